This is an optimization exercise on Yosys and OpenROAD, whose aim is small area, a short achievable clock period and few clock cycles, not a production implementation.
RTL that was checked went through simulation tests only; none was proved equivalent to the original.
The runs stand in the order in which they began. Some may have run side by side, so a run need not build on the results above it, and the first need not be the original design.
Not every run is shown, and edits may drop behaviour that the tests do not exercise.
The RTL of runs 1 to 3 was laid out without a check of its function.
Power and IR drop assume default switching activity.

## flow/config.mk

```make
export PLATFORM = sky130hd
export DESIGN_NAME = shared_mem_responder
export DESIGN_NICKNAME = shared_mem_responder
export VERILOG_FILES = /design/flow/design.v
export SDC_FILE = /design/flow/constraint.sdc
export NUM_CORES = 4
export LEC_CHECK = 0
export CAP_MARGIN = 20
export CORE_MARGIN = 2
export CORE_UTILIZATION = 40
export SLEW_MARGIN = 20
```

## flow/constraint.sdc

```tcl
create_clock -name core_clock -period 6.0 [get_ports {clk}]
set_input_delay 1.2000 -clock core_clock [delete_from_list [all_inputs] [get_ports {clk}]]
set_output_delay 1.2000 -clock core_clock [all_outputs]
set_load 0.01 [all_outputs]
```

## flow/design.v

```verilog
module shared_mem_responder #(
    parameter int ADDR_W = 16,
    parameter int DATA_W = 16,
    parameter int DEPTH  = 256
) (
    input  logic                clk,
    input  logic                rst_n,
    input  logic [2:0]          read,
    input  logic [2:0]          write,
    input  logic [3*ADDR_W-1:0] address,
    input  logic [3*DATA_W-1:0] data_in,
    output logic [3*DATA_W-1:0] data_out,
    output logic [2:0]          ack,
    output logic                busy,
    output logic [1:0]          grant_id,
    output logic                err_oor,
    output logic                err_proto
);
    localparam int IDX_W = $clog2(DEPTH);
    localparam int GRP_W = 2;                  
    localparam int NGRP  = 1 << GRP_W;
    logic [DATA_W-1:0] mem_q [DEPTH];
    logic [2:0] inflight_q;
    logic [2:0] elig;
    logic [2:0] pick;
    assign elig = (read | write) & ~inflight_q;
    assign pick = {elig[2] & ~elig[1] & ~elig[0], elig[1] & ~elig[0], elig[0]};
    logic              s1_valid_q;
    logic [1:0]        s1_core_q;
    logic              s1_rd_q, s1_wr_q, s1_oor_q;
    logic [IDX_W-1:0]  s1_addr_q;
    logic [DATA_W-1:0] s1_wdata_q;
    logic [ADDR_W-1:0] p_addr;
    logic [DATA_W-1:0] p_wdata;
    logic              p_rd, p_wr;
    logic [1:0]        p_core;
    assign p_addr  = ({ADDR_W{pick[0]}} & address[0*ADDR_W +: ADDR_W])
                   | ({ADDR_W{pick[1]}} & address[1*ADDR_W +: ADDR_W])
                   | ({ADDR_W{pick[2]}} & address[2*ADDR_W +: ADDR_W]);
    assign p_wdata = ({DATA_W{pick[0]}} & data_in[0*DATA_W +: DATA_W])
                   | ({DATA_W{pick[1]}} & data_in[1*DATA_W +: DATA_W])
                   | ({DATA_W{pick[2]}} & data_in[2*DATA_W +: DATA_W]);
    assign p_rd    = |(pick & read);
    assign p_wr    = |(pick & write);
    assign p_core  = {pick[2], pick[1]};
    logic              s2_valid_q;
    logic [1:0]        s2_core_q;
    logic              s2_ld_q, s2_oor_q, s2_proto_q;
    logic [GRP_W-1:0]  s2_grp_q;
    logic [DATA_W-1:0] s2_cand_q [NGRP];
    logic mem_we;
    assign mem_we = s1_valid_q & s1_wr_q & ~s1_oor_q;
    logic [2:0]          ack_q;
    logic                busy_q;
    logic [1:0]          grant_q;
    logic [3*DATA_W-1:0] data_out_q;
    logic                err_oor_q, err_proto_q;
    logic [DATA_W-1:0]   rdata;
    logic [2:0]          ack_nx;
    assign rdata  = s2_oor_q ? '0 : s2_cand_q[s2_grp_q];
    assign ack_nx = s2_valid_q ? (3'b001 << s2_core_q) : 3'b000;
    always_ff @(posedge clk or negedge rst_n) begin
        if (!rst_n) begin
            inflight_q  <= 3'b000;
            s1_valid_q  <= 1'b0;
            s2_valid_q  <= 1'b0;
            ack_q       <= 3'b000;
            busy_q      <= 1'b0;
            grant_q     <= 2'd2;
            data_out_q  <= '0;
            err_oor_q   <= 1'b0;
            err_proto_q <= 1'b0;
        end else begin
            inflight_q <= (inflight_q | pick) & ~ack_nx;
            s1_valid_q <= |pick;
            s2_valid_q <= s1_valid_q;
            ack_q      <= ack_nx;
            busy_q     <= s2_valid_q;
            if (s2_valid_q) begin
                grant_q <= s2_core_q;
                if (s2_ld_q) data_out_q[int'(s2_core_q)*DATA_W +: DATA_W] <= rdata;
                if (s2_oor_q)   err_oor_q   <= 1'b1;
                if (s2_proto_q) err_proto_q <= 1'b1;
            end
        end
    end
    always_ff @(posedge clk) begin
        s1_core_q  <= p_core;
        s1_rd_q    <= p_rd;
        s1_wr_q    <= p_wr;
        s1_oor_q   <= |p_addr[ADDR_W-1:IDX_W];
        s1_addr_q  <= p_addr[IDX_W-1:0];
        s1_wdata_q <= p_wdata;
        s2_core_q  <= s1_core_q;
        s2_ld_q    <= s1_rd_q & ~s1_wr_q;
        s2_oor_q   <= s1_oor_q;
        s2_proto_q <= s1_rd_q & s1_wr_q;
        s2_grp_q   <= s1_addr_q[GRP_W-1:0];
        for (int g = 0; g < NGRP; g++)
            s2_cand_q[g] <= mem_q[{s1_addr_q[IDX_W-1:GRP_W], GRP_W'(g)}];
    end
    always_ff @(posedge clk) begin
        if (mem_we) mem_q[s1_addr_q] <= s1_wdata_q;
    end
    assign ack       = ack_q;
    assign busy      = busy_q;
    assign grant_id  = grant_q;
    assign data_out  = data_out_q;
    assign err_oor   = err_oor_q;
    assign err_proto = err_proto_q;
endmodule
```

## flow/run.sh

```bash
#!/bin/bash
# synth_recipe.tcl (not shown) runs the flow's synth.tcl, then flattens the netlist and writes it again
# the make line also repeats each setting of config.mk as NAME=value (left out here)
make -C /OpenROAD-flow-scripts/flow DESIGN_CONFIG=/design/flow/config.mk WORK_HOME=/design/flow/orfs CLKGATE_MAP_FILE= SYNTH_SCRIPT=/design/flow/synth_recipe.tcl finish
```

==> results of run 1 <==
-- Yosys cell counts (all sizes together) --
library cell,number
edfxtp,4096
mux4,1040
a22oi,512
nor2,262
a21oi,256
clkbuf,252
buf,174
dfxtp,100
nand2,78
or4,64
dfrtp,60
o21ai,48
a21o,26
a22o,24
nand2b,18
nand3,10
nor2b,10
nor4,7
and2,5
ha,5
a221o,3
inv,2
mux2,2
nor3,2
nor4b,2
o21ba,2
or3,2
or4b,2
a21boi,1
a2bb2oi,1
and4bb,1
dfstp,1
o21a,1
or2,1
-- worst max-delay path, stage by stage (launching register included) --
cell and delay (ns):
dfxtp_4 0.96, buf_4 0.82, mux4_2 0.59, a22oi_1 0.44
a21oi_1 0.33, or4_1 0.58
-- state kept, by name, summed over array words and instances, names as in the netlist --
| register | flops |
|---|---|
| ack_q | 3 |
| busy_q | 1 |
| data_out_q | 48 |
| err_oor_q | 1 |
| err_proto_q | 1 |
| grant_q | 2 |
| inflight_q | 3 |
| mem_q | 4096 |
| s1_addr_q | 8 |
| s1_core_q | 2 |
| s1_oor_q | 1 |
| s1_rd_q | 1 |
| s1_valid_q | 1 |
| s1_wdata_q | 16 |
| s1_wr_q | 1 |
| s2_cand_q | 64 |
| s2_core_q | 2 |
| s2_grp_q | 2 |
| s2_ld_q | 1 |
| s2_oor_q | 1 |
| s2_proto_q | 1 |
| s2_valid_q | 1 |
-- area by class of cell --
type | instances | area [µm²] | area share
Sequential cell | 4257 | 127000 | 0.689
Multi-Input combinational cell | 2385 | 31600 | 0.172
Clock buffer | 525 | 11200 | 0.0611
Tap cell | 5265 | 6590 | 0.0359
Timing Repair Buffer | 553 | 5090 | 0.0277
Clock inverter | 244 | 2490 | 0.0136
Antenna cell | 17 | 42.5 | 0.000232
Inverter | 2 | 7.51 | 0.0000409
-- cells by family (layout without fill, tap and decap cells) --
kind of cell / count (synthesis) / after routing
adders and majority gates: 5 / 5
DFF: 4257 / 4257
buffers and inverters: 428 / 1324
AOI/OAI and AO/OA: 874 / 874
other: 0 / 17
muxes: 1042 / 1042
and+or+nand+nor: 464 / 464
-- path summary, 6_finish.rpt --
kind	startpoint	end	slack, ns	depth (start not counted)
worst min-delay path	s1_core_q[1]$_DFF_P_	s2_core_q[1]$_DFF_P_	0.34	0
worst min register to register	s1_core_q[1]$_DFF_P_	s2_core_q[1]$_DFF_P_	0.34	0
worst max-delay path	s1_addr_q[2]$_DFF_P_	s2_cand_q[2][8]$_DFF_P_	2.04	5
max in group asynchronous	rst_n	s2_valid_q$_DFF_PN0_	5.12	2
min in group asynchronous	rst_n	data_out_q[37]$_DFFE_PN0P_	0.39	2
worst max register to register	s1_addr_q[2]$_DFF_P_	s2_cand_q[2][8]$_DFF_P_	2.04	5
-- per-layer routing --
layer / part of all wire / up-vias
li1: - / 31300
met1: 0.41 / 42100
met2: 0.47 / 3676
met3: 0.087 / 546
met4: 0.029 / 4
met5: 0.000058 / -
-- metrics by stage --
stage	instances	utilization	area, µm²	hold slack (ns)
2_1_floorplan	7070	-	160000	0.310
5_1_grt	13200	0.461	184000	0.340
6_report	13200	0.461	184000	0.336
3_3_place_gp	12500	0.426	170000	0.315
4_1_cts	13200	0.460	183000	0.340
3_5_place_dp	12500	0.426	170000	0.318
-- where the power goes --
part | switching (mW) | leakage (nW) | internal [mW] | total, mW
Combinational | 14.3 | 11.3 | 7.99 | 22.2
Sequential | 2.02 | 38.9 | 37.1 | 39.1
Clock | 11.1 | 6.70 | 15.1 | 26.2
==> results.json, run 1 <==
{
  "syn-cell-area_um2": 160000,
  "ys_types": 39,
  "synth_xor_area_frac": 0,
  "grt.overflow.total": 0,
  "via_count": 77500,
  "vdd.ir_drop.worst_v": 0.000443,
  "setup_viol": 0,
  "area_growth_pct": 14.9,
  "numCtsBuffers": 415,
  "synth_compound_area_frac": 0.0366,
  "htree_levels": 5,
  "path_class": "reg -> reg",
  "path_max_fanout": 42,
  "clk_latency_ns": 0.96,
  "cts_resized": 0,
  "crit_path_end_kind": "flop",
  "finalHoldViolCount": 0,
  "ys_seq_elements": 4257,
  "die_area_um2": 405000,
  "n_fill_cell": 32600,
  "die_w_um": 636,
  "clockRootBuffer": "clkbuf_16",
  "final_nets": 7723,
  "ios": 160,
  "clk_pin_slew_ns": 0.06,
  "drt-pass1-iter-count": 5,
  "fmax_ghz": 0.253,
  "cts_tree": "done",
  "grt_max_degree": 201,
  "drive_above_1_share": 0.262,
  "cts_setup_buffers": 0,
  "powerDensity_nw_per_um2": 477,
  "start_kind": "flop",
  "grt-busiest-layer": "met2",
  "hpwl_um": 237000,
  "drt_iter0_markers": 9827,
  "mostFrequentLayoutCells": "4,096 x edfxtp_1, 1,040 x mux4_2, 512 x a22oi_1, 426 x clkbuf_16, 351 x buf_4",
  "clockBufferDepth": 4,
  "clock_sinks": 4257,
  "coreArea_um2": 399000,
  "synthSimpleGateAreaFrac": 0.0134,
  "yosysTopAreaCellShare": 0.770,
  "worst_slack_ns": 2.04,
  "timing.setup.tns_ns": 0,
  "rsz0062_at_grt": "no",
  "syn-num-nets": 7179,
  "yosys_warnings": 2,
  "initial_core_util": 0.401,
  "grt_use_met2": 0.314,
  "grt.total_usage": 0.200,
  "power_leakage_nw": 56.9,
  "placementRows": 232,
  "wl_um": 413000,
  "met1_usage": 0.290,
  "detail_route.wl_per_cell_um": 31.2,
  "synthMuxAreaShare": 0.147,
  "synth_largest_area_cell": "edfxtp_1",
  "relSlewSlack": 0.189,
  "vias_per_cell": 5.85,
  "gp_congestion": 0.854,
  "maxSlewViolCount": 0,
  "drc": 0,
  "antenna_found_initial": 34,
  "grt_pass1_vias": 77100,
  "hp-class": "reg -> reg",
  "seq_area_frac_synth": 0.792,
  "cp.required_ns": 6.84,
  "min_period_ns": 3.96,
  "cts_hold_buf": 0,
  "synthAdderAreaFrac": 0.000391,
  "arrival_ns": 4.79,
  "synth_comb_area_leader": "multiplexers",
  "avgSynthCellArea_um2": 22.6,
  "maxCapViolCount": 0,
  "netlist_instances": 7070,
  "grt_pass1_wl_um": 586000,
  "post-place-ws_ns": 1.95,
  "final_common_cell": "edfxtp_1",
  "ant_nets": 0,
  "skew_ns": 0.0406,
  "tightest_slew_ns": 1.22,
  "synth_area_leaders": "edfxtp_1 77%, mux4_2 15%, a22oi_1 2.4%, dfxtp_1 1.3%, dfrtp_1 0.94%",
  "die_y_um": 636,
  "met3_usage": 0.0346,
  "io_buffers": 159,
  "status": "complete, no violations",
  "p_total_mw": 87.5,
  "fin_crit_sh": 0.659
}
==> inputs of run 2 (changes only) <==
--- a/flow/design.v
+++ b/flow/design.v
@@ -19,7 +19,7 @@
     localparam int IDX_W = $clog2(DEPTH);
     localparam int GRP_W = 2;                  
     localparam int NGRP  = 1 << GRP_W;
-    logic [DATA_W-1:0] mem_q [DEPTH];
+    logic [DEPTH-1:0][DATA_W-1:0] mem_q;
     logic [2:0] inflight_q;
     logic [2:0] elig;
     logic [2:0] pick;
@@ -29,6 +29,9 @@
     logic [1:0]        s1_core_q;
     logic              s1_rd_q, s1_wr_q, s1_oor_q;
     logic [IDX_W-1:0]  s1_addr_q;
+    logic [15:0]       s1_hi_q;       
+    logic [3:0]        s1_mid_q;      
+    logic [3:0]        s1_lo_q;       
     logic [DATA_W-1:0] s1_wdata_q;
     logic [ADDR_W-1:0] p_addr;
     logic [DATA_W-1:0] p_wdata;
@@ -48,8 +51,9 @@
     logic              s2_ld_q, s2_oor_q, s2_proto_q;
     logic [GRP_W-1:0]  s2_grp_q;
     logic [DATA_W-1:0] s2_cand_q [NGRP];
-    logic mem_we;
-    assign mem_we = s1_valid_q & s1_wr_q & ~s1_oor_q;
+    logic s1_wen_q, s1_keep_q;
+    logic p_wen;
+    assign p_wen = p_wr & ~|p_addr[ADDR_W-1:IDX_W];
     logic [2:0]          ack_q;
     logic                busy_q;
     logic [1:0]          grant_q;
@@ -63,6 +67,8 @@
         if (!rst_n) begin
             inflight_q  <= 3'b000;
             s1_valid_q  <= 1'b0;
+            s1_wen_q    <= 1'b0;
+            s1_keep_q   <= 1'b1;
             s2_valid_q  <= 1'b0;
             ack_q       <= 3'b000;
             busy_q      <= 1'b0;
@@ -73,6 +79,8 @@
         end else begin
             inflight_q <= (inflight_q | pick) & ~ack_nx;
             s1_valid_q <= |pick;
+            s1_wen_q   <= p_wen;
+            s1_keep_q  <= ~p_wen;
             s2_valid_q <= s1_valid_q;
             ack_q      <= ack_nx;
             busy_q     <= s2_valid_q;
@@ -90,6 +98,9 @@
         s1_wr_q    <= p_wr;
         s1_oor_q   <= |p_addr[ADDR_W-1:IDX_W];
         s1_addr_q  <= p_addr[IDX_W-1:0];
+        s1_hi_q    <= 16'd1 << p_addr[7:4];
+        s1_mid_q   <= 4'd1 << p_addr[3:2];
+        s1_lo_q    <= 4'd1 << p_addr[1:0];
         s1_wdata_q <= p_wdata;
         s2_core_q  <= s1_core_q;
         s2_ld_q    <= s1_rd_q & ~s1_wr_q;
@@ -97,10 +108,25 @@
         s2_proto_q <= s1_rd_q & s1_wr_q;
         s2_grp_q   <= s1_addr_q[GRP_W-1:0];
         for (int g = 0; g < NGRP; g++)
-            s2_cand_q[g] <= mem_q[{s1_addr_q[IDX_W-1:GRP_W], GRP_W'(g)}];
+            s2_cand_q[g] <= cand[g];
     end
-    always_ff @(posedge clk) begin
-        if (mem_we) mem_q[s1_addr_q] <= s1_wdata_q;
+    logic [DATA_W-1:0] cand [NGRP];
+    always_comb begin
+        for (int g = 0; g < NGRP; g++) begin
+            cand[g] = '0;
+            for (int a = 0; a < 16; a++)
+                for (int b = 0; b < 4; b++)
+                    cand[g] = cand[g] | ({DATA_W{s1_hi_q[a] & s1_mid_q[b]}} & mem_q[16*a + 4*b + g]);
+        end
+    end
+    for (genvar w = 0; w < DEPTH; w++) begin : g_word
+        logic sel_w, we_w, keep_w;
+        assign sel_w  = s1_hi_q[w/16] & s1_mid_q[(w/4)%4] & s1_lo_q[w%4];
+        assign we_w   = s1_wen_q & sel_w;
+        assign keep_w = s1_keep_q | ~sel_w;
+        always_ff @(posedge clk) begin
+            mem_q[w] <= ({DATA_W{we_w}} & s1_wdata_q) | ({DATA_W{keep_w}} & mem_q[w]);
+        end
     end
     assign ack       = ack_q;
     assign busy      = busy_q;
--- a/flow/config.mk
+++ b/flow/config.mk
@@ -7,5 +7,9 @@
 export LEC_CHECK = 0
 export CAP_MARGIN = 20
 export CORE_MARGIN = 2
-export CORE_UTILIZATION = 40
+export CORE_UTILIZATION = 55
+export CTS_CLUSTER_DIAMETER = 60
+export CTS_CLUSTER_SIZE = 30
+export PLACE_DENSITY = 0.65
+export SETUP_SLACK_MARGIN = 3.3
 export SLEW_MARGIN = 20
==> results.json, run 2 <==
{
  "cp-startpoint": "s1_hi_q[10]$_SDFF_PN0_",
  "wl_met2_um": 324000,
  "yosysTopAreaCellShare": 0.547,
  "netlist_instances": 13800,
  "grt_pass1_wl_um": 1140000,
  "via_count": 151000,
  "p_clk_frac": 0.299,
  "gp_congestion": 1.04,
  "syn-num-nets": 13900,
  "crit_path_end_kind": "flop",
  "initial_core_util": 0.552,
  "die_y_um": 533,
  "ys_types": 63,
  "timing.setup.tns_ns": 0,
  "grt_max_degree": 139,
  "detail_route.wl_per_cell_um": 49.4,
  "seq_area_frac_synth": 0.558,
  "r2r_end": "s2_cand_q[3][3]$_DFF_P_",
  "top_regs": "mem_q: 4096 flops, s2_cand_q: 64 flops, data_out_q: 48 flops",
  "cp.required_ns": 6.68,
  "yosysMostFrequentCell": "a22o_1",
  "fmax_ghz": 0.297,
  "area_growth_pct": 15.9,
  "placementRows": 194,
  "critPathCapture": "s2_cand_q[3][3]$_DFF_P_",
  "p_seq_frac": 0.458,
  "drive_above_1_share": 0.158,
  "ios": 160,
  "clock_sinks": 4277,
  "skew_ns": 0.0492,
  "vdd.ir_drop.worst_v": 0.000362,
  "highest_layer": "met5",
  "rsz0062_at_grt": "yes",
  "clockBufferDepth": 4,
  "drt_iter0_markers": 32000,
  "die_area_um2": 285000,
  "avgSynthCellArea_um2": 11.2,
  "synth_edf_count": 0,
  "synth_largest_area_cell": "dfxtp_1",
  "wl_um": 872000,
  "synth_area_leaders": "dfxtp_1 55%, a22o_1 25%, a22oi_1 6.3%, clkbuf_1 2.6%, a222oi_1 1.9%",
  "power.internal_mw": 45.8,
  "finalHoldViolCount": 0,
  "r2r_setup_slack_ns": 2.63,
  "switchingPower_mw": 27.7,
  "worst_slack_ns": 2.63,
  "regMostFlops": "mem_q",
  "antenna_found_initial": 104,
  "arrival_ns": 4.05,
  "wl_met1_um": 287000,
  "combPwrFrac": 0.243,
  "final_nets": 13700,
  "ys.flop_type": "dfxtp_1",
  "rr_startpoint": "s1_hi_q[10]$_SDFF_PN0_",
  "route.met3.wl_um": 166000,
  "start_kind": "flop",
  "maxSlewViolCount": 0,
  "htree_levels": 5,
  "post-place-ws_ns": 1.99,
  "drt-pass1-iter-count": 17,
  "die_w_um": 533,
  "design_area_um2": 179000,
  "grt.overflow.total": 0,
  "p_sw_frac": 0.377,
  "ys_top_cells_by_count": "4,369 x a22o_1, 4,214 x dfxtp_1, 1,298 x a22oi_1",
  "numCtsBuffers": 269,
  "vias_per_cell": 8.54,
  "grt.total_usage": 0.573,
  "maxCapViolCount": 0,
  "hpwl_um": 491000,
  "hp-class": "in -> async",
  "yosys_warnings": 3,
  "reg2regPathDepth": 6,
  "ant_nets": 0,
  "relSlewSlack": 0.0483,
  "cts_tree": "done",
  "mostFrequentLayoutCells": "4,368 x a22o_1, 4,175 x dfxtp_1, 1,239 x a22oi_1, 626 x buf_4, 308 x clkbuf_16",
  "status": "complete, no violations",
  "setup_viol": 0,
  "clockRootBuffer": "clkbuf_16",
  "final_common_cell": "a22o_1",
  "tightest_slew_ns": 1.42,
  "ys_seq_elements": 4277,
  "coreArea_um2": 279000,
  "path_class": "reg -> reg",
  "powerDensity_nw_per_um2": 411,
  "clk_latency_ns": 1.04,
  "drc": 0,
  "min_period_ns": 3.37,
  "async_flop_share": 0.0147,
  "path_max_fanout": 40,
  "syn-cell-area_um2": 154000,
  "cts_hold_buf": 0,
  "io_buffers": 159,
  "power_leakage_nw": 66.8,
  "clk_pin_slew_ns": 0.10,
  "fin_crit_sh": 0.561,
  "grt_pass1_vias": 134000,
  "largest_reg_flops": 4096,
  "dpl_cell_area_um2": 160000
}
## run 2: through the flow
stage / utilization / total power [mW] / std cells / hold slack (ns)
after floorplan: - / 40.0 / 13800 / 0.310
after global placement: 0.571 / 47.2 / 16600 / 0.312
after detailed placement: 0.572 / 47.5 / 16600 / 0.315
after CTS: 0.627 / 70.5 / 17400 / 0.346
after global routing: 0.639 / 73.4 / 17600 / 0.351
final: 0.640 / 73.4 / 17700 / 0.312
## run 2: timing repair
action	in CTS	in global routing
setup buffers	237	132
cloned	40	25
resized for setup	799	335
endpoints found under the setup margin	3899	1719
endpoints found under the hold margin	0	0
pin swaps	145	170
## run 2: logic make-up after synthesis
| logic type | count (synthesis) | share of synthesized area |
|---|---|---|
| flops | 4277 | 0.558 |
| compound gates | 6557 | 0.358 |
| mux | 18 | 0.00248 |
| fa+ha+maj | 5 | 0.000406 |
| buf+inv | 1641 | 0.0431 |
| simple gates | 1295 | 0.0388 |
## run 2: power groups by stage
stage	registers (mW)	clock network, mW	logic, mW
finish	33.6	22.0	17.8
global route	33.6	22.7	17.0
CTS	33.3	21.6	15.6
detailed placement	34.1	0	13.4
global placement	34.0	0	13.2
floorplan	32.3	0	7.64
## run 2: worst min path at each step
stage,start,end,cells after the start
detailed placement,s1_core_q[1]$_DFF_P_,s2_core_q[1]$_DFF_P_,0
global route,s1_addr_q[1]$_DFF_P_,s2_grp_q[1]$_DFF_P_,0
floorplan,s1_core_q[0]$_DFF_P_,s2_core_q[0]$_DFF_P_,0
finish,rst_n,s1_valid_q$_DFF_PN0_,2
CTS,s1_core_q[1]$_DFF_P_,s2_core_q[1]$_DFF_P_,0
global placement,s1_core_q[1]$_DFF_P_,s2_core_q[1]$_DFF_P_,0
## run 2: final cells by class
cell class | instances | area, µm²
repair inverters | 1 | 8.76
repair buffers | 1144 | 13300
fillers | 21800 | 101000
inverters | 39 | 198
multi-input cells | 7880 | 64300
clock buffers | 306 | 7330
clock inverters | 184 | 2450
flip-flops and latches | 4277 | 86100
diodes | 107 | 268
well taps | 3724 | 4660
## run 2: worst max-delay path, cell delays in order (launching register included)
cell and delay [ns]:
dfxtp_4 0.48, buf_12 0.23, buf_12 0.18, a22oi_2 0.27
nand4_1 0.26, a222oi_1 0.77, nand4_1 0.66
## run 2: metal layers
| metal | up-vias | global-route usage |
|---|---|---|
| met3 | 4865 | 0.318 |
| li1 | 54700 | - |
| met5 | - | 0.0510 |
| met1 | 74100 | 0.683 |
| met2 | 17100 | 0.742 |
| met4 | 86 | 0.458 |
==> inputs of run 3 (changes only) <==
--- a/flow/config.mk
+++ b/flow/config.mk
@@ -8,8 +8,6 @@
 export CAP_MARGIN = 20
 export CORE_MARGIN = 2
 export CORE_UTILIZATION = 55
-export CTS_CLUSTER_DIAMETER = 60
-export CTS_CLUSTER_SIZE = 30
 export PLACE_DENSITY = 0.65
 export SETUP_SLACK_MARGIN = 3.3
 export SLEW_MARGIN = 20
==> results.json, run 3 <==
{
  "clockBufferDepth": 4,
  "die_w_um": 533,
  "yosys_warnings": 3,
  "fin_crit_sh": 0.547,
  "r2r_end": "s2_cand_q[3][3]$_DFF_P_",
  "htree_levels": 5,
  "ff_latch_area_um2": 86100,
  "crit_path_end_kind": "flop",
  "io_buffers": 159,
  "fmax_ghz": 0.305,
  "vdd.ir_drop.worst_v": 0.000380,
  "crit_slowest_cell": "a222oi_1",
  "min_period_ns": 3.28,
  "placementRows": 194,
  "timing.setup.tns_ns": 0,
  "yosysTopAreaCellShare": 0.547,
  "yosysMostFrequentCell": "a22o_1",
  "hpwl_um": 491000,
  "grt_max_degree": 139,
  "maxCapViolCount": 0,
  "clk_latency_ns": 1.07,
  "crit_chain": "buf_12, buf_16, a22oi_2, nand4_1, a222oi_1, nand4_1",
  "clk_pin_slew_ns": 0.07,
  "relSlewSlack": 0.0594,
  "hp-class": "in -> async",
  "crit_top_cell": "nand4_1",
  "drc": 0,
  "grt.overflow.total": 0,
  "seq_area_frac_synth": 0.558,
  "cp.required_ns": 6.71,
  "ios": 160,
  "clock_sinks": 4277,
  "drive_above_1_share": 0.167,
  "avgSynthCellArea_um2": 11.2,
  "max_stage_delay_ns": 0.86,
  "cp-startpoint": "s1_hi_q[5]$_SDFF_PP0_",
  "async_flop_share": 0.0147,
  "synth_edf_count": 0,
  "r2r_setup_slack_ns": 2.72,
  "power_leakage_nw": 68.7,
  "cts_tree": "done",
  "rr_startpoint": "s1_hi_q[5]$_SDFF_PP0_",
  "cts_hold_buf": 0,
  "initial_core_util": 0.552,
  "dpl_cell_area_um2": 160000,
  "vias_per_cell": 8.48,
  "final_common_cell": "a22o_1",
  "clockRootBuffer": "clkbuf_16",
  "rsz0062_at_grt": "yes",
  "arrival_ns": 4.00,
  "path_max_fanout": 8,
  "syn-cell-area_um2": 154000,
  "design_area_um2": 183000,
  "grt.total_usage": 0.573,
  "finalHoldViolCount": 0,
  "synth_area_leaders": "dfxtp_1 55%, a22o_1 25%, a22oi_1 6.3%, clkbuf_1 2.6%, a222oi_1 1.9%",
  "ant_nets": 0,
  "grt_pass1_vias": 135000,
  "maxSlewViolCount": 0,
  "antenna_found_initial": 103,
  "top_regs": "mem_q: 4096 flops, s2_cand_q: 64 flops, data_out_q: 48 flops",
  "multi_input_area_um2": 64000,
  "numCtsBuffers": 424,
  "via_count": 152000,
  "mostFrequentLayoutCells": "4,367 x a22o_1, 4,176 x dfxtp_1, 1,240 x a22oi_1, 636 x buf_4, 460 x clkbuf_16",
  "syn-num-nets": 13900,
  "gp_congestion": 1.04,
  "critPathCapture": "s2_cand_q[3][3]$_DFF_P_",
  "area_growth_pct": 18.5,
  "n_fill_cell": 21400,
  "wl_um": 873000,
  "final_nets": 13900,
  "setup_viol": 0,
  "netlist_instances": 13800,
  "status": "complete, no violations",
  "synth_largest_area_cell": "dfxtp_1",
  "largest_reg_flops": 4096,
  "tightest_slew_ns": 1.41,
  "drt_iter0_markers": 31900,
  "ys_types": 63,
  "powerDensity_nw_per_um2": 434,
  "skew_ns": 0.0458,
  "ys_top_cells_by_count": "4,369 x a22o_1, 4,214 x dfxtp_1, 1,298 x a22oi_1",
  "coreArea_um2": 279000,
  "ys.flop_type": "dfxtp_1",
  "path_class": "reg -> reg",
  "grt_pass1_wl_um": 1150000,
  "reg2regPathDepth": 6,
  "regMostFlops": "mem_q",
  "die_y_um": 533,
  "detail_route.wl_per_cell_um": 48.7,
  "start_kind": "flop",
  "ys_seq_elements": 4277,
  "drt-pass1-iter-count": 13,
  "die_area_um2": 285000
}
-- run 3: cell counts after synthesis --
No cell type changed its count.
-- run 3: through the flow --
| stage | hold slack [ns] | total power [mW] | util | instances | setup slack [ns] |
|---|---|---|---|---|---|
| detailed placement | 0.315 | 47.5 | 0.572 | 16600 | 1.99 |
| floorplan | 0.310 | 40.0 | - | 13800 | 3.36 |
| CTS | 0.337 | 76.3 | 0.642 | 17700 | 3.04 |
| global placement | 0.312 | 47.2 | 0.571 | 16600 | 1.53 |
| finish | 0.298 | 79.3 | 0.655 | 17900 | 2.72 |
| global route | 0.341 | 79.3 | 0.654 | 17900 | 2.98 |
-- run 3: worst max-delay path, delay by kind of cell (launching register included) --
family,cells,cell delay (ns)
compound gates,2,0.98
buf+inv,2,0.37
flops,1,0.49
simple gates,2,1.06
-- run 3: timing repair --
action | in CTS | in global routing
setup buffers | 228 | 137
pin swaps | 122 | 172
gates resized for setup | 764 | 305
endpoints found under the setup margin | 3786 | 1528
gates cloned | 34 | 26
-- run 3: cells by family after synthesis --
group / after synthesis / share of synthesized area
flip-flops: 4277 / 0.558
buffers and inverters: 1641 / 0.0431
adder cells (fa/ha/maj): 5 / 0.000406
AO/OA/AOI/OAI: 6557 / 0.358
AND/OR/NAND/NOR: 1295 / 0.0388
multiplexers: 18 / 0.00248
-- run 3: cell type report --
cell class                      instances  area share
Sequential cell                      4277       0.471
Multi-Input combinational cell       7878       0.350
Timing Repair Buffer                 1137      0.0713
Clock buffer                          618      0.0688
Tap cell                             3724      0.0255
Clock inverter                        157      0.0104
Antenna cell                          102     0.00140
Inverter                               39     0.00116
-- run 3: how the worst min path moves through the flow --
| stage | depth (start not counted) | startpoint | to |
|---|---|---|---|
| finish | 2 | rst_n | s2_valid_q$_DFF_PN0_ |
| global route | 0 | s1_core_q[0]$_DFF_P_ | s2_core_q[0]$_DFF_P_ |
| CTS | 0 | s1_core_q[1]$_DFF_P_ | s2_core_q[1]$_DFF_P_ |
| detailed placement | 0 | s1_core_q[1]$_DFF_P_ | s2_core_q[1]$_DFF_P_ |
| global placement | 0 | s1_core_q[1]$_DFF_P_ | s2_core_q[1]$_DFF_P_ |
| floorplan | 0 | s1_core_q[0]$_DFF_P_ | s2_core_q[0]$_DFF_P_ |
-- run 3: power breakdown --
part	total, mW	internal, mW	switching (mW)
Sequential	33.6	30.9	2.79
Combinational	17.5	4.49	13.1
Clock	28.1	15.9	12.2
Total	79.3	51.3	28.0
-- run 3: routing by layer --
metal  vias up  routed length [µm]  GRT usage
li1      55000                   -          -
met1     74600              288000      0.684
met2     17200              323000      0.746
met3      5123              165000      0.310
met4        82               95000      0.463
met5         -                1960     0.0381
==> inputs of run 4 (changes only) <==
==> flow/design.v (replaced) <==
module shared_mem_responder #(
    parameter int ADDR_W = 16,
    parameter int DATA_W = 16,
    parameter int DEPTH  = 256
) (
    input  logic                clk,
    input  logic                rst_n,
    input  logic [2:0]          read,
    input  logic [2:0]          write,
    input  logic [3*ADDR_W-1:0] address,
    input  logic [3*DATA_W-1:0] data_in,
    output logic [3*DATA_W-1:0] data_out,
    output logic [2:0]          ack,
    output logic                busy,
    output logic [1:0]          grant_id,
    output logic                err_oor,
    output logic                err_proto
);
    localparam int GRP_W = 3;                  
    localparam int NGRP  = 1 << GRP_W;
    localparam int NRSEL = DEPTH / NGRP;       
    logic [DEPTH-1:0][DATA_W-1:0] mem_q;
    logic [2:0] inflight_q;
    logic [2:0] elig;
    logic [2:0] pick;
    assign elig = (read | write) & ~inflight_q;
    assign pick = {elig[2] & ~elig[1] & ~elig[0], elig[1] & ~elig[0], elig[0]};
    logic [ADDR_W-1:0] p_addr;
    logic [DATA_W-1:0] p_wdata;
    logic              p_rd, p_wr, p_oor, p_wen;
    logic [1:0]        p_core;
    assign p_addr  = ({ADDR_W{pick[0]}} & address[0*ADDR_W +: ADDR_W])
                   | ({ADDR_W{pick[1]}} & address[1*ADDR_W +: ADDR_W])
                   | ({ADDR_W{pick[2]}} & address[2*ADDR_W +: ADDR_W]);
    assign p_wdata = ({DATA_W{pick[0]}} & data_in[0*DATA_W +: DATA_W])
                   | ({DATA_W{pick[1]}} & data_in[1*DATA_W +: DATA_W])
                   | ({DATA_W{pick[2]}} & data_in[2*DATA_W +: DATA_W]);
    assign p_rd    = |(pick & read);
    assign p_wr    = |(pick & write);
    assign p_core  = {pick[2], pick[1]};
    assign p_oor   = |p_addr[ADDR_W-1:8];
    assign p_wen   = p_wr & ~p_oor;
    logic              s1_valid_q;
    logic [1:0]        s1_core_q;
    logic              s1_rd_q, s1_wr_q, s1_oor_q;
    logic [GRP_W-1:0]  s1_grp_q;        
    logic [NRSEL-1:0]  s1_rsel_q;       
    logic [15:0]       s1_ml_q;         
    logic [15:0]       s1_hiw_q;        
    logic [15:0]       s1_hik_q;        
    logic [DATA_W-1:0] s1_wdata_q;
    logic              s2_valid_q;
    logic [1:0]        s2_core_q;
    logic              s2_ld_q, s2_oor_q, s2_proto_q;
    logic [NGRP-1:0]   s2_gsel_q;       
    logic [DATA_W-1:0] s2_cand_q [NGRP];
    logic [DATA_W-1:0] cand [NGRP];
    always_comb begin
        for (int g = 0; g < NGRP; g++) cand[g] = '0;
        for (int w = 0; w < DEPTH; w++)
            cand[w % NGRP] = cand[w % NGRP]
                | ({DATA_W{s1_rsel_q[w / NGRP]}} & mem_q[w]);
    end
    for (genvar w = 0; w < DEPTH; w++) begin : g_word
        logic we_w, keep_w;
        assign we_w   = s1_hiw_q[w / 16] & s1_ml_q[w % 16];
        assign keep_w = s1_hik_q[w / 16] | ~s1_ml_q[w % 16];
        always_ff @(posedge clk) begin
            mem_q[w] <= ({DATA_W{we_w}} & s1_wdata_q) | ({DATA_W{keep_w}} & mem_q[w]);
        end
    end
    logic [2:0]          ack_q;
    logic                busy_q;
    logic [1:0]          grant_q;
    logic [3*DATA_W-1:0] data_out_q;
    logic                err_oor_q, err_proto_q;
    logic [DATA_W-1:0]   rdata;
    logic [2:0]          ack_nx;
    always_comb begin
        rdata = '0;
        for (int g = 0; g < NGRP; g++)
            rdata = rdata | ({DATA_W{s2_gsel_q[g]}} & s2_cand_q[g]);
    end
    assign ack_nx = s2_valid_q ? (3'b001 << s2_core_q) : 3'b000;
    always_ff @(posedge clk or negedge rst_n) begin
        if (!rst_n) begin
            inflight_q  <= 3'b000;
            s1_valid_q  <= 1'b0;
            s1_hiw_q    <= '0;
            s1_hik_q    <= '1;
            s2_valid_q  <= 1'b0;
            ack_q       <= 3'b000;
            busy_q      <= 1'b0;
            grant_q     <= 2'd2;
            data_out_q  <= '0;
            err_oor_q   <= 1'b0;
            err_proto_q <= 1'b0;
        end else begin
            inflight_q <= (inflight_q | pick) & ~ack_nx;
            s1_valid_q <= |pick;
            s1_hiw_q   <= {16{p_wen}} & (16'd1 << p_addr[7:4]);
            s1_hik_q   <= ~({16{p_wen}} & (16'd1 << p_addr[7:4]));
            s2_valid_q <= s1_valid_q;
            ack_q      <= ack_nx;
            busy_q     <= s2_valid_q;
            if (s2_valid_q) begin
                grant_q <= s2_core_q;
                if (s2_ld_q) data_out_q[int'(s2_core_q)*DATA_W +: DATA_W] <= rdata;
                if (s2_oor_q)   err_oor_q   <= 1'b1;
                if (s2_proto_q) err_proto_q <= 1'b1;
            end
        end
    end
    always_ff @(posedge clk) begin
        s1_core_q  <= p_core;
        s1_rd_q    <= p_rd;
        s1_wr_q    <= p_wr;
        s1_oor_q   <= p_oor;
        s1_grp_q   <= p_addr[GRP_W-1:0];
        s1_rsel_q  <= NRSEL'(1) << p_addr[7:GRP_W];
        s1_ml_q    <= 16'd1 << p_addr[3:0];
        s1_wdata_q <= p_wdata;
        s2_core_q  <= s1_core_q;
        s2_ld_q    <= s1_rd_q & ~s1_wr_q;
        s2_oor_q   <= s1_oor_q;
        s2_proto_q <= s1_rd_q & s1_wr_q;
        s2_gsel_q  <= s1_oor_q ? '0 : NGRP'(1) << s1_grp_q;
        for (int g = 0; g < NGRP; g++)
            s2_cand_q[g] <= cand[g];
    end
    assign ack       = ack_q;
    assign busy      = busy_q;
    assign grant_id  = grant_q;
    assign data_out  = data_out_q;
    assign err_oor   = err_oor_q;
    assign err_proto = err_proto_q;
endmodule
--- a/flow/config.mk
+++ b/flow/config.mk
@@ -7,7 +7,9 @@
 export LEC_CHECK = 0
 export CAP_MARGIN = 20
 export CORE_MARGIN = 2
-export CORE_UTILIZATION = 55
-export PLACE_DENSITY = 0.65
-export SETUP_SLACK_MARGIN = 3.3
+export CORE_UTILIZATION = 45
+export CTS_CLUSTER_DIAMETER = 100
+export CTS_CLUSTER_SIZE = 25
+export PLACE_DENSITY = 0.6
+export SETUP_SLACK_MARGIN = 3.1
 export SLEW_MARGIN = 20
==> results.json, run 4 <==
{
  "status": "complete, no violations",
  "clk_latency_ns": 1.01,
  "rsz0062_at_grt": "no",
  "die_w_um": 596,
  "switchingPower_mw": 26.3,
  "syn-num-nets": 14200,
  "p_seq_frac": 0.554,
  "powerDensity_nw_per_um2": 431,
  "finalNonFillerCells": 17700,
  "power_leakage_nw": 62.6,
  "grt_max_degree": 168,
  "hold_slack_ns": 0.155,
  "coreArea_um2": 349000,
  "setup_viol": 0,
  "drt-pass1-iter-count": 7,
  "area_growth_pct": 6.12,
  "finalHoldViolCount": 0,
  "drc": 0,
  "hp-class": "in -> async",
  "dp.cells": 17200,
  "avgSynthCellArea_um2": 11.2,
  "clockRootBuffer": "clkbuf_16",
  "initial_core_util": 0.452,
  "rr_startpoint": "s1_rsel_q[9]$_SDFF_PN0_",
  "final_common_cell": "a22o_1",
  "design_area_um2": 167000,
  "numCtsBuffers": 200,
  "start_kind": "flop",
  "fmax_ghz": 0.330,
  "relSlewSlack": 0.0915,
  "vias_per_cell": 7.85,
  "yosys_warnings": 3,
  "cp.required_ns": 6.88,
  "yosysMostFrequentCell": "a22o_1",
  "clk_pin_slew_ns": 0.10,
  "fin_crit_sh": 0.505,
  "ys_top_cells_by_count": "4,400 x a22o_1, 4,309 x dfxtp_1, 1,868 x clkbuf_1",
  "timing.setup.tns_ns": 0,
  "die_area_um2": 355000,
  "p_sw_frac": 0.366,
  "grt_pass1_vias": 128000,
  "async_flop_share": 0.0211,
  "skew_ns": 0.0510,
  "min_period_ns": 3.03,
  "detail_route.wl_per_cell_um": 44.1,
  "cts_tree": "done",
  "die_y_um": 596,
  "ys.flop_type": "dfxtp_1",
  "largest_reg_flops": 4096,
  "power.internal_mw": 45.7,
  "via_count": 139000,
  "clockBufferDepth": 4,
  "drt_iter0_markers": 23600,
  "hpwl_um": 434000,
  "drive_above_1_share": 0.0628,
  "yosysTopAreaCellShare": 0.547,
  "top_regs": "mem_q: 4096 flops, s2_cand_q: 128 flops, data_out_q: 48 flops",
  "n_fill_cell": 31100,
  "combPwrFrac": 0.222,
  "ios": 160,
  "gp_congestion": 0.972,
  "maxCapViolCount": 0,
  "clock_sinks": 4402,
  "io_buffers": 159,
  "grt.total_usage": 0.418,
  "synth_edf_count": 0,
  "htree_levels": 4,
  "vdd.ir_drop.worst_v": 0.000496,
  "synth_area_leaders": "dfxtp_1 55%, a22o_1 24%, a22oi_1 7.6%, clkbuf_1 4.4%, a221oi_1 1.5%",
  "maxSlewViolCount": 0,
  "path_class": "reg -> reg",
  "ys_types": 40,
  "arrival_ns": 3.91,
  "regMostFlops": "mem_q",
  "p_clk_frac": 0.224,
  "tightest_slew_ns": 1.36,
  "grt.overflow.total": 0,
  "cp-startpoint": "s1_rsel_q[9]$_SDFF_PN0_",
  "grt_pass1_wl_um": 1060000,
  "ys_seq_elements": 4402,
  "synth_largest_area_cell": "dfxtp_1",
  "path_max_fanout": 74,
  "mostFrequentLayoutCells": "4,400 x a22o_1, 4,251 x dfxtp_1, 1,599 x a22oi_1, 309 x buf_4, 274 x nand3_1",
  "netlist_instances": 14100,
  "final_nets": 12900,
  "dpl_cell_area_um2": 161000,
  "seq_area_frac_synth": 0.562,
  "cts_hold_buf": 0,
  "antenna_found_initial": 86,
  "wl_um": 779000,
  "placementRows": 217,
  "ant_nets": 0,
  "syn-cell-area_um2": 158000,
  "crit_path_end_kind": "flop"
}
run 4: cell types whose count changed after synthesis, sizes merged, moves of 120 or more:
cell | before | now
buf | 553 | 171
and2 | 74 | 261
nand4 | 136 | 272
nand3 | 156 | 276
nand2 | 452 | 8
nand2b | 16 | 265
clkbuf | 1049 | 1868
nor2 | 327 | 115
or4 | 8 | 128
a22oi | 1299 | 1600
a222oi | 300 | 0
run 4: path summary, 6_finish.rpt:
path / end / slack [ns] / cells after the start
worst max-delay path: s2_cand_q[3][0]$_DFF_P_ / 2.97 / 5
worst min-delay path: err_oor_q$_DFFE_PN0P_ / 0.16 / 1
worst max register to register: s2_cand_q[3][0]$_DFF_P_ / 2.97 / 5
worst min register to register: s2_core_q[0]$_DFF_P_ / 0.33 / 0
max in group asynchronous: data_out_q[8]$_DFFE_PN0P_ / 4.58 / 2
min in group core_clock: s2_core_q[0]$_DFF_P_ / 0.33 / 0
run 4: worst max-delay path, cell delays in order, from the launching register on:
cell and delay [ns]:
dfxtp_4 0.51, buf_12 0.34, buf_4 0.53, a221oi_1 0.42, nand3_1 0.31, or4_1 0.59
run 4: stage by stage:
| step | setup slack, ns | total power [mW] | utilization |
|---|---|---|---|
| 4_1_cts | 2.97 | 70.5 | 0.477 |
| 3_3_place_gp | 2.32 | 54.6 | 0.460 |
| 5_1_grt | 3.10 | 73.1 | 0.478 |
| 3_5_place_dp | 2.29 | 55.2 | 0.461 |
| 6_report | 2.97 | 72.0 | 0.479 |
| 2_1_floorplan | 3.39 | 47.2 | - |
run 4: cells by family after synthesis:
logic type | after synthesis | share of synthesized area
and+or+nand+nor | 1363 | 0.0511
DFF | 4402 | 0.562
AOI/OAI and AO/OA | 6303 | 0.337
adders and majority gates | 5 | 0.000397
muxes | 2 | 0.000143
buffers and inverters | 2043 | 0.0492
run 4: timing repair:
action | CTS | global route
setup endpoints to repair | 56 | 21
resized for setup | 59 | 6
setup buffers | 14 | 8
run 4: power groups by stage:
| stage | Clock [mW] | Combinational [mW] | Sequential, mW |
|---|---|---|---|
| finish | 16.1 | 16.0 | 39.9 |
| global route | 16.9 | 16.0 | 40.2 |
| CTS | 15.9 | 15.1 | 39.5 |
| detailed placement | 0 | 15.1 | 40.1 |
| global placement | 0 | 14.7 | 39.9 |
| floorplan | 0 | 10.1 | 37.1 |
run 4: area by class of cell:
class                   instances  area [µm²]  share of cell area
diodes                        216         541             0.00323
inverters                       4        15.0           0.0000897
clock inverters                 9         110            0.000658
repair buffers                541        5270              0.0315
multi-input cells            7673       61500               0.368
well taps                    4599        5750              0.0344
clock buffers                 222        5270              0.0315
flip-flops and latches       4402       88800               0.531
run 4: layer usage:
layer	vias to the layer above	share of wire	GRT usage
met3	3645	0.15	0.157
met2	13600	0.40	0.581
met5	-	0.00037	0
met1	69100	0.36	0.525
met4	38	0.086	0.311
li1	52400	-	-
Testbench counts for the RTL of run 4, summed over its fixed seeds: cycles 24,016.
==> inputs of run 5 (changes only) <==
--- a/flow/design.v
+++ b/flow/design.v
@@ -18,7 +18,7 @@
 );
     localparam int GRP_W = 3;                  
     localparam int NGRP  = 1 << GRP_W;
-    localparam int NRSEL = DEPTH / NGRP;       
+    localparam int NRSEL = DEPTH / 4;          
     logic [DEPTH-1:0][DATA_W-1:0] mem_q;
     logic [2:0] inflight_q;
     logic [2:0] elig;
@@ -59,7 +59,7 @@
         for (int g = 0; g < NGRP; g++) cand[g] = '0;
         for (int w = 0; w < DEPTH; w++)
             cand[w % NGRP] = cand[w % NGRP]
-                | ({DATA_W{s1_rsel_q[w / NGRP]}} & mem_q[w]);
+                | ({DATA_W{s1_rsel_q[w / 4]}} & mem_q[w]);
     end
     for (genvar w = 0; w < DEPTH; w++) begin : g_word
         logic we_w, keep_w;
@@ -71,7 +71,7 @@
     end
     logic [2:0]          ack_q;
     logic                busy_q;
-    logic [1:0]          grant_q;
+    logic [1:0]          grant_q;         
     logic [3*DATA_W-1:0] data_out_q;
     logic                err_oor_q, err_proto_q;
     logic [DATA_W-1:0]   rdata;
@@ -91,7 +91,7 @@
             s2_valid_q  <= 1'b0;
             ack_q       <= 3'b000;
             busy_q      <= 1'b0;
-            grant_q     <= 2'd2;
+            grant_q     <= 2'd0;
             data_out_q  <= '0;
             err_oor_q   <= 1'b0;
             err_proto_q <= 1'b0;
@@ -104,7 +104,7 @@
             ack_q      <= ack_nx;
             busy_q     <= s2_valid_q;
             if (s2_valid_q) begin
-                grant_q <= s2_core_q;
+                grant_q <= {~s2_core_q[1], s2_core_q[0]};
                 if (s2_ld_q) data_out_q[int'(s2_core_q)*DATA_W +: DATA_W] <= rdata;
                 if (s2_oor_q)   err_oor_q   <= 1'b1;
                 if (s2_proto_q) err_proto_q <= 1'b1;
@@ -117,7 +117,7 @@
         s1_wr_q    <= p_wr;
         s1_oor_q   <= p_oor;
         s1_grp_q   <= p_addr[GRP_W-1:0];
-        s1_rsel_q  <= NRSEL'(1) << p_addr[7:GRP_W];
+        s1_rsel_q  <= NRSEL'(1) << p_addr[7:2];
         s1_ml_q    <= 16'd1 << p_addr[3:0];
         s1_wdata_q <= p_wdata;
         s2_core_q  <= s1_core_q;
@@ -130,7 +130,7 @@
     end
     assign ack       = ack_q;
     assign busy      = busy_q;
-    assign grant_id  = grant_q;
+    assign grant_id  = {~grant_q[1], grant_q[0]};
     assign data_out  = data_out_q;
     assign err_oor   = err_oor_q;
     assign err_proto = err_proto_q;
--- a/flow/config.mk
+++ b/flow/config.mk
@@ -11,5 +11,5 @@
 export CTS_CLUSTER_DIAMETER = 100
 export CTS_CLUSTER_SIZE = 25
 export PLACE_DENSITY = 0.6
-export SETUP_SLACK_MARGIN = 3.1
+export SETUP_SLACK_MARGIN = 3.3
 export SLEW_MARGIN = 20
==> results.json, run 5 <==
{
  "vdd.ir_drop.worst_v": 0.000459,
  "wl_met2_um": 311000,
  "die_y_um": 598,
  "wl_met1_um": 276000,
  "final_common_cell": "a22o_1",
  "fin_crit_sh": 0.482,
  "grt_pass1_wl_um": 1060000,
  "avgSynthCellArea_um2": 11.2,
  "largest_reg_flops": 4096,
  "seq_area_frac_synth": 0.563,
  "yosysMostFrequentCell": "a22o_1",
  "clockRootBuffer": "clkbuf_16",
  "drc": 0,
  "route.met3.wl_um": 118000,
  "crit_chain": "buf_4, a22oi_1, nand4_1, a22o_1",
  "ant_nets": 0,
  "cts_hold_buf": 0,
  "crit_path_end_kind": "flop",
  "arrival_ns": 3.78,
  "fmax_ghz": 0.346,
  "clockBufferDepth": 4,
  "crit_slowest_cell": "a22oi_1",
  "path_max_fanout": 16,
  "clk_pin_slew_ns": 0.11,
  "maxCapViolCount": 0,
  "p_total_mw": 70.2,
  "grt.overflow.total": 0,
  "via_count": 138000,
  "coreArea_um2": 350000,
  "netlist_instances": 14200,
  "syn-num-nets": 14300,
  "tightest_slew_ns": 1.47,
  "cp-startpoint": "s2_gsel_q[3]$_SDFF_PP0_",
  "rr_startpoint": "s2_gsel_q[3]$_SDFF_PP0_",
  "ys_seq_elements": 4434,
  "cts_tree": "done",
  "synth_area_leaders": "dfxtp_1 55%, a22o_1 24%, a22oi_1 7.6%, clkbuf_1 4.2%, a221oi_1 1.5%",
  "yosysTopAreaCellShare": 0.548,
  "gp_congestion": 0.977,
  "finalNonFillerCells": 17700,
  "wl_um": 778000,
  "die_w_um": 598,
  "highest_layer": "met5",
  "ys.flop_type": "dfxtp_1",
  "hpwl_um": 448000,
  "htree_levels": 4,
  "n_fill_cell": 31200,
  "regMostFlops": "mem_q",
  "hp-class": "in -> async",
  "drive_above_1_share": 0.0731,
  "ys_top_cells_by_count": "4,400 x a22o_1, 4,341 x dfxtp_1, 1,792 x clkbuf_1",
  "skew_ns": 0.0524,
  "grt_pass1_vias": 128000,
  "io_buffers": 159,
  "max_stage_delay_ns": 1.17,
  "setup_viol": 0,
  "start_kind": "flop",
  "cp.required_ns": 6.89,
  "synth_edf_count": 0,
  "synth_largest_area_cell": "dfxtp_1",
  "power_leakage_nw": 62.9,
  "grt.total_usage": 0.416,
  "mostFrequentLayoutCells": "4,400 x a22o_1, 4,257 x dfxtp_1, 1,594 x a22oi_1, 332 x buf_4, 272 x nand4_1",
  "relSlewSlack": 0.0232,
  "final_nets": 13000,
  "rsz0062_at_grt": "yes",
  "dpl_cell_area_um2": 162000,
  "clk_latency_ns": 0.99,
  "drt_iter0_markers": 23700,
  "drt-pass1-iter-count": 12,
  "clock_sinks": 4434,
  "final_util": 0.480,
  "detail_route.wl_per_cell_um": 44.0,
  "min_period_ns": 2.89,
  "syn-cell-area_um2": 159000,
  "async_flop_share": 0.0210,
  "ys_types": 43,
  "yosys_warnings": 3,
  "status": "complete, no violations",
  "placementRows": 217,
  "top_regs": "mem_q: 4096 flops, s2_cand_q: 128 flops, s1_rsel_q: 64 flops",
  "antenna_found_initial": 86,
  "die_area_um2": 357000,
  "timing.setup.tns_ns": 0,
  "numCtsBuffers": 200,
  "design_area_um2": 168000,
  "dp.cells": 17200,
  "initial_core_util": 0.453,
  "area_growth_pct": 5.87,
  "powerDensity_nw_per_um2": 418,
  "path_class": "reg -> reg",
  "ios": 160,
  "vias_per_cell": 7.82,
  "maxSlewViolCount": 0,
  "finalHoldViolCount": 0,
  "grt_max_degree": 167
}
-- run 5: cell types whose count changed after synthesis, moves of 24 or more --
cell,before,now
buf_1,125,184
buf_2,41,65
clkbuf_1,1868,1792
dfxtp_1,4309,4341
nor2_1,115,147
-- run 5: power by group --
part / internal, mW / switching [mW] / leakage [nW]
Sequential: 34.6 / 5.25 / 36.3
Combinational: 4.64 / 9.63 / 24.0
Clock: 6.17 / 9.87 / 2.59
Total: 45.5 / 24.8 / 62.9
-- run 5: metal layers --
metal | track usage | up-vias
met3 | 0.156 | 3433
met1 | 0.517 | 69000
met4 | 0.325 | 40
li1 | - | 52500
met5 | 0.00294 | -
met2 | 0.576 | 13100
-- run 5: layout make-up --
type	count	area (µm²)	share of cell area
multi-input combinational	7712	62000	0.369
clock buffer	218	5160	0.0307
sequential	4434	89600	0.534
inverter	6	22.5	0.000134
antenna	130	325	0.00194
tap	4599	5750	0.0343
timing repair buffer	552	4920	0.0293
clock inverter	13	120	0.000716
-- run 5: worst max-delay path, delay by kind of cell (launching register included) --
family                 cells  cell delay, ns
flip-flops                 1            0.32
AND/OR/NAND/NOR            1            0.63
buffers and inverters      1            0.26
AO/OA/AOI/OAI              2            1.55
-- run 5: worst paths after layout --
check	to	slack (ns)	depth (start not counted)
setup / recovery	data_out_q[30]$_DFFE_PN0P_	3.11	4
hold / removal	err_proto_q$_DFFE_PN0P_	0.25	1
setup reg to reg	data_out_q[30]$_DFFE_PN0P_	3.11	4
hold reg to reg	s2_core_q[1]$_DFF_P_	0.34	0
max in group asynchronous	data_out_q[22]$_DFFE_PN0P_	4.77	2
min in group core_clock	s2_core_q[1]$_DFF_P_	0.34	0
-- run 5: metrics by stage --
step	hold slack (ns)	worst slack [ns]
2_1_floorplan	0.310	3.39
3_3_place_gp	0.319	1.70
3_5_place_dp	0.315	1.72
4_1_cts	0.257	3.20
5_1_grt	0.302	3.22
6_report	0.247	3.11
-- run 5: cell families (layout without fill, tap and decap cells) --
| family | after synthesis | in the layout | share of synthesized area |
|---|---|---|---|
| AO/OA/AOI/OAI | 6304 | 6306 | 0.335 |
| flip-flops | 4434 | 4434 | 0.563 |
| multiplexers | 2 | 2 | 0.000134 |
| other | 0 | 130 | 0 |
| adder cells (fa/ha/maj) | 5 | 5 | 0.000395 |
| AND/OR/NAND/NOR | 1399 | 1399 | 0.0518 |
| buffers and inverters | 2052 | 789 | 0.0493 |
-- run 5: repair_timing --
action | in CTS | in global routing
resized for setup | 286 | 43
cloned | 2 | 0
pin swaps | 3 | 7
endpoints found under the setup margin | 187 | 146
setup buffers | 27 | 17
Testbench counts for the RTL of run 5, summed over its fixed seeds: cycles 24,016.
==> inputs of run 6 (changes only) <==
--- a/flow/config.mk
+++ b/flow/config.mk
@@ -7,9 +7,9 @@
 export LEC_CHECK = 0
 export CAP_MARGIN = 20
 export CORE_MARGIN = 2
-export CORE_UTILIZATION = 45
+export CORE_UTILIZATION = 50
 export CTS_CLUSTER_DIAMETER = 100
 export CTS_CLUSTER_SIZE = 25
-export PLACE_DENSITY = 0.6
+export PLACE_DENSITY = 0.62
 export SETUP_SLACK_MARGIN = 3.3
 export SLEW_MARGIN = 20
==> results.json, run 6 <==
{
  "htree_levels": 4,
  "ios": 160,
  "worst_slack_ns": 3.09,
  "async_flop_share": 0.0210,
  "power_leakage_nw": 62.7,
  "ys.flop_type": "dfxtp_1",
  "relSlewSlack": -0.0273,
  "die_w_um": 567,
  "crit_slowest_cell": "dfstp_2",
  "ys_top_cells_by_count": "4,400 x a22o_1, 4,341 x dfxtp_1, 1,792 x clkbuf_1",
  "ys_types": 43,
  "antenna_found_initial": 83,
  "maxCapViolCount": 0,
  "drt_iter0_markers": 24900,
  "start_kind": "flop",
  "timing.setup.tns_ns": 0,
  "grt_pass1_wl_um": 1050000,
  "vias_per_cell": 8.10,
  "maxSlewViolCount": 25,
  "post-place-ws_ns": 2.25,
  "drc": 0,
  "final_common_cell": "a22o_1",
  "crit_chain": "nand2b_1, a22o_1",
  "status": "finished with violations",
  "placementRows": 206,
  "cp_top_family": "flip-flops",
  "crit_path_end_kind": "flop",
  "die_area_um2": 322000,
  "syn-num-nets": 14300,
  "coreArea_um2": 315000,
  "clockBufferDepth": 4,
  "min_period_ns": 2.91,
  "clk_latency_ns": 0.98,
  "final_nets": 13000,
  "synth_area_leaders": "dfxtp_1 55%, a22o_1 24%, a22oi_1 7.6%, clkbuf_1 4.2%, a221oi_1 1.5%",
  "skew_ns": 0.0676,
  "clock_sinks": 4434,
  "grt.overflow.total": 0,
  "p_total_mw": 70.0,
  "cts_tree": "done",
  "avgSynthCellArea_um2": 11.2,
  "crit_buf_inv": 0,
  "drive_above_1_share": 0.0711,
  "regMostFlops": "mem_q",
  "finalNonFillerCells": 17200,
  "netlist_instances": 14200,
  "grt_max_degree": 146,
  "path_depth": 2,
  "max_stage_delay_ns": 1.39,
  "n_fill_cell": 27000,
  "detail_route.wl_per_cell_um": 44.9,
  "rsz0062_at_grt": "yes",
  "top_regs": "mem_q: 4096 flops, s2_cand_q: 128 flops, s1_rsel_q: 64 flops",
  "hp-class": "in -> async",
  "mostFrequentLayoutCells": "4,400 x a22o_1, 4,252 x dfxtp_1, 1,598 x a22oi_1, 279 x buf_4, 272 x nand4_1",
  "path_class": "reg -> reg",
  "via_count": 139000,
  "wl_um": 772000,
  "largest_reg_flops": 4096,
  "ys_seq_elements": 4434,
  "final_util": 0.530,
  "gp_congestion": 0.982,
  "seq_area_frac_synth": 0.563,
  "reg2regPathDepth": 2,
  "clockRootBuffer": "clkbuf_16",
  "drt-pass1-iter-count": 9,
  "grt.total_usage": 0.456,
  "fmax_ghz": 0.343,
  "vdd.ir_drop.worst_v": 0.000492,
  "finalHoldViolCount": 0,
  "dp.cells": 16800,
  "setup_viol": 0,
  "yosys_warnings": 3,
  "area_growth_pct": 5.42,
  "numCtsBuffers": 200,
  "ant_nets": 0,
  "yosysTopAreaCellShare": 0.548,
  "synth_edf_count": 0,
  "synth_largest_area_cell": "dfxtp_1",
  "grt_pass1_vias": 128000,
  "tightest_slew_ns": 1.54,
  "die_y_um": 567,
  "io_buffers": 159,
  "fin_crit_sh": 0.486,
  "powerDensity_nw_per_um2": 419,
  "cp.required_ns": 6.91,
  "yosysMostFrequentCell": "a22o_1",
  "path_max_fanout": 21,
  "arrival_ns": 3.82,
  "syn-cell-area_um2": 159000,
  "hpwl_um": 441000,
  "clk_pin_slew_ns": 0.10,
  "initial_core_util": 0.503,
  "layout.failed_checks": "slew limit"
}
## run 6: worst register-to-register path: stages (launching register included)
cell      delay, ns
dfstp_2        1.39
nand2b_1       1.15
a22o_1         0.30
## run 6: what timing repair did
| action | CTS | global route |
|---|---|---|
| endpoints found under the setup margin | 163 | 168 |
| pin swaps | 2 | 5 |
| setup buffers | 17 | 18 |
| hold buffers | 0 | 0 |
| resized for setup | 295 | 46 |
## run 6: cell type report
type	count	area, µm²	area share
multi-input combinational	7710	61900	0.370
clock buffer	219	5180	0.0310
clock inverter	10	116	0.000696
tap	4160	5200	0.0311
inverter	6	22.5	0.000135
antenna	122	305	0.00183
sequential	4434	89600	0.536
timing repair buffer	512	4810	0.0288
## run 6: worst paths after layout
check	startpoint	endpoint	slack, ns
worst max-delay path	s1_hik_q[8]$_DFF_PN1_	mem_q[2278]$_DFF_P_	3.09
worst min-delay path	rst_n	grant_q[0]$_DFFE_PN0P_	0.28
worst max register to register	s1_hik_q[8]$_DFF_PN1_	mem_q[2278]$_DFF_P_	3.09
worst min register to register	s1_core_q[0]$_DFF_P_	s2_core_q[0]$_DFF_P_	0.34
max in group asynchronous	rst_n	data_out_q[47]$_DFFE_PN0P_	4.70
min in group core_clock	s1_core_q[0]$_DFF_P_	s2_core_q[0]$_DFF_P_	0.34
## run 6: kinds of logic (layout without fill, tap and decap cells)
group	after synthesis	in the layout	synth area share
fa+ha+maj	5	5	0.000395
compound gates	6304	6304	0.335
simple gates	1399	1399	0.0518
flops	4434	4434	0.563
mux	2	2	0.000134
other cells	0	122	0
buf+inv	2052	747	0.0493
## run 6: per-stage QoR
step / instance area [µm²] / hold slack (ns)
floorplan: 159000 / 0.310
global placement: 160000 / 0.316
detailed placement: 161000 / 0.325
CTS: 166000 / 0.291
global route: 167000 / 0.360
finish: 167000 / 0.279
## run 6: layer usage
layer / global-route usage / part of all wire / vias up
met5: 0.00431 / 0.00085 / -
met3: 0.175 / 0.16 / 3715
met4: 0.352 / 0.091 / 40
met1: 0.564 / 0.35 / 69200
li1: - / - / 52400
met2: 0.634 / 0.40 / 13700
## run 6: power breakdown
group	switching (mW)	total [mW]	leakage (nW)	internal [mW]
registers	5.38	40.0	36.3	34.7
logic	9.32	13.9	23.8	4.58
clock network	9.83	16.0	2.59	6.19
==> inputs of run 7 (changes only) <==
--- a/flow/design.v
+++ b/flow/design.v
@@ -45,9 +45,9 @@
     logic              s1_rd_q, s1_wr_q, s1_oor_q;
     logic [GRP_W-1:0]  s1_grp_q;        
     logic [NRSEL-1:0]  s1_rsel_q;       
-    logic [15:0]       s1_ml_q;         
-    logic [15:0]       s1_hiw_q;        
-    logic [15:0]       s1_hik_q;        
+    logic [7:0]        s1_ml_q;         
+    logic [31:0]       s1_hiw_q;        
+    logic [31:0]       s1_hik_q;        
     logic [DATA_W-1:0] s1_wdata_q;
     logic              s2_valid_q;
     logic [1:0]        s2_core_q;
@@ -63,8 +63,8 @@
     end
     for (genvar w = 0; w < DEPTH; w++) begin : g_word
         logic we_w, keep_w;
-        assign we_w   = s1_hiw_q[w / 16] & s1_ml_q[w % 16];
-        assign keep_w = s1_hik_q[w / 16] | ~s1_ml_q[w % 16];
+        assign we_w   = s1_hiw_q[w / 8] & s1_ml_q[w % 8];
+        assign keep_w = s1_hik_q[w / 8] | ~s1_ml_q[w % 8];
         always_ff @(posedge clk) begin
             mem_q[w] <= ({DATA_W{we_w}} & s1_wdata_q) | ({DATA_W{keep_w}} & mem_q[w]);
         end
@@ -98,8 +98,8 @@
         end else begin
             inflight_q <= (inflight_q | pick) & ~ack_nx;
             s1_valid_q <= |pick;
-            s1_hiw_q   <= {16{p_wen}} & (16'd1 << p_addr[7:4]);
-            s1_hik_q   <= ~({16{p_wen}} & (16'd1 << p_addr[7:4]));
+            s1_hiw_q   <= {32{p_wen}} & (32'd1 << p_addr[7:3]);
+            s1_hik_q   <= ~({32{p_wen}} & (32'd1 << p_addr[7:3]));
             s2_valid_q <= s1_valid_q;
             ack_q      <= ack_nx;
             busy_q     <= s2_valid_q;
@@ -118,7 +118,7 @@
         s1_oor_q   <= p_oor;
         s1_grp_q   <= p_addr[GRP_W-1:0];
         s1_rsel_q  <= NRSEL'(1) << p_addr[7:2];
-        s1_ml_q    <= 16'd1 << p_addr[3:0];
+        s1_ml_q    <= 8'd1 << p_addr[2:0];
         s1_wdata_q <= p_wdata;
         s2_core_q  <= s1_core_q;
         s2_ld_q    <= s1_rd_q & ~s1_wr_q;
--- a/flow/config.mk
+++ b/flow/config.mk
@@ -7,9 +7,9 @@
 export LEC_CHECK = 0
 export CAP_MARGIN = 20
 export CORE_MARGIN = 2
-export CORE_UTILIZATION = 50
+export CORE_UTILIZATION = 45
 export CTS_CLUSTER_DIAMETER = 100
 export CTS_CLUSTER_SIZE = 25
-export PLACE_DENSITY = 0.62
+export PLACE_DENSITY = 0.6
 export SETUP_SLACK_MARGIN = 3.3
 export SLEW_MARGIN = 20
==> results.json, run 7 <==
{
  "io_buffers": 159,
  "status": "complete, no violations",
  "regMostFlops": "mem_q",
  "yosysTopAreaCellShare": 0.544,
  "cp-startpoint": "s1_rsel_q[49]$_SDFF_PP0_",
  "grt_use_met2": 0.598,
  "met3_usage": 0.178,
  "ys_top_cells_by_count": "4,400 x a22o_1, 4,333 x dfxtp_1, 1,601 x clkbuf_1",
  "path_max_fanout": 22,
  "grt.overflow.total": 0,
  "tightest_slew_ns": 1.43,
  "grt_pass1_vias": 129000,
  "relSlewSlack": 0.0456,
  "vias_per_cell": 7.81,
  "gp_congestion": 0.991,
  "clock_sinks": 4458,
  "initial_core_util": 0.452,
  "arrival_ns": 3.75,
  "grt-busiest-layer": "met2",
  "ant_nets": 0,
  "path_class": "reg -> reg",
  "min_period_ns": 2.90,
  "start_kind": "flop",
  "async_flop_share": 0.0280,
  "via_count": 140000,
  "powerDensity_nw_per_um2": 417,
  "n_fill_cell": 31500,
  "seq_area_frac_synth": 0.564,
  "clockRootBuffer": "clkbuf_16",
  "htree_levels": 4,
  "fin_crit_sh": 0.484,
  "hpwl_um": 465000,
  "mostFrequentLayoutCells": "4,400 x a22o_1, 4,245 x dfxtp_1, 1,600 x a22oi_1, 380 x buf_4, 287 x nand4_1",
  "met1_usage": 0.525,
  "grt_max_degree": 153,
  "drt_iter0_markers": 24500,
  "synth_area_leaders": "dfxtp_1 54%, a22o_1 24%, a22oi_1 7.5%, clkbuf_1 3.8%, a221oi_1 1.5%",
  "hp-class": "in -> async",
  "dp.cells": 17500,
  "clk_latency_ns": 1.02,
  "skew_ns": 0.0496,
  "netlist_instances": 14200,
  "wl_um": 808000,
  "grt_pass1_wl_um": 1090000,
  "ff_latch_area_um2": 90200,
  "syn-cell-area_um2": 159000,
  "ios": 160,
  "finalHoldViolCount": 0,
  "drt-pass1-iter-count": 7,
  "clk_pin_slew_ns": 0.11,
  "final_common_cell": "a22o_1",
  "die_area_um2": 359000,
  "synth_largest_area_cell": "dfxtp_1",
  "grt.total_usage": 0.432,
  "numCtsBuffers": 200,
  "yosys_warnings": 3,
  "ys.flop_type": "dfxtp_1",
  "coreArea_um2": 353000,
  "drive_above_1_share": 0.0780,
  "rr_startpoint": "s1_rsel_q[49]$_SDFF_PP0_",
  "final_nets": 13100,
  "avgSynthCellArea_um2": 11.2,
  "rsz0062_at_grt": "yes",
  "cts_tree": "done",
  "detail_route.wl_per_cell_um": 45.1,
  "antenna_found_initial": 134,
  "top_regs": "mem_q: 4096 flops, s2_cand_q: 128 flops, s1_rsel_q: 64 flops",
  "drc": 0,
  "reg2regPathDepth": 4,
  "largest_reg_flops": 4096,
  "setup_viol": 0,
  "cp.required_ns": 6.84,
  "maxSlewViolCount": 0,
  "timing.setup.tns_ns": 0,
  "power_leakage_nw": 63.6,
  "clockBufferDepth": 4,
  "die_w_um": 599,
  "crit_path_end_kind": "flop",
  "die_y_um": 599,
  "finalNonFillerCells": 17900,
  "area_growth_pct": 6.30,
  "yosysMostFrequentCell": "a22o_1",
  "maxCapViolCount": 0,
  "multi_input_area_um2": 62100,
  "placementRows": 218,
  "syn-num-nets": 14300,
  "vdd.ir_drop.worst_v": 0.000682,
  "synth_edf_count": 0,
  "ys_types": 43,
  "fmax_ghz": 0.344,
  "ys_seq_elements": 4458
}
run 7: layout make-up:
cell class / count / share of cell area
Clock inverter: 6 / 0.000436
Timing Repair Buffer: 606 / 0.0324
Sequential cell: 4458 / 0.533
Clock buffer: 221 / 0.0308
Inverter: 6 / 0.000133
Tap cell: 4730 / 0.0349
Antenna cell: 159 / 0.00235
Multi-Input combinational cell: 7737 / 0.366
run 7: worst paths after layout:
kind	slack, ns	to
worst max register to register	3.10	s2_cand_q[7][12]$_DFF_P_
worst max-delay path	3.10	s2_cand_q[7][12]$_DFF_P_
max in group asynchronous	4.61	s1_hiw_q[9]$_DFF_PN0_
min in group core_clock	0.36	s2_core_q[1]$_DFF_P_
worst min register to register	0.36	s2_core_q[1]$_DFF_P_
worst min-delay path	0.21	data_out_q[32]$_DFFE_PN0P_
run 7: report_power, final:
part           internal [mW]  switching, mW
clock network           6.26           9.92
registers               34.8           5.32
logic                   4.68           9.60
run 7: through the flow:
stage                     cell area, µm²  setup WS (ns)  utilization  power (mW)  hold slack (ns)
after floorplan                   159000           3.36            -        46.9            0.310
after global placement            163000           1.83        0.461        53.1            0.331
after detailed placement          163000           1.77        0.462        53.6            0.337
after CTS                         168000           3.20        0.477        69.1            0.348
after global routing              169000           3.12        0.480        71.8            0.298
final                             169000           3.10        0.480        70.6            0.212
run 7: kinds of logic (layout without fill, tap and decap cells):
logic type	after synthesis	in the layout	share of synthesized area
flops	4458	4458	0.564
simple gates	1423	1424	0.0523
mux	2	2	0.000133
compound gates	6304	6306	0.334
fa+ha+maj	5	5	0.000392
buf+inv	2028	839	0.0495
other cells	0	159	0
run 7: repair_timing:
item | CTS | global route
hold buffers | 0 | 0
resized for setup | 285 | 50
cloned | 3 | 0
pin swaps | 7 | 5
setup buffers | 28 | 36
setup endpoints to repair | 193 | 289
run 7: worst max-delay path, stage by stage, from the launching register on:
cell and delay [ns]:
dfxtp_4 0.56, buf_4 0.41, a22oi_1 0.65, nand4_1 0.35, or4_1 0.75
run 7: metal layers:
metal / up-vias / share of wire
li1: 52800 / -
met1: 69500 / 0.35
met2: 13700 / 0.40
met3: 4015 / 0.15
met4: 94 / 0.097
met5: - / 0.0010
Testbench counts for the RTL of run 7, summed over its fixed seeds: cycles 24,016.
==> inputs of run 8 (changes only) <==
--- a/flow/config.mk
+++ b/flow/config.mk
@@ -11,5 +11,5 @@
 export CTS_CLUSTER_DIAMETER = 100
 export CTS_CLUSTER_SIZE = 25
 export PLACE_DENSITY = 0.6
-export SETUP_SLACK_MARGIN = 3.3
+export SETUP_SLACK_MARGIN = 3.4
 export SLEW_MARGIN = 20
==> results.json, run 8 <==
{
  "status": "finished with violations",
  "layout.failed_checks": "antenna rules",
  "grt_pass1_vias": 130000,
  "antenna_found_initial": 130,
  "powerDensity_nw_per_um2": 417,
  "r2r_end": "data_out_q[10]$_DFFE_PN0P_",
  "syn-cell-area_um2": 159000,
  "area_growth_pct": 6.87,
  "r2r_setup_slack_ns": 3.15,
  "power_leakage_nw": 64.0,
  "die_w_um": 599,
  "met3_usage": 0.184,
  "min_period_ns": 2.85,
  "synth_edf_count": 0,
  "drt-pass1-iter-count": 10,
  "setup_viol": 0,
  "grt.total_usage": 0.437,
  "start_kind": "flop",
  "wl_um": 820000,
  "arrival_ns": 3.76,
  "grt-busiest-layer": "met2",
  "path_max_fanout": 16,
  "die_area_um2": 359000,
  "numCtsBuffers": 201,
  "drt_iter0_markers": 25200,
  "yosysMostFrequentCell": "a22o_1",
  "largest_reg_flops": 4096,
  "async_flop_share": 0.0280,
  "clockRootBuffer": "clkbuf_16",
  "via_count": 142000,
  "grt_use_met2": 0.597,
  "skew_ns": 0.0789,
  "timing.setup.tns_ns": 0,
  "vdd.ir_drop.worst_v": 0.000634,
  "die_y_um": 599,
  "coreArea_um2": 353000,
  "ant_nets": 2,
  "clockBufferDepth": 4,
  "avgSynthCellArea_um2": 11.2,
  "synth_area_leaders": "dfxtp_1 54%, a22o_1 24%, a22oi_1 7.5%, clkbuf_1 3.8%, a221oi_1 1.5%",
  "final_nets": 13200,
  "synth_largest_area_cell": "dfxtp_1",
  "ys.flop_type": "dfxtp_1",
  "dp.cells": 17500,
  "clock_sinks": 4458,
  "final_common_cell": "a22o_1",
  "syn-num-nets": 14300,
  "top_regs": "mem_q: 4096 flops, s2_cand_q: 128 flops, s1_rsel_q: 64 flops",
  "placementRows": 218,
  "yosysTopAreaCellShare": 0.544,
  "drc": 0,
  "cp.required_ns": 6.91,
  "worst_slack_ns": 3.15,
  "maxSlewViolCount": 0,
  "io_buffers": 159,
  "tightest_slew_ns": 1.41,
  "maxCapViolCount": 0,
  "yosys_warnings": 3,
  "fmax_ghz": 0.351,
  "clk_latency_ns": 1.04,
  "grt.overflow.total": 0,
  "ys_seq_elements": 4458,
  "clk_pin_slew_ns": 0.10,
  "hp-class": "in -> async",
  "grt_max_degree": 156,
  "gp_congestion": 1.10,
  "reg2regPathDepth": 4,
  "post-place-ws_ns": 1.87,
  "vias_per_cell": 7.84,
  "regMostFlops": "mem_q",
  "mostFrequentLayoutCells": "4,400 x a22o_1, 4,245 x dfxtp_1, 1,599 x a22oi_1, 428 x buf_4, 287 x nand4_1",
  "ys_top_cells_by_count": "4,400 x a22o_1, 4,333 x dfxtp_1, 1,601 x clkbuf_1",
  "detail_route.wl_per_cell_um": 45.4,
  "cts_tree": "done",
  "seq_area_frac_synth": 0.564,
  "netlist_instances": 14200,
  "crit_path_end_kind": "flop",
  "ios": 160,
  "fin_crit_sh": 0.475,
  "hold_slack_ns": 0.314,
  "initial_core_util": 0.452,
  "rr_startpoint": "s2_gsel_q[0]$_SDFF_PP0_",
  "rsz0062_at_grt": "yes",
  "drive_above_1_share": 0.0849,
  "relSlewSlack": 0.0629,
  "cts_hold_buf": 0,
  "met1_usage": 0.539,
  "htree_levels": 4,
  "ys_types": 43,
  "final_util": 0.483,
  "grt_pass1_wl_um": 1100000,
  "finalHoldViolCount": 0,
  "path_class": "reg -> reg",
  "finalNonFillerCells": 18100,
  "hpwl_um": 468000
}
[run 8: cell families after synthesis]
| family | count (synthesis) | synth area share |
|---|---|---|
| mux | 2 | 0.000133 |
| simple gates | 1423 | 0.0523 |
| compound gates | 6304 | 0.334 |
| buf+inv | 2028 | 0.0495 |
| flops | 4458 | 0.564 |
| fa+ha+maj | 5 | 0.000392 |
[run 8: worst max-delay path, stage by stage (launching register included)]
cell	delay, ns
dfxtp_1	0.32
buf_4	0.25
a22oi_1	1.03
nand4_1	0.68
a22o_1	0.41
[run 8: worst max-delay path by stage]
stage / from / to / cells after the start
after floorplan: write[2] / s1_hik_q[27]$_DFF_PN1_ / 7
after global placement: read[1] / s1_hik_q[19]$_DFF_PN1_ / 6
after detailed placement: write[0] / s1_hik_q[7]$_DFF_PN1_ / 6
after CTS: data_out_q[45]$_DFFE_PN0P_ / data_out[45] / 1
after global routing: grant_q[1]$_DFFE_PN0P_ / grant_id[1] / 2
final: s2_gsel_q[0]$_SDFF_PP0_ / data_out_q[10]$_DFFE_PN0P_ / 4
[run 8: metal layers]
metal | share of wire | up-vias | wire (µm)
met5 | 0.00048 | - | 393
met4 | 0.092 | 48 | 75500
met3 | 0.16 | 3920 | 130000
met2 | 0.40 | 14200 | 326000
met1 | 0.35 | 70500 | 289000
li1 | - | 53000 | -
[run 8: per-stage QoR]
stage	power (mW)	cell area, µm²
finish	71.0	170000
global route	72.0	170000
CTS	69.2	169000
detailed placement	53.6	163000
global placement	53.1	163000
floorplan	46.9	159000
[run 8: where the power goes]
part | internal (mW) | switching, mW | total (mW)
logic | 4.73 | 9.71 | 14.4
clock network | 6.27 | 10.0 | 16.3
registers | 34.8 | 5.46 | 40.3
total | 45.8 | 25.2 | 71.0
[run 8: layout make-up]
class                   instances  area, µm²
flip-flops and latches       4458      90200
clock buffers                 223       5220
repair buffers                667       5980
fillers                     31300     182000
clock inverters                10        131
well taps                    4730       5920
inverters                       6       22.5
multi-input cells            7738      62300
diodes                        238        596
[run 8: repair_timing]
| action | in CTS | in global routing |
|---|---|---|
| endpoints found under the setup margin | 506 | 569 |
| setup buffers | 39 | 43 |
| cloned | 3 | 1 |
| resized for setup | 325 | 84 |
| pin swaps | 4 | 24 |

## static timing again, ports no longer ideal
Ports are ideal in the flow. The routed layouts listed here were re-timed in OpenROAD. Step 1: set_driving_cell puts a clkbuf_16 on clk and a buf_2 on each other input, an assumption about the parent block. Step 2 adds t to the input delays and takes it off the output delays; t is the mean of the earliest and latest rising clock arrival at the registers after step 1. Input paths then give back, and output paths get back, about the clock's delay inside the block. Three values: ideal ports, drivers, drivers and shift; two values: the first two.
| run | t, ns | setup WS [ns] | worst setup path after step 2 | slew at the worst register clock pin (ns) |
|---|---|---|---|---|
| run 1 | 1.055 | 2.045 / 2.045 / 2.045 | register to register | 0.07 / 0.07 |
| run 2 | 1.131 | 2.632 / 2.632 / 2.420 | input to register | 0.11 / 0.11 |
| run 3 | 1.168 | 2.717 / 2.717 / 2.284 | input to register | 0.07 / 0.07 |
| run 4 | 1.098 | 2.968 / 2.968 / 2.398 | input to register | 0.11 / 0.11 |
| run 5 | 1.085 | 3.109 / 3.109 / 2.434 | input to register | 0.11 / 0.11 |
| run 6 | 1.061 | 3.086 / 3.086 / 2.278 | input to register | 0.11 / 0.11 |
| run 7 | 1.107 | 3.096 / 3.096 / 2.355 | input to register | 0.11 / 0.11 |
| run 8 | 1.123 | 3.149 / 3.063 / 2.443 | input to register | 0.11 / 0.11 |
For run 6, which loses most, drivers alone change the setup slack by 0.000 ns; drivers and shift together by -0.808 ns.
